Source: an optimization exercise on an open RTL-to-GDS flow (aim: small area and few clock cycles per item). Production flows keep margins and buffers that such runs may drop. The RTL was checked by simulation tests, not by an equivalence proof against the original design. Runs are listed by start time; runs that overlapped did not see each other's results, and the first one shown may already differ from the original design. The series may have gaps, and a smaller design here may also do less where the tests do not look. Power is estimated from default activity; no workload was simulated.

==> flow/design.v <==
`timescale 1ns / 1ps
module rrs_ram #(
  parameter int WIDTH = 24,
  parameter int DEPTH = 8
) (
  input  logic                     clk,
  input  logic                     we,
  input  logic [$clog2(DEPTH)-1:0] waddr,
  input  logic [WIDTH-1:0]         wdata,
  input  logic                     re,
  input  logic [$clog2(DEPTH)-1:0] raddr,
  output logic [WIDTH-1:0]         rdata
);
  logic [WIDTH-1:0] mem [DEPTH];
  always_ff @(posedge clk) begin
    if (we) begin
      mem[waddr] <= wdata;
    end
    if (re) begin
      rdata <= mem[raddr];
    end
  end
endmodule
`timescale 1ns / 1ps
module rocket_recovery_sequencer #(
  parameter int WINDOW_DEPTH = 8
) (
  input  logic                   clk,
  input  logic                   rst,
  input  logic                   s_axis_tvalid,
  output logic                   s_axis_tready,
  input  logic [111:0]           s_axis_tdata,
  output logic                   m_axis_tvalid,
  input  logic                   m_axis_tready,
  output logic [31:0]            m_axis_tdata,
  input  logic                   cfg_valid,
  output logic                   cfg_ready,
  input  logic [2:0]             cfg_index,
  input  logic [19:0]            cfg_data
);
  localparam int ACC_W    = 16;
  localparam int ALT_W    = 24;
  localparam int TIME_W   = 32;
  localparam int STATUS_W = 3;
  localparam int LIMIT_W  = 15;
  localparam int MS_W     = 20;
  localparam int HEIGHT_W = 16;
  localparam int CFG_IDX_W  = 3;
  localparam int CFG_DATA_W = 20;
  localparam int CHARGE_PULSE_MS = 1000;
  localparam int IN_ACC_LSB    = 0;
  localparam int IN_ALT_LSB    = 48;
  localparam int IN_TIME_LSB   = 72;
  localparam int IN_STATUS_LSB = 104;
  localparam int IN_TDATA_W    = 112;
  localparam int OUT_STATUS_LSB  = 0;
  localparam int OUT_CHANGED_BIT = 3;
  localparam int OUT_DROGUE_BIT  = 4;
  localparam int OUT_MAIN_BIT    = 5;
  localparam int OUT_MEAN_LSB    = 6;
  localparam int OUT_TDATA_W     = 32;
  typedef enum logic [STATUS_W-1:0] {
    ST_PREPARING = 3'd0,
    ST_READY     = 3'd1,
    ST_ASCENDING = 3'd2,
    ST_DROGUE    = 3'd3,
    ST_MAIN      = 3'd4,
    ST_LANDED    = 3'd5
  } status_t;
  typedef enum logic [1:0] {
    CH_READY    = 2'd0,
    CH_IGNITING = 2'd1,
    CH_DONE     = 2'd2
  } charge_t;
  typedef enum logic [CFG_IDX_W-1:0] {
    REG_LIFTOFF_LIMIT   = 3'd0,
    REG_TOUCHDOWN_LIMIT = 3'd1,
    REG_DROGUE_MIN_MS   = 3'd2,
    REG_DROGUE_MAX_MS   = 3'd3,
    REG_APOGEE_DROP     = 3'd4,
    REG_MAIN_MIN_MS     = 3'd5,
    REG_MAIN_MAX_MS     = 3'd6,
    REG_MAIN_HEIGHT     = 3'd7
  } reg_index_t;
  typedef struct packed {
    logic [TIME_W-1:0] time_ms;
    status_t           status;
    logic              liftoff_hit;
    logic              touchdown_hit;
  } flight_t;
  localparam int IDX_W  = $clog2(WINDOW_DEPTH);
  localparam int SUM_W  = ALT_W + IDX_W;
  localparam int NW     = SUM_W + 1;
  localparam int MW     = NW + 1;
  localparam int SHIFT  = NW + IDX_W;
  localparam int QW     = ALT_W + 1;
  localparam logic [63:0] RECIP_FULL  = (64'd1 << SHIFT) / 64'(WINDOW_DEPTH);
  localparam logic [63:0] OFFSET_FULL = 64'(WINDOW_DEPTH) << ALT_W;
  localparam logic [MW-1:0] RECIP   = RECIP_FULL[MW-1:0];
  localparam logic [NW-1:0] OFFSET  = OFFSET_FULL[NW-1:0];
  localparam logic [NW-1:0] DEPTH_N = NW'(WINDOW_DEPTH);
  function automatic logic over_limit(input logic [3*ACC_W-1:0] acc3,
                                      input logic [LIMIT_W-1:0] lim);
    logic signed [ACC_W:0] a;
    logic signed [ACC_W:0] l;
    logic hit;
    hit = 1'b0;
    l = $signed({2'b00, lim});
    for (int i = 0; i < 3; i++) begin
      a = (ACC_W+1)'($signed(acc3[i*ACC_W +: ACC_W]));
      if (a >= l || a <= -l) begin
        hit = 1'b1;
      end
    end
    over_limit = hit;
  endfunction
  logic [LIMIT_W-1:0]  liftoff_limit;
  logic [LIMIT_W-1:0]  touchdown_limit;
  logic [MS_W-1:0]     drogue_min_ms;
  logic [MS_W-1:0]     drogue_max_ms;
  logic [HEIGHT_W-1:0] apogee_drop;
  logic [MS_W-1:0]     main_min_ms;
  logic [MS_W-1:0]     main_max_ms;
  logic [HEIGHT_W-1:0] main_height;
  logic                   in_accept;
  logic [IDX_W-1:0]       write_index;
  logic [WINDOW_DEPTH-1:0] filled;
  logic [ALT_W-1:0]       ram_rdata;
  logic                    v1, v2, v3, v4;
  logic                    adv1, adv2, adv3, adv4;
  logic                    free1, free2, free3, free4, free_out;
  flight_t                 f1, f2, f3, f4;
  logic signed [ALT_W-1:0] alt1;
  logic [IDX_W-1:0]        idx1;
  logic                    rvalid1;
  logic signed [ALT_W-1:0] old1;
  logic signed [SUM_W-1:0] window_sum;
  logic signed [SUM_W-1:0] sum_next;
  logic [NW-1:0]           n2, n3;
  logic [NW+MW-1:0]        prod;
  logic [QW-1:0]           q3;
  logic [NW-1:0]           rem;
  logic [QW-1:0]           qfix;
  logic signed [ALT_W-1:0] mean4;
  logic signed [ALT_W-1:0] highest_mean, highest_mean_next;
  logic signed [ALT_W-1:0] launch_altitude, launch_altitude_next;
  logic [TIME_W-1:0]       liftoff_time, liftoff_time_next;
  charge_t                 drogue_state, drogue_state_next;
  charge_t                 main_state, main_state_next;
  logic [TIME_W-1:0]       drogue_fire_time, drogue_fire_time_next;
  logic [TIME_W-1:0]       main_fire_time, main_fire_time_next;
  logic                    drogue_pin, drogue_pin_next;
  logic                    main_pin, main_pin_next;
  status_t                 status_next;
  logic [OUT_TDATA_W-1:0]  out_next;
  logic [TIME_W-1:0]       since;
  logic signed [ALT_W:0]   drop;
  logic signed [ALT_W:0]   height;
  logic                    drogue_due, main_due;
  assign cfg_ready = 1'b1;
  always_ff @(posedge clk) begin
    if (rst) begin
      liftoff_limit   <= LIMIT_W'(24576);
      touchdown_limit <= LIMIT_W'(16384);
      drogue_min_ms   <= MS_W'(8000);
      drogue_max_ms   <= MS_W'(20000);
      apogee_drop     <= HEIGHT_W'(160);
      main_min_ms     <= MS_W'(20000);
      main_max_ms     <= MS_W'(120000);
      main_height     <= HEIGHT_W'(3200);
    end else if (cfg_valid) begin
      case (cfg_index)
        REG_LIFTOFF_LIMIT:   liftoff_limit   <= cfg_data[LIMIT_W-1:0];
        REG_TOUCHDOWN_LIMIT: touchdown_limit <= cfg_data[LIMIT_W-1:0];
        REG_DROGUE_MIN_MS:   drogue_min_ms   <= cfg_data[MS_W-1:0];
        REG_DROGUE_MAX_MS:   drogue_max_ms   <= cfg_data[MS_W-1:0];
        REG_APOGEE_DROP:     apogee_drop     <= cfg_data[HEIGHT_W-1:0];
        REG_MAIN_MIN_MS:     main_min_ms     <= cfg_data[MS_W-1:0];
        REG_MAIN_MAX_MS:     main_max_ms     <= cfg_data[MS_W-1:0];
        REG_MAIN_HEIGHT:     main_height     <= cfg_data[HEIGHT_W-1:0];
        default: ;
      endcase
    end
  end
  assign free_out = !m_axis_tvalid || m_axis_tready;
  assign adv4  = v4 && free_out;
  assign free4 = !v4 || adv4;
  assign adv3  = v3 && free4;
  assign free3 = !v3 || adv3;
  assign adv2  = v2 && free3;
  assign free2 = !v2 || adv2;
  assign adv1  = v1 && free2;
  assign free1 = !v1 || adv1;
  assign s_axis_tready = free1;
  assign in_accept     = s_axis_tvalid && free1;
  rrs_ram #(
    .WIDTH (ALT_W),
    .DEPTH (WINDOW_DEPTH)
  ) u_window (
    .clk   (clk),
    .we    (adv1),
    .waddr (idx1),
    .wdata (alt1),
    .re    (in_accept),
    .raddr (write_index),
    .rdata (ram_rdata)
  );
  assign old1     = rvalid1 ? $signed(ram_rdata) : '0;
  assign sum_next = window_sum + SUM_W'(alt1) - SUM_W'(old1);
  assign prod = (NW+MW)'(n2) * (NW+MW)'(RECIP);
  assign rem  = n3 - NW'(NW'(q3) * DEPTH_N);
  assign qfix = q3 + QW'(rem >= DEPTH_N);
  always_ff @(posedge clk) begin
    if (rst) begin
      v1          <= 1'b0;
      v2          <= 1'b0;
      v3          <= 1'b0;
      v4          <= 1'b0;
      write_index <= '0;
      filled      <= '0;
      window_sum  <= '0;
    end else begin
      if (in_accept) begin
        v1          <= 1'b1;
        rvalid1     <= filled[write_index];
        write_index <= (write_index == IDX_W'(WINDOW_DEPTH - 1)) ? '0 : write_index + 1'b1;
      end else if (adv1) begin
        v1 <= 1'b0;
      end
      if (adv1) begin
        window_sum   <= sum_next;
        filled[idx1] <= 1'b1;
        v2           <= 1'b1;
      end else if (adv2) begin
        v2 <= 1'b0;
      end
      if (adv2) begin
        v3 <= 1'b1;
      end else if (adv3) begin
        v3 <= 1'b0;
      end
      if (adv3) begin
        v4 <= 1'b1;
      end else if (adv4) begin
        v4 <= 1'b0;
      end
    end
  end
  always_ff @(posedge clk) begin
    if (in_accept) begin
      idx1 <= write_index;
      alt1 <= $signed(s_axis_tdata[IN_ALT_LSB +: ALT_W]);
      f1.time_ms       <= s_axis_tdata[IN_TIME_LSB +: TIME_W];
      f1.status        <= status_t'(s_axis_tdata[IN_STATUS_LSB +: STATUS_W]);
      f1.liftoff_hit   <= over_limit(s_axis_tdata[IN_ACC_LSB +: 3*ACC_W], liftoff_limit);
      f1.touchdown_hit <= over_limit(s_axis_tdata[IN_ACC_LSB +: 3*ACC_W], touchdown_limit);
    end
    if (adv1) begin
      n2 <= NW'({sum_next[SUM_W-1], sum_next}) + OFFSET;
      f2 <= f1;
    end
    if (adv2) begin
      q3 <= prod[SHIFT +: QW];
      n3 <= n2;
      f3 <= f2;
    end
    if (adv3) begin
      mean4 <= $signed(qfix[ALT_W-1:0]);
      f4    <= f3;
    end
  end
  always_comb begin
    highest_mean_next     = (mean4 > highest_mean) ? mean4 : highest_mean;
    since                 = f4.time_ms - liftoff_time;
    drop                  = (ALT_W+1)'(highest_mean_next) - (ALT_W+1)'(mean4);
    height                = (ALT_W+1)'(mean4) - (ALT_W+1)'(launch_altitude);
    if (since < TIME_W'(drogue_min_ms)) begin
      drogue_due = 1'b0;
    end else if (since >= TIME_W'(drogue_max_ms)) begin
      drogue_due = 1'b1;
    end else begin
      drogue_due = $unsigned(drop) >= (ALT_W+1)'(apogee_drop);
    end
    if (since < TIME_W'(main_min_ms)) begin
      main_due = 1'b0;
    end else if (since > TIME_W'(main_max_ms)) begin
      main_due = 1'b1;
    end else begin
      main_due = height <= $signed((ALT_W+1)'(main_height));
    end
    status_next           = f4.status;
    launch_altitude_next  = launch_altitude;
    liftoff_time_next     = liftoff_time;
    drogue_state_next     = drogue_state;
    main_state_next       = main_state;
    drogue_fire_time_next = drogue_fire_time;
    main_fire_time_next   = main_fire_time;
    drogue_pin_next       = drogue_pin;
    main_pin_next         = main_pin;
    case (f4.status)
      ST_READY: begin
        if (f4.liftoff_hit) begin
          status_next          = ST_ASCENDING;
          launch_altitude_next = mean4;
          liftoff_time_next    = f4.time_ms;
        end
      end
      ST_ASCENDING: begin
        if (drogue_due) begin
          case (drogue_state)
            CH_READY: begin
              drogue_pin_next       = 1'b1;
              drogue_fire_time_next = f4.time_ms;
              drogue_state_next     = CH_IGNITING;
            end
            CH_IGNITING: begin
              if (f4.time_ms - drogue_fire_time >= TIME_W'(CHARGE_PULSE_MS)) begin
                drogue_pin_next   = 1'b0;
                drogue_state_next = CH_DONE;
                status_next       = ST_DROGUE;
              end
            end
            default: begin
              status_next = ST_DROGUE;
            end
          endcase
        end
      end
      ST_DROGUE: begin
        if (main_due) begin
          case (main_state)
            CH_READY: begin
              main_pin_next       = 1'b1;
              main_fire_time_next = f4.time_ms;
              main_state_next     = CH_IGNITING;
            end
            CH_IGNITING: begin
              if (f4.time_ms - main_fire_time >= TIME_W'(CHARGE_PULSE_MS)) begin
                main_pin_next   = 1'b0;
                main_state_next = CH_DONE;
                status_next     = ST_MAIN;
              end
            end
            default: begin
              status_next = ST_MAIN;
            end
          endcase
        end
      end
      ST_MAIN: begin
        if (f4.touchdown_hit) begin
          status_next = ST_LANDED;
        end
      end
      default: ;
    endcase
    out_next = '0;
    out_next[OUT_STATUS_LSB +: STATUS_W] = status_next;
    out_next[OUT_CHANGED_BIT]            = (status_next != f4.status);
    out_next[OUT_DROGUE_BIT]             = drogue_pin_next;
    out_next[OUT_MAIN_BIT]               = main_pin_next;
    out_next[OUT_MEAN_LSB +: ALT_W]      = mean4;
  end
  always_ff @(posedge clk) begin
    if (rst) begin
      highest_mean     <= '0;
      launch_altitude  <= '0;
      liftoff_time     <= '0;
      drogue_state     <= CH_READY;
      main_state       <= CH_READY;
      drogue_fire_time <= '0;
      main_fire_time   <= '0;
      drogue_pin       <= 1'b0;
      main_pin         <= 1'b0;
      m_axis_tvalid    <= 1'b0;
    end else begin
      if (adv4) begin
        highest_mean     <= highest_mean_next;
        launch_altitude  <= launch_altitude_next;
        liftoff_time     <= liftoff_time_next;
        drogue_state     <= drogue_state_next;
        main_state       <= main_state_next;
        drogue_fire_time <= drogue_fire_time_next;
        main_fire_time   <= main_fire_time_next;
        drogue_pin       <= drogue_pin_next;
        main_pin         <= main_pin_next;
        m_axis_tvalid    <= 1'b1;
      end else if (m_axis_tready) begin
        m_axis_tvalid <= 1'b0;
      end
    end
  end
  always_ff @(posedge clk) begin
    if (adv4) begin
      m_axis_tdata <= out_next;
    end
  end
endmodule
==> flow/run.sh <==
#!/bin/bash
# synth_recipe.tcl (not shown) runs the flow's synth.tcl, then flattens the netlist and writes it again
# the make line also repeats each setting of config.mk as NAME=value (left out here)
make -C /OpenROAD-flow-scripts/flow DESIGN_CONFIG=/design/flow/config.mk WORK_HOME=/design/flow/orfs CLKGATE_MAP_FILE= SYNTH_SCRIPT=/design/flow/synth_recipe.tcl finish
==> flow/config.mk <==
export PLATFORM = sky130hd
export DESIGN_NAME = rocket_recovery_sequencer
export DESIGN_NICKNAME = rocket_recovery_sequencer
export VERILOG_FILES = /design/flow/design.v
export SDC_FILE = /design/flow/constraint.sdc
export NUM_CORES = 4
export LEC_CHECK = 0
export CAP_MARGIN = 20
export CORE_MARGIN = 2
export CORE_UTILIZATION = 40
export SLEW_MARGIN = 20
==> flow/constraint.sdc <==
create_clock -name core_clock -period 8.0 [get_ports {clk}]
set_input_delay 1.6000 -clock core_clock [delete_from_list [all_inputs] [get_ports {clk}]]
set_output_delay 1.6000 -clock core_clock [all_outputs]
set_load 0.01 [all_outputs]
==> results of run 1 <==
## placed cells by master (no fill, tap or decap), types with 56 or more instances in the layout
cell type / instances
inv_1: 471
buf_4: 74
nor2_1: 270
dfxtp_1: 332
clkdlybuf4s50_1: 165
ha_1: 496
a21o_1: 94
o21a_1: 88
nor2b_1: 56
nand2_1: 601
mux2i_1: 105
edfxtp_1: 494
o21ai_0: 174
clkbuf_16: 90
nor3_1: 65
nand3_1: 74
a21oi_1: 395
nand4_1: 74
xnor2_1: 87
## worst min-delay path by stage
| stage | from | to | slack, ns | cells after the start |
|---|---|---|---|---|
| after global placement | f3[23] | f4[23] | 0.40 | 0 |
| after CTS | f1[12] | f2[12] | 0.38 | 0 |
| after detailed placement | f1[12] | f2[12] | 0.40 | 0 |
| after global routing | f1[12] | f2[12] | 0.40 | 0 |
| after floorplan | f1[0] | f2[0] | 0.40 | 0 |
| final | f1[10] | f2[10] | 0.39 | 0 |
## logic make-up (layout without fill, tap and decap cells)
| family | count (synthesis) | count (layout) | synth area share |
|---|---|---|---|
| and+or+nand+nor | 1357 | 1357 | 0.132 |
| AOI/OAI and AO/OA | 1067 | 1067 | 0.143 |
| DFF | 829 | 829 | 0.454 |
| buffers and inverters | 636 | 887 | 0.0520 |
| adders and majority gates | 527 | 527 | 0.144 |
| muxes | 185 | 185 | 0.0530 |
| xor gates and xnor gates | 124 | 124 | 0.0229 |
| other | 2 | 5 | 0.000158 |
## metrics by stage
step           setup WS [ns]  hold WS (ns)  instances  total power, W   util
6_report               0.773         0.391       6517          0.0109  0.461
5_1_grt                0.106         0.397       6516          0.0114  0.461
4_1_cts                0.697         0.384       6514          0.0110  0.461
3_5_place_dp           0.723         0.405       6345         0.00640  0.433
3_3_place_gp           0.290         0.401       6343         0.00637  0.433
2_1_floorplan           1.09         0.400       4728         0.00592      -
## report_power, final
part	switching, W	internal (W)	total (W)
clock	0.00189	0.00272	0.00461
sequential	0.000113	0.00474	0.00485
combinational	0.000847	0.000616	0.00146
## registers in the layout, summed over array words and instances (netlist names), 16 cells and up
name              count
n2                   24
f1                   37
main_fire_time       32
drogue_max_ms        20
m_axis_tdata         30
drogue_fire_time     32
apogee_drop          16
f4                   37
u_window.mem        192
f3                   37
u_window.rdata       24
main_height          16
alt1                 24
liftoff_time         32
f2                   37
n3                   24
mean4                24
window_sum           27
highest_mean         24
main_max_ms          20
drogue_min_ms        20
main_min_ms          20
launch_altitude      24
## area by class of cell
type	instances	area [um2]	area share
flip-flops and latches	829	21500	0.396
diodes	2	5.00	0.0000920
clock inverters	63	968	0.0178
repair buffers	243	2280	0.0419
inverters	475	1790	0.0328
well taps	1536	1920	0.0353
clock buffers	106	2360	0.0434
multi-input cells	3263	23500	0.432
## per-layer routing
layer | vias to the layer above | part of all wire | global-route usage
li1 | 17300 | - | -
met2 | 793 | 0.45 | 0.330
met1 | 16800 | 0.47 | 0.293
met4 | 0 | 0.032 | 0.0689
met5 | - | 0 | 0
met3 | 201 | 0.053 | 0.0358
## Yosys cell counts (73+ instances only)
cell,instances,share of area
a21o_1,94,0.015
a21oi_1,395,0.042
clkbuf_1,120,0.0095
dfxtp_1,335,0.14
edfxtp_1,494,0.31
ha_1,496,0.13
inv_1,472,0.037
mux2i_1,105,0.022
nand2_1,601,0.048
nand3_1,74,0.0078
nand4_1,74,0.0098
nor2_1,272,0.022
nor3_1,73,0.0077
o21a_1,88,0.014
o21ai_0,175,0.018
xnor2_1,87,0.016
## worst register-to-register path, delay by kind of cell, from the launching register on
| kind | cells | cell delay [ns] |
|---|---|---|
| AOI/OAI and AO/OA | 19 | 3.53 |
| DFF | 1 | 0.40 |
| xor gates and xnor gates | 1 | 0.13 |
| and+or+nand+nor | 7 | 0.99 |
| buffers and inverters | 4 | 0.67 |
| muxes | 1 | 0.21 |
| adders and majority gates | 4 | 1.19 |
==> impl_metrics.tcl, run 1 <==
set metrics [dict create \
    status "no timing/DRC/antenna violations" \
    fillers 10900 \
    grt_pass1_vias 33500 \
    worst_pin_slew_ns 1.04 \
    yosys_warnings 2 \
    grt_first_pass_wirelength_mm 198 \
    fp.dieH_um 348 \
    detailed_place.area_um2 51000 \
    hp-class "reg -> reg" \
    dp_hpwl_mm 94.9 \
    maxSlewHeadroom 0.309 \
    cts_max_level 3 \
    leakage_nw 20.6 \
    ctsRootBufferMaster "clkbuf_16" \
    antenna_found_initial 7 \
    cts_hold_buf 0 \
    yosysUniqueCellTypes 88 \
    initial_core_util 0.402 \
    critPathKind "reg -> reg" \
    crit_required_ns 8.54 \
    startpoint "mean4[1]" \
    clk_path_buf_depth 3 \
    rr_worst_depth 36 \
    cp_max_fo 17 \
    worst_path_largest_cell_delay_ns 0.49 \
    numCtsBuffers 90 \
    grt_max_degree 98 \
    syn_area_per_cell_um2 10.0 \
    max_freq_ghz 0.138 \
    cts.repair.resized 0 \
    drive_gt1_frac 0.0735 \
    io_buffer_count 166 \
    first_pass_iters 5 \
    maxCapViolCount 0 \
    dieArea_um2 121000 \
    cts_tree "built" \
    drt_iter0_markers 2432 \
    die_width_um 348 \
    post-route-period-util 0.903 \
    vias_per_cell 5.38 \
    track_usage 0.210 \
    worst_skew_pair.late_latency_ns 0.72 \
    gp_congestion 0.919 \
    drc 0 \
    routedWlPerCell_um 19.8 \
    grt_overflow 0 \
    startpoint_type "flop" \
    finalNetCount 5569 \
    slew_viol_final 0 \
    syn2layout_area_growth_pct 14.6 \
    via_count 35100 \
    crit_end "drogue_fire_time[19]" \
    pwr_density_cell_nw_per_um2 201 \
    end_kind "flop" \
    period_needed_ns 7.23 \
    routed_wl_mm 129 \
    synth_area_um2 47500 \
    clk_pin_slew_ns 0.06 \
    cp_common_cell "o21a_1" \
    final_area_um2 54400 \
    skew_ns 0.0835 \
    fp.coreArea_um2 118000 \
    rows 126 \
    async_reset_ff_frac 0 \
    cts_sinks 829 \
    setup_tns_ns 0 \
    synth_seq_area_share 0.454 \
    worstReg2RegEnd "drogue_fire_time[19]" \
    regToRegSetupSlack_ns 0.77 \
    setup_viol 0 \
    ios 175 \
    synth_edf_count 494 \
    post-cts-setup-buffers 0 \
    r2r-start "mean4[1]" \
    syn-instance-count 4727 \
    ant_nets 0 \
    arrival_ns 7.77 \
    path_depth 36 \
    synth-seq-cells 829 \
    hold_viol_final 0 \
    ys.flop_type "edfxtp_1" \
    rsz0062_at_grt "no" \
    critPathTopFamily "compound AO/OA/AOI/OAI gates" \
    worst-path-buf-inv 4 \
    crit_slowest_cell "nor3_4" \
    vdd_drop_max_uv 176 \
]
Testbench counts, summed over its fixed seeds: cycles 16,048, items 16,000.
==> run 2: changes to the inputs <==
==> flow/design.v (replaced) <==
`timescale 1ns / 1ps
module rrs_ram #(
  parameter int WIDTH = 24,
  parameter int DEPTH = 8
) (
  input  logic             clk,
  input  logic             shift,
  input  logic [WIDTH-1:0] wdata,
  output logic [WIDTH-1:0] oldest
);
  logic [WIDTH-1:0] mem [DEPTH];
  always_ff @(posedge clk) begin
    if (shift) begin
      mem[0] <= wdata;
      for (int i = 1; i < DEPTH; i++) begin
        mem[i] <= mem[i-1];
      end
    end
  end
  assign oldest = mem[DEPTH-1];
endmodule
`timescale 1ns / 1ps
module rocket_recovery_sequencer (
  input  logic           clk,
  input  logic           rst,
  input  logic           s_axis_tvalid,
  output logic           s_axis_tready,
  input  logic [111:0]   s_axis_tdata,
  output logic           m_axis_tvalid,
  input  logic           m_axis_tready,
  output logic [31:0]    m_axis_tdata,
  input  logic           cfg_valid,
  output logic           cfg_ready,
  input  logic [2:0]     cfg_index,
  input  logic [19:0]    cfg_data
);
  localparam logic [2:0] ST_READY     = 3'd1;
  localparam logic [2:0] ST_ASCENDING = 3'd2;
  localparam logic [2:0] ST_DROGUE    = 3'd3;
  localparam logic [2:0] ST_MAIN      = 3'd4;
  localparam logic [2:0] ST_LANDED    = 3'd5;
  localparam logic [1:0] CH_READY    = 2'd0;
  localparam logic [1:0] CH_IGNITING = 2'd1;
  localparam logic [1:0] CH_DONE     = 2'd2;
  function automatic logic over_limit(input logic [47:0] acc3, input logic [14:0] lim);
    logic signed [16:0] a;
    logic signed [16:0] l;
    logic hit;
    hit = 1'b0;
    l = $signed({2'b00, lim});
    for (int i = 0; i < 3; i++) begin
      a = 17'($signed(acc3[i*16 +: 16]));
      if (a >= l || a <= -l) begin
        hit = 1'b1;
      end
    end
    over_limit = hit;
  endfunction
  logic [14:0] liftoff_limit, touchdown_limit;
  logic [19:0] drogue_min_ms, drogue_max_ms, main_min_ms, main_max_ms;
  logic [15:0] apogee_drop, main_height;
  assign cfg_ready = 1'b1;
  always_ff @(posedge clk) begin
    if (rst) begin
      liftoff_limit   <= 15'd24576;
      touchdown_limit <= 15'd16384;
      drogue_min_ms   <= 20'd8000;
      drogue_max_ms   <= 20'd20000;
      apogee_drop     <= 16'd160;
      main_min_ms     <= 20'd20000;
      main_max_ms     <= 20'd120000;
      main_height     <= 16'd3200;
    end else if (cfg_valid) begin
      case (cfg_index)
        3'd0: liftoff_limit   <= cfg_data[14:0];
        3'd1: touchdown_limit <= cfg_data[14:0];
        3'd2: drogue_min_ms   <= cfg_data;
        3'd3: drogue_max_ms   <= cfg_data;
        3'd4: apogee_drop     <= cfg_data[15:0];
        3'd5: main_min_ms     <= cfg_data;
        3'd6: main_max_ms     <= cfg_data;
        default: main_height  <= cfg_data[15:0];
      endcase
    end
  end
  logic        accept;
  logic [47:0] acc3;
  logic signed [23:0] alt;
  logic [31:0] t;
  logic [2:0]  st_in;
  assign s_axis_tready = !m_axis_tvalid || m_axis_tready;
  assign accept = s_axis_tvalid && s_axis_tready;
  assign acc3   = s_axis_tdata[47:0];
  assign alt    = $signed(s_axis_tdata[71:48]);
  assign t      = s_axis_tdata[103:72];
  assign st_in  = s_axis_tdata[106:104];
  logic [23:0] oldest;
  logic [3:0]  count;      
  logic signed [26:0] sum;
  rrs_ram #(.WIDTH(24), .DEPTH(8)) u_window (
    .clk    (clk),
    .shift  (accept),
    .wdata  (alt),
    .oldest (oldest)
  );
  logic signed [23:0] peak, launch_alt;
  logic [31:0] liftoff_time, drogue_time, main_time;
  logic [1:0]  drogue_state, main_state;
  logic [2:0]  res_status;
  logic        res_changed;
  logic signed [23:0] old;
  logic signed [26:0] sum_next;
  logic signed [23:0] avg, peak_next;
  logic signed [24:0] drop, height;
  logic [31:0] since;
  logic        drogue_due, main_due, lhit, thit;
  logic [2:0]  st_next;
  logic signed [23:0] launch_next;
  logic [31:0] liftoff_next, drogue_time_next, main_time_next;
  logic [1:0]  drogue_next, main_next;
  always_comb begin
    lhit      = over_limit(acc3, liftoff_limit);
    thit      = over_limit(acc3, touchdown_limit);
    old       = count[3] ? $signed(oldest) : 24'sd0;
    sum_next  = sum + 27'(alt) - 27'(old);
    avg       = sum_next[26:3];
    peak_next = (avg > peak) ? avg : peak;
    drop      = 25'(peak_next) - 25'(avg);
    height    = 25'(avg) - 25'(launch_alt);
    since     = t - liftoff_time;
    if (since < 32'(drogue_min_ms))       drogue_due = 1'b0;
    else if (since >= 32'(drogue_max_ms)) drogue_due = 1'b1;
    else                                  drogue_due = $unsigned(drop) >= 25'(apogee_drop);
    if (since < 32'(main_min_ms))         main_due = 1'b0;
    else if (since > 32'(main_max_ms))    main_due = 1'b1;
    else                                  main_due = height <= $signed(25'(main_height));
    st_next          = st_in;
    launch_next      = launch_alt;
    liftoff_next     = liftoff_time;
    drogue_next      = drogue_state;
    main_next        = main_state;
    drogue_time_next = drogue_time;
    main_time_next   = main_time;
    case (st_in)
      ST_READY: begin
        if (lhit) begin
          st_next      = ST_ASCENDING;
          launch_next  = avg;
          liftoff_next = t;
        end
      end
      ST_ASCENDING: begin
        if (drogue_due) begin
          case (drogue_state)
            CH_READY: begin
              drogue_time_next = t;
              drogue_next      = CH_IGNITING;
            end
            CH_IGNITING: begin
              if (t - drogue_time >= 32'd1000) begin
                drogue_next = CH_DONE;
                st_next     = ST_DROGUE;
              end
            end
            default: st_next = ST_DROGUE;
          endcase
        end
      end
      ST_DROGUE: begin
        if (main_due) begin
          case (main_state)
            CH_READY: begin
              main_time_next = t;
              main_next      = CH_IGNITING;
            end
            CH_IGNITING: begin
              if (t - main_time >= 32'd1000) begin
                main_next = CH_DONE;
                st_next   = ST_MAIN;
              end
            end
            default: st_next = ST_MAIN;
          endcase
        end
      end
      ST_MAIN: begin
        if (thit) st_next = ST_LANDED;
      end
      default: ;
    endcase
  end
  always_ff @(posedge clk) begin
    if (rst) begin
      count         <= '0;
      sum           <= '0;
      peak          <= '0;
      launch_alt    <= '0;
      liftoff_time  <= '0;
      drogue_time   <= '0;
      main_time     <= '0;
      drogue_state  <= CH_READY;
      main_state    <= CH_READY;
      m_axis_tvalid <= 1'b0;
    end else begin
      if (accept) begin
        if (!count[3]) count <= count + 4'd1;
        sum           <= sum_next;
        peak          <= peak_next;
        launch_alt    <= launch_next;
        liftoff_time  <= liftoff_next;
        drogue_time   <= drogue_time_next;
        main_time     <= main_time_next;
        drogue_state  <= drogue_next;
        main_state    <= main_next;
        m_axis_tvalid <= 1'b1;
      end else if (m_axis_tready) begin
        m_axis_tvalid <= 1'b0;
      end
    end
  end
  always_ff @(posedge clk) begin
    if (accept) begin
      res_status  <= st_next;
      res_changed <= (st_next != st_in);
    end
  end
  assign m_axis_tdata = {2'b00, sum[26:3], main_state == CH_IGNITING,
                         drogue_state == CH_IGNITING, res_changed, res_status};
endmodule
==> impl_metrics.tcl, run 2 <==
set metrics [dict create \
    critPathTopFamily "compound AO/OA/AOI/OAI gates" \
    synthTopCellsByArea "dfxtp_1 (17%), ha_1 (17%), edfxtp_1 (16%), a21oi_1 (5.3%), nand2_1 (5.3%)" \
    first_pass_iters 5 \
    syn2layout_area_growth_pct 23.6 \
    syn-instance-count 4302 \
    multi_input_area_um2 23300 \
    crit_required_ns 8.37 \
    fp.coreArea_um2 91800 \
    dp_hpwl_mm 81.6 \
    dieArea_um2 95200 \
    largest_register_ffs 192 \
    path_depth 50 \
    critPathKind "in -> reg" \
    worst-path-buf-inv 9 \
    rr_worst_depth 49 \
    synth_area_um2 37100 \
    largest_register "u_window.mem" \
    synth_edf_count 196 \
    layout_commonest_cell "nand2_1" \
    end_kind "flop" \
    seq_area_um2 12300 \
    hp-class "reg -> reg" \
    drc 0 \
    crit_slowest_cell "fa_1" \
    routedWlPerCell_um 18.0 \
    synth-seq-cells 518 \
    antenna_found_initial 4 \
    worst_skew_pair.late_latency_ns 0.65 \
    hold_viol_final 0 \
    setup_tns_ns -55.58 \
    ios 175 \
    initial_core_util 0.404 \
    grt_overflow 0 \
    arrival_ns 9.83 \
    drt_iter0_markers 1969 \
    worst_path_largest_cell_delay_ns 0.52 \
    ant_nets 0 \
    rows 111 \
    so.violations "setup timing" \
    netlist_top_cells_count "nand2_1 (520), ha_1 (492), inv_1 (470)" \
    grt_max_degree 154 \
    maxSlewHeadroom 0.302 \
    skew_ns 0.0308 \
    io_buffer_count 166 \
    setup_viol 63 \
    cp_common_cell "a21o_1" \
    fillers 8695 \
    period_needed_ns 9.47 \
    clk_pin_slew_ns 0.06 \
    track_usage 0.223 \
    yosysUniqueCellTypes 84 \
    clk_path_buf_depth 3 \
    startpoint_type "input pin" \
    gp_congestion 0.935 \
    drive_gt1_frac 0.143 \
    numCtsBuffers 60 \
    slew_viol_final 0 \
    ctsRootBufferMaster "clkbuf_16" \
    synth_top_area_share 0.174 \
    post-route-period-util 1.18 \
    finalNetCount 5408 \
    yosys_warnings 3 \
    async_reset_ff_frac 0 \
    worst_pin_slew_ns 1.05 \
    synth_most_common_cell "nand2_1" \
    status "failed layout checks" \
    final_cell_mix "nand2_1 (515), ha_1 (470), inv_1 (455), a21oi_1 (365), buf_4 (354)" \
    layout_setup_ws_ns -1.47 \
    grt_pass1_vias 30600 \
    cts_tree "built" \
    syn_area_per_cell_um2 8.62 \
    grt_first_pass_wirelength_mm 168 \
    fp.dieH_um 309 \
    rsz0062_at_grt "yes" \
    min_path_cells 0 \
    maxCapViolCount 0 \
    max_freq_ghz 0.106 \
    ys.flop_type "dfxtp_1" \
    yosysTopAreaCell "dfxtp_1" \
    vias_per_cell 5.31 \
    cts_sinks 518 \
    synth_seq_area_share 0.332 \
    via_count 32100 \
    routed_wl_mm 109 \
    die_width_um 309 \
    cp_max_fo 7 \
    cts_max_level 2 \
]
## run 2: worst paths after layout
check,start,endpoint,slack [ns]
hold / removal,u_window.mem[4][15],u_window.mem[5][15],0.40
setup / recovery,s_axis_tdata[49],res_changed,-1.47
hold reg to reg,u_window.mem[4][15],u_window.mem[5][15],0.40
setup reg to reg,u_window.mem[7][1],res_changed,-0.96
## run 2: layout make-up
cell class              count  share of cell area
diodes                      7            0.000382
well taps                1243              0.0339
inverters                 470              0.0388
clock inverters            39              0.0104
flip-flops and latches    518               0.269
clock buffers              75              0.0351
multi-input cells        3141               0.507
repair buffers            554               0.105
## run 2: logic make-up after synthesis
group,count (synthesis),share of synthesized area
adder cells (fa/ha/maj),523,0.183
buffers and inverters,644,0.0697
XOR/XNOR,126,0.0297
other,2,0.000202
flip-flops,518,0.332
multiplexers,158,0.0430
AND/OR/NAND/NOR,1274,0.160
AO/OA/AOI/OAI,1057,0.183
## run 2: stage by stage
stage	std cells	utilization	worst slack, ns	hold WS, ns	area [um2]
after global placement	5866	0.459	-2.75	0.401	42100
final	6047	0.500	-1.47	0.402	45900
after CTS	6017	0.492	-1.39	0.393	45200
after floorplan	4303	-	-1.63	0.400	37200
after detailed placement	5866	0.459	-2.85	0.405	42100
after global routing	6042	0.499	-1.83	0.417	45900
## run 2: metal layers
layer / GRT usage / part of all wire
met5: 0 / 0.000064
met4: 0.0580 / 0.027
met3: 0.0261 / 0.045
met2: 0.377 / 0.47
met1: 0.300 / 0.46
## run 2: repair_timing
| action | 4_1_cts | 5_1_grt |
|---|---|---|
| gates resized for setup | 145 | 105 |
| cloned | 4 | 3 |
| hold buffers | 0 | 0 |
| endpoints found under the setup margin | 72 | 72 |
| pin swaps | 102 | 73 |
| setup buffers | 33 | 29 |
Testbench counts for the RTL of run 2, summed over its fixed seeds: cycles 16,016, items 16,000.
Power of run 2 is not shown: the default activity estimate is doubtful for this run.
==> run 3: changes to the inputs <==
==> flow/design.v (replaced) <==
`timescale 1ns / 1ps
module rrs_ram #(
  parameter int WIDTH = 24,
  parameter int DEPTH = 8
) (
  input  logic             clk,
  input  logic             shift,
  input  logic [WIDTH-1:0] wdata,
  output logic [WIDTH-1:0] oldest
);
  logic [WIDTH-1:0] mem [DEPTH];
  always_ff @(posedge clk) begin
    if (shift) begin
      mem[0] <= wdata;
      for (int i = 1; i < DEPTH; i++) begin
        mem[i] <= mem[i-1];
      end
    end
  end
  assign oldest = mem[DEPTH-1];
endmodule
`timescale 1ns / 1ps
module rocket_recovery_sequencer (
  input  logic           clk,
  input  logic           rst,
  input  logic           s_axis_tvalid,
  output logic           s_axis_tready,
  input  logic [111:0]   s_axis_tdata,
  output logic           m_axis_tvalid,
  input  logic           m_axis_tready,
  output logic [31:0]    m_axis_tdata,
  input  logic           cfg_valid,
  output logic           cfg_ready,
  input  logic [2:0]     cfg_index,
  input  logic [19:0]    cfg_data
);
  localparam logic [2:0] ST_READY     = 3'd1;
  localparam logic [2:0] ST_ASCENDING = 3'd2;
  localparam logic [2:0] ST_DROGUE    = 3'd3;
  localparam logic [2:0] ST_MAIN      = 3'd4;
  localparam logic [2:0] ST_LANDED    = 3'd5;
  localparam logic [1:0] CH_READY    = 2'd0;
  localparam logic [1:0] CH_IGNITING = 2'd1;
  localparam logic [1:0] CH_DONE     = 2'd2;
  function automatic logic geq34(input logic [33:0] a, input logic [33:0] b, input logic cin);
    logic c;
    c = cin;
    for (int i = 0; i < 34; i++) begin
      c = (a[i] & ~b[i]) | ((a[i] | ~b[i]) & c);
    end
    geq34 = c;
  endfunction
  function automatic logic [33:0] add34(input logic [33:0] a, input logic [33:0] b,
                                        input logic cin);
    logic [33:0] p, g, gg, pp, c;
    p  = a ^ b;
    g  = a & b;
    gg = g;
    pp = p;
    gg[0] = g[0] | (p[0] & cin);
    for (int l = 0; l < 6; l++) begin
      for (int i = 0; i < 34; i++) begin
        if (((i + 1) % (2 << l)) == 0) begin
          gg[i] = gg[i] | (pp[i] & gg[i - (1 << l)]);
          pp[i] = pp[i] & pp[i - (1 << l)];
        end
      end
    end
    for (int l = 4; l >= 0; l--) begin
      for (int i = 0; i < 34; i++) begin
        if (i >= (3 << l) - 1 && ((i + 1) % (2 << l)) == (1 << l)) begin
          gg[i] = gg[i] | (pp[i] & gg[i - (1 << l)]);
          pp[i] = pp[i] & pp[i - (1 << l)];
        end
      end
    end
    c = {gg[32:0], cin};
    add34 = p ^ c;
  endfunction
  function automatic logic nonneg3(input logic [25:0] a, input logic [25:0] b,
                                   input logic [25:0] c, input logic [1:0] k);
    logic [25:0] s, cy, x, y;
    s  = a ^ b ^ c;
    cy = (a & b) | (a & c) | (b & c);
    x  = s;
    y  = {cy[24:0], k[1]};
    nonneg3 = !(x[25] ^ y[25] ^ geq34({9'h1ff, x[24:0]}, ~{9'd0, y[24:0]}, k[0]) );
  endfunction
  logic [14:0] lift_m1, td_m1;
  logic        lift_z, td_z;
  logic [19:0] drogue_min_ms, drogue_max_ms, main_min_ms, main_max_ms;
  logic [15:0] apogee_drop, main_height;
  logic [14:0] cfg_m1;
  logic        cfg_z;
  assign cfg_ready = 1'b1;
  assign cfg_m1 = 15'(add34({19'd0, cfg_data[14:0]}, {34{1'b1}}, 1'b0));
  assign cfg_z  = (cfg_data[14:0] == 15'd0);
  always_ff @(posedge clk) begin
    if (rst) begin
      lift_m1         <= 15'd24575;
      lift_z          <= 1'b0;
      td_m1           <= 15'd16383;
      td_z            <= 1'b0;
      drogue_min_ms   <= 20'd8000;
      drogue_max_ms   <= 20'd20000;
      apogee_drop     <= 16'd160;
      main_min_ms     <= 20'd20000;
      main_max_ms     <= 20'd120000;
      main_height     <= 16'd3200;
    end else if (cfg_valid) begin
      case (cfg_index)
        3'd0: begin lift_m1 <= cfg_m1; lift_z <= cfg_z; end
        3'd1: begin td_m1   <= cfg_m1; td_z   <= cfg_z; end
        3'd2: drogue_min_ms   <= cfg_data;
        3'd3: drogue_max_ms   <= cfg_data;
        3'd4: apogee_drop     <= cfg_data[15:0];
        3'd5: main_min_ms     <= cfg_data;
        3'd6: main_max_ms     <= cfg_data;
        default: main_height  <= cfg_data[15:0];
      endcase
    end
  end
  logic advance, accept, v2;
  assign advance       = !m_axis_tvalid || m_axis_tready;
  assign s_axis_tready = advance;
  assign accept        = s_axis_tvalid && advance;
  logic [23:0] alt;
  logic [31:0] t;
  logic [2:0]  st;
  assign alt = s_axis_tdata[71:48];
  assign t   = s_axis_tdata[103:72];
  assign st  = s_axis_tdata[106:104];
  logic lhit, thit;
  always_comb begin
    lhit = lift_z;
    thit = td_z;
    for (int i = 0; i < 3; i++) begin
      logic s;
      logic [14:0] m;
      s = s_axis_tdata[16*i + 15];
      m = s_axis_tdata[16*i +: 15] ^ {15{s}};
      lhit = lhit | geq34({19'd0, m}, {19'd0, lift_m1}, s) & 1'b1;
      thit = thit | geq34({19'd0, m}, {19'd0, td_m1}, s);
    end
  end
  logic [23:0] oldest, old;
  logic [3:0]  count;
  logic [26:0] sum, sum_next;
  rrs_ram #(.WIDTH(24), .DEPTH(8)) u_window (
    .clk    (clk),
    .shift  (accept),
    .wdata  (alt),
    .oldest (oldest)
  );
  always_comb begin
    logic [26:0] a, b, c, s3, cy;
    old = count[3] ? oldest : 24'd0;
    a   = sum;
    b   = {{3{alt[23]}}, alt};
    c   = ~{{3{old[23]}}, old};
    s3  = a ^ b ^ c;
    cy  = (a & b) | (a & c) | (b & c);
    sum_next = 27'(add34({7'd0, s3}, {7'd0, cy[25:0], 1'b1}, 1'b0));
  end
  logic [31:0] liftoff_time, since;
  logic        lo1, hi1;
  assign since = 32'(add34({2'd0, t}, {2'd0, ~liftoff_time}, 1'b1));
  always_comb begin
    logic upper0;
    upper0 = (since[31:20] == 12'd0);
    if (st == ST_ASCENDING) begin
      lo1 = upper0 & !geq34({14'd0, since[19:0]}, {14'd0, drogue_min_ms}, 1'b1);
      hi1 = !upper0 | geq34({14'd0, since[19:0]}, {14'd0, drogue_max_ms}, 1'b1);
    end else begin
      lo1 = upper0 & !geq34({14'd0, since[19:0]}, {14'd0, main_min_ms}, 1'b1);
      hi1 = !upper0 | geq34({14'd0, since[19:0]}, {14'd0, main_max_ms}, 1'b0);
    end
  end
  logic [31:0] t2;
  logic [2:0]  st2;
  logic        hit2, lo2, hi2;
  always_ff @(posedge clk) begin
    if (rst) begin
      count        <= '0;
      sum          <= '0;
      liftoff_time <= '0;
      v2           <= 1'b0;
    end else if (advance) begin
      v2 <= accept;
      if (accept) begin
        if (!count[3]) count <= count + 4'd1;
        sum <= sum_next;
        if (st == ST_READY && lhit) liftoff_time <= t;
      end
    end
  end
  always_ff @(posedge clk) begin
    if (accept) begin
      t2   <= t;
      st2  <= st;
      hit2 <= (st == ST_READY) ? lhit : thit;
      lo2  <= lo1;
      hi2  <= hi1;
    end
  end
  logic [23:0] avg, peak, launch_alt, avg_out;
  logic [31:0] drogue_time, main_time;
  logic [1:0]  drogue_state, main_state;
  logic [2:0]  res_status;
  logic        res_changed;
  assign avg = sum[26:3];
  logic        peak_up, drop_ok, height_ok, held;
  logic        drogue_due, main_due;
  logic [2:0]  st_next;
  logic [1:0]  drogue_next, main_next;
  logic        fire_d, fire_m;
  always_comb begin
    logic [31:0] ft;
    logic [31:0] held_t;
    peak_up   = !geq34({10'd0, ~peak[23], peak[22:0]}, {10'd0, ~avg[23], avg[22:0]}, 1'b1);
    drop_ok   = (apogee_drop == 16'd0) |
                nonneg3({{2{peak[23]}}, peak}, ~{{2{avg[23]}}, avg}, ~{10'd0, apogee_drop}, 2'b11);
    height_ok = nonneg3({{2{launch_alt[23]}}, launch_alt}, {10'd0, main_height},
                        ~{{2{avg[23]}}, avg}, 2'b01);
    ft        = (st2 == ST_ASCENDING) ? drogue_time : main_time;
    held_t    = 32'(add34({2'd0, t2}, {2'd0, ~ft}, 1'b1));
    held      = (held_t[31:10] != 22'd0) | (held_t[9:3] == 7'b1111101) | (held_t[9:5] == 5'b11111 && held_t[4]);
    drogue_due = !lo2 & (hi2 | drop_ok);
    main_due   = !lo2 & (hi2 | height_ok);
    st_next     = st2;
    drogue_next = drogue_state;
    main_next   = main_state;
    fire_d      = 1'b0;
    fire_m      = 1'b0;
    case (st2)
      ST_READY: if (hit2) st_next = ST_ASCENDING;
      ST_ASCENDING: begin
        if (drogue_due) begin
          case (drogue_state)
            CH_READY: begin
              fire_d      = 1'b1;
              drogue_next = CH_IGNITING;
            end
            CH_IGNITING: begin
              if (held) begin
                drogue_next = CH_DONE;
                st_next     = ST_DROGUE;
              end
            end
            default: st_next = ST_DROGUE;
          endcase
        end
      end
      ST_DROGUE: begin
        if (main_due) begin
          case (main_state)
            CH_READY: begin
              fire_m    = 1'b1;
              main_next = CH_IGNITING;
            end
            CH_IGNITING: begin
              if (held) begin
                main_next = CH_DONE;
                st_next   = ST_MAIN;
              end
            end
            default: st_next = ST_MAIN;
          endcase
        end
      end
      ST_MAIN: if (hit2) st_next = ST_LANDED;
      default: ;
    endcase
  end
  logic done2;
  assign done2 = v2 && advance;
  always_ff @(posedge clk) begin
    if (rst) begin
      peak          <= '0;
      launch_alt    <= '0;
      drogue_state  <= CH_READY;
      main_state    <= CH_READY;
      m_axis_tvalid <= 1'b0;
    end else if (advance) begin
      m_axis_tvalid <= v2;
      if (v2) begin
        if (peak_up) peak <= avg;
        if (st2 == ST_READY && hit2) launch_alt <= avg;
        drogue_state <= drogue_next;
        main_state   <= main_next;
      end
    end
  end
  always_ff @(posedge clk) begin
    if (done2) begin
      if (fire_d) drogue_time <= t2;
      if (fire_m) main_time   <= t2;
      res_status  <= st_next;
      res_changed <= (st_next != st2);
      avg_out     <= avg;
    end
  end
  assign m_axis_tdata = {2'b00, avg_out, main_state == CH_IGNITING,
                         drogue_state == CH_IGNITING, res_changed, res_status};
endmodule
--- a/flow/config.mk
+++ b/flow/config.mk
@@ -6,4 +6,5 @@
 export NUM_CORES = 4
 export LEC_CHECK = 0
+export ABC_AREA = 1
 export CAP_MARGIN = 20
 export CORE_MARGIN = 2
==> impl_metrics.tcl, run 3 <==
set metrics [dict create \
    ios 175 \
    grt_overflow 0 \
    vias_per_cell 4.86 \
    synth_top_area_share 0.329 \
    largest_register_ffs 192 \
    layout_setup_ws_ns 1.38 \
    worst-path-buf-inv 5 \
    die_width_um 275 \
    drt_iter0_markers 1209 \
    syn-instance-count 3064 \
    post-route-period-util 0.828 \
    rows 99 \
    synthMuxAreaShare 0.00749 \
    yosys_warnings 3 \
    dp_slack_ns 0.669 \
    cts.repair.resized 0 \
    leakage_nw 14.7 \
    fillers 6824 \
    drc 0 \
    cts_hold_buf 0 \
    cts_sinks 583 \
    max_freq_ghz 0.151 \
    worst_pin_slew_ns 1.11 \
    arrival_ns 7.08 \
    synthSimpleGateAreaFrac 0.114 \
    crit_slowest_cell "clkdlybuf4s50_1" \
    initial_core_util 0.404 \
    syn2layout_area_growth_pct 16.4 \
    cts_tree "built" \
    maxCapViolCount 0 \
    synth_comb_area_leader "adder cells" \
    setup_viol 0 \
    grt_first_pass_wirelength_mm 105 \
    ant_nets 0 \
    gp_congestion 0.836 \
    setup_tns_ns 0 \
    final_cell_mix "inv_1 (516), nand2_1 (465), edfxtp_1 (322), dfxtp_1 (261), o21ai_0 (260)" \
    maxSlewHeadroom 0.258 \
    via_count 20600 \
    routed_wl_mm 66.1 \
    grt_pass1_vias 19500 \
    combinationalPowerShare 0.191 \
    worst_skew_pair.late_latency_ns 0.67 \
    power_frac_clock 0.374 \
    grt_util_met2 0.277 \
    synth_area_um2 29400 \
    vdd_drop_max_uv 214 \
    antenna_found_initial 5 \
    slew_viol_final 0 \
    synth_edf_count 322 \
    grt_busiest_layer "met2" \
    netlist_top_cells_count "inv_1 (518), nand2_1 (466), edfxtp_1 (322)" \
    post-cts-setup-buffers 0 \
    first_pass_iters 5 \
    synth-xor-area-share 0.0238 \
    rsz0062_at_grt "no" \
    critPathKind "in -> reg" \
    power.share.switching 0.286 \
    synth_seq_area_share 0.506 \
    whs_ns 0.415 \
    hold_viol_final 0 \
    synth_most_common_cell "inv_1" \
    skew_ns 0.0716 \
    seq_power_share 0.435 \
    numCtsBuffers 61 \
    cp_max_fo 3 \
    synthTopCellsByArea "edfxtp_1 (33%), dfxtp_1 (18%), fa_1 (6.8%), inv_1 (6.6%), ha_1 (6.5%)" \
    ys.flop_type "edfxtp_1" \
    dieArea_um2 75700 \
    fp.coreArea_um2 72800 \
    worst_path_largest_cell_delay_ns 0.45 \
    largest_register "u_window.mem" \
    critPathTopFamily "compound AO/OA/AOI/OAI gates" \
    cts_max_level 2 \
    status "no timing/DRC/antenna violations" \
    pwr_density_cell_nw_per_um2 234 \
    gr-usage-met1 0.252 \
    layout_commonest_cell "inv_1" \
    clk_pin_slew_ns 0.06 \
    syn_area_per_cell_um2 9.60 \
    crit_required_ns 8.46 \
    io_buffer_count 166 \
    synth_fa_ha_area_frac 0.136 \
    startpoint_type "input pin" \
    synth_compound_area_frac 0.129 \
    async_reset_ff_frac 0 \
    finalNonFillerCells 4232 \
    drive_gt1_frac 0.0547 \
    dp_cells 4113 \
    fp.dieH_um 275 \
    grtUsageMet3 0.0267 \
    clk_path_buf_depth 3 \
    switching_power_w 0.00229 \
    hp-class "reg -> reg" \
    dp_hpwl_mm 47.0 \
    grt_max_degree 116 \
    synth-seq-cells 583 \
    power.total_w 0.00801 \
    routedWlPerCell_um 15.6 \
    p_int_w 0.00572 \
    yosysUniqueCellTypes 59 \
    ctsRootBufferMaster "clkbuf_16" \
    end_kind "flop" \
    yosysTopAreaCell "edfxtp_1" \
    cp_common_cell "nand2_1" \
    finalNetCount 3611 \
    track_usage 0.174 \
    period_needed_ns 6.62 \
]
[run 3: worst paths after layout]
kind / slack (ns) / depth (start not counted) / end / from
worst max-delay path: 1.38 / 37 / lo2 / s_axis_tdata[72]
worst min-delay path: 0.41 / 0 / u_window.mem[7][20] / u_window.mem[6][20]
worst min register to register: 0.41 / 0 / u_window.mem[7][20] / u_window.mem[6][20]
worst max register to register: 1.54 / 36 / drogue_time[21] / st2[2]
[run 3: area by class of cell]
type / count / area (um2) / area share
clock buffers: 79 / 1680 / 0.0490
inverters: 523 / 1980 / 0.0578
multi-input cells: 1861 / 12100 / 0.355
well taps: 959 / 1200 / 0.0351
flip-flops and latches: 583 / 14900 / 0.435
clock inverters: 37 / 479 / 0.0140
repair buffers: 188 / 1840 / 0.0538
diodes: 2 / 5.00 / 0.000146
[run 3: cells by family (layout without fill, tap and decap cells)]
logic type,count (synthesis),in the layout
and+or+nand+nor,823,823
AOI/OAI and AO/OA,672,672
buffers and inverters,621,827
DFF,583,583
adders and majority gates,262,262
xor gates and xnor gates,79,79
muxes,22,22
other,2,5
[run 3: worst reg2reg max path, delay by kind of cell, from the launching register on]
kind	cells	cell delay, ns
buf+inv	3	0.55
simple gates	17	2.31
compound gates	13	2.11
flops	1	0.45
fa+ha+maj	2	0.48
mux	1	0.20
[run 3: metal layers]
metal | up-vias | wire length [um]
met5 | - | 34
met4 | 6 | 1070
met3 | 88 | 3400
met2 | 391 | 29500
met1 | 9627 | 32200
li1 | 10400 | -
[run 3: power by group through the flow]
stage | clock, W | sequential, W | combinational [W]
floorplan | 0 | 0.00352 | 0.00111
global placement | 0 | 0.00355 | 0.00151
detailed placement | 0 | 0.00355 | 0.00154
CTS | 0.00308 | 0.00349 | 0.00154
global route | 0.00320 | 0.00351 | 0.00178
finish | 0.00300 | 0.00348 | 0.00153
[run 3: per-stage QoR]
stage,utilization,instance area (um2)
after floorplan,-,29400
after global placement,0.440,32000
after detailed placement,0.440,32000
after CTS,0.469,34200
after global routing,0.470,34200
final,0.470,34200
Testbench counts for the RTL of run 3, summed over its fixed seeds: cycles 16,024, items 16,000.
==> run 4: changes to the inputs <==
--- a/flow/design.v
+++ b/flow/design.v
@@ -93,36 +93,38 @@
   logic [14:0] cfg_m1;
   logic        cfg_z;
+  logic [20:0] cfg_wd, cd0, cd1;
+  logic [7:0]  cfg_we;
   assign cfg_ready = 1'b1;
   assign cfg_m1 = 15'(add34({19'd0, cfg_data[14:0]}, {34{1'b1}}, 1'b0));
   assign cfg_z  = (cfg_data[14:0] == 15'd0);
-  always_ff @(posedge clk) begin
-    if (rst) begin
-      lift_m1         <= 15'd24575;
-      lift_z          <= 1'b0;
-      td_m1           <= 15'd16383;
-      td_z            <= 1'b0;
-      drogue_min_ms   <= 20'd8000;
-      drogue_max_ms   <= 20'd20000;
-      apogee_drop     <= 16'd160;
-      main_min_ms     <= 20'd20000;
-      main_max_ms     <= 20'd120000;
-      main_height     <= 16'd3200;
-    end else if (cfg_valid) begin
-      case (cfg_index)
-        3'd0: begin lift_m1 <= cfg_m1; lift_z <= cfg_z; end
-        3'd1: begin td_m1   <= cfg_m1; td_z   <= cfg_z; end
-        3'd2: drogue_min_ms   <= cfg_data;
-        3'd3: drogue_max_ms   <= cfg_data;
-        3'd4: apogee_drop     <= cfg_data[15:0];
-        3'd5: main_min_ms     <= cfg_data;
-        3'd6: main_max_ms     <= cfg_data;
-        default: main_height  <= cfg_data[15:0];
-      endcase
-    end
-  end
-  logic advance, accept, v2;
-  assign advance       = !m_axis_tvalid || m_axis_tready;
-  assign s_axis_tready = advance;
-  assign accept        = s_axis_tvalid && advance;
+  assign cfg_wd = {cfg_z, cfg_data};
+  assign cd0    = cfg_wd & {21{~rst}};
+  assign cd1    = cfg_wd | {21{rst}};
+  function automatic logic [20:0] rv(input logic [20:0] r);
+    rv = (r & cd1) | (~r & cd0);
+  endfunction
+  function automatic logic [15:0] rvm(input logic [15:0] r);
+    logic [15:0] d;
+    d = {cfg_z, cfg_m1};
+    rvm = (r & (d | {16{rst}})) | (~r & (d & {16{~rst}}));
+  endfunction
+  always_comb begin
+    for (int k = 0; k < 8; k++) cfg_we[k] = rst | (cfg_valid & (cfg_index == 3'(k)));
+  end
+  always_ff @(posedge clk) begin
+    if (cfg_we[0]) {lift_z, lift_m1} <= rvm({1'b0, 15'd24575});
+    if (cfg_we[1]) {td_z, td_m1}     <= rvm({1'b0, 15'd16383});
+    if (cfg_we[2]) drogue_min_ms     <= 20'(rv(21'd8000));
+    if (cfg_we[3]) drogue_max_ms     <= 20'(rv(21'd20000));
+    if (cfg_we[4]) apogee_drop       <= 16'(rv(21'd160));
+    if (cfg_we[5]) main_min_ms       <= 20'(rv(21'd20000));
+    if (cfg_we[6]) main_max_ms       <= 20'(rv(21'd120000));
+    if (cfg_we[7]) main_height       <= 16'(rv(21'd3200));
+  end
+  logic v2, accept, xfer;
+  assign m_axis_tvalid = v2;
+  assign s_axis_tready = !v2 || m_axis_tready;
+  assign accept        = s_axis_tvalid && s_axis_tready;
+  assign xfer          = v2 && m_axis_tready;
   logic [23:0] alt;
   logic [31:0] t;
@@ -140,5 +142,5 @@
       s = s_axis_tdata[16*i + 15];
       m = s_axis_tdata[16*i +: 15] ^ {15{s}};
-      lhit = lhit | geq34({19'd0, m}, {19'd0, lift_m1}, s) & 1'b1;
+      lhit = lhit | geq34({19'd0, m}, {19'd0, lift_m1}, s);
       thit = thit | geq34({19'd0, m}, {19'd0, td_m1}, s);
     end
@@ -177,45 +179,23 @@
     end
   end
-  logic [31:0] t2;
-  logic [2:0]  st2;
-  logic        hit2, lo2, hi2;
-  always_ff @(posedge clk) begin
-    if (rst) begin
-      count        <= '0;
-      sum          <= '0;
-      liftoff_time <= '0;
-      v2           <= 1'b0;
-    end else if (advance) begin
-      v2 <= accept;
-      if (accept) begin
-        if (!count[3]) count <= count + 4'd1;
-        sum <= sum_next;
-        if (st == ST_READY && lhit) liftoff_time <= t;
-      end
-    end
-  end
-  always_ff @(posedge clk) begin
-    if (accept) begin
-      t2   <= t;
-      st2  <= st;
-      hit2 <= (st == ST_READY) ? lhit : thit;
-      lo2  <= lo1;
-      hi2  <= hi1;
-    end
-  end
-  logic [23:0] avg, peak, launch_alt, avg_out;
   logic [31:0] drogue_time, main_time;
+  logic        held1;
+  always_comb begin
+    logic [31:0] ft, held_t;
+    ft     = (st == ST_ASCENDING) ? drogue_time : main_time;
+    held_t = 32'(add34({2'd0, t}, {2'd0, ~ft}, 1'b1));
+    held1  = (held_t[31:10] != 22'd0) | (held_t[9:3] == 7'b1111101) |
+             (held_t[9:5] == 5'b11111 && held_t[4]);
+  end
+  logic [2:0] st2;
+  logic       hit2, lo2, hi2, held2;
+  logic [23:0] avg, peak, launch_alt;
   logic [1:0]  drogue_state, main_state;
-  logic [2:0]  res_status;
-  logic        res_changed;
-  assign avg = sum[26:3];
-  logic        peak_up, drop_ok, height_ok, held;
+  logic        peak_up, drop_ok, height_ok;
   logic        drogue_due, main_due;
   logic [2:0]  st_next;
   logic [1:0]  drogue_next, main_next;
-  logic        fire_d, fire_m;
-  always_comb begin
-    logic [31:0] ft;
-    logic [31:0] held_t;
+  assign avg = sum[26:3];
+  always_comb begin
     peak_up   = !geq34({10'd0, ~peak[23], peak[22:0]}, {10'd0, ~avg[23], avg[22:0]}, 1'b1);
     drop_ok   = (apogee_drop == 16'd0) |
@@ -223,7 +203,4 @@
     height_ok = nonneg3({{2{launch_alt[23]}}, launch_alt}, {10'd0, main_height},
                         ~{{2{avg[23]}}, avg}, 2'b01);
-    ft        = (st2 == ST_ASCENDING) ? drogue_time : main_time;
-    held_t    = 32'(add34({2'd0, t2}, {2'd0, ~ft}, 1'b1));
-    held      = (held_t[31:10] != 22'd0) | (held_t[9:3] == 7'b1111101) | (held_t[9:5] == 5'b11111 && held_t[4]);
     drogue_due = !lo2 & (hi2 | drop_ok);
     main_due   = !lo2 & (hi2 | height_ok);
@@ -231,6 +208,4 @@
     drogue_next = drogue_state;
     main_next   = main_state;
-    fire_d      = 1'b0;
-    fire_m      = 1'b0;
     case (st2)
       ST_READY: if (hit2) st_next = ST_ASCENDING;
@@ -238,10 +213,7 @@
         if (drogue_due) begin
           case (drogue_state)
-            CH_READY: begin
-              fire_d      = 1'b1;
-              drogue_next = CH_IGNITING;
-            end
+            CH_READY:    drogue_next = CH_IGNITING;
             CH_IGNITING: begin
-              if (held) begin
+              if (held2) begin
                 drogue_next = CH_DONE;
                 st_next     = ST_DROGUE;
@@ -255,10 +227,7 @@
         if (main_due) begin
           case (main_state)
-            CH_READY: begin
-              fire_m    = 1'b1;
-              main_next = CH_IGNITING;
-            end
+            CH_READY:    main_next = CH_IGNITING;
             CH_IGNITING: begin
-              if (held) begin
+              if (held2) begin
                 main_next = CH_DONE;
                 st_next   = ST_MAIN;
@@ -273,18 +242,35 @@
     endcase
   end
-  logic done2;
-  assign done2 = v2 && advance;
+  assign m_axis_tdata = {2'b00, avg, main_next == CH_IGNITING, drogue_next == CH_IGNITING,
+                         st_next != st2, st_next};
+  logic [1:0] drogue_eff, main_eff;
+  assign drogue_eff = v2 ? drogue_next : drogue_state;
+  assign main_eff   = v2 ? main_next : main_state;
+  logic [23:0] avg_d;
+  logic [26:0] sum_d;
+  logic [31:0] t_d;
+  assign avg_d = avg & {24{~rst}};
+  assign sum_d = sum_next & {27{~rst}};
+  assign t_d   = t & {32{~rst}};
+  always_ff @(posedge clk) begin
+    if (rst || accept) sum <= sum_d;
+    if (rst || (accept && st == ST_READY && lhit)) liftoff_time <= t_d;
+    if (rst || (xfer && peak_up)) peak <= avg_d;
+    if (rst || (xfer && st2 == ST_READY && hit2)) launch_alt <= avg_d;
+  end
   always_ff @(posedge clk) begin
     if (rst) begin
-      peak          <= '0;
-      launch_alt    <= '0;
-      drogue_state  <= CH_READY;
-      main_state    <= CH_READY;
-      m_axis_tvalid <= 1'b0;
-    end else if (advance) begin
-      m_axis_tvalid <= v2;
-      if (v2) begin
-        if (peak_up) peak <= avg;
-        if (st2 == ST_READY && hit2) launch_alt <= avg;
+      count        <= '0;
+      v2           <= 1'b0;
+      drogue_state <= CH_READY;
+      main_state   <= CH_READY;
+    end else begin
+      if (accept) begin
+        v2 <= 1'b1;
+        if (!count[3]) count <= count + 4'd1;
+      end else if (m_axis_tready) begin
+        v2 <= 1'b0;
+      end
+      if (xfer) begin
         drogue_state <= drogue_next;
         main_state   <= main_next;
@@ -293,13 +279,13 @@
   end
   always_ff @(posedge clk) begin
-    if (done2) begin
-      if (fire_d) drogue_time <= t2;
-      if (fire_m) main_time   <= t2;
-      res_status  <= st_next;
-      res_changed <= (st_next != st2);
-      avg_out     <= avg;
-    end
-  end
-  assign m_axis_tdata = {2'b00, avg_out, main_state == CH_IGNITING,
-                         drogue_state == CH_IGNITING, res_changed, res_status};
+    if (accept) begin
+      st2   <= st;
+      hit2  <= (st == ST_READY) ? lhit : thit;
+      lo2   <= lo1;
+      hi2   <= hi1;
+      held2 <= held1;
+    end
+    if (accept && st == ST_ASCENDING && drogue_eff == CH_READY) drogue_time <= t;
+    if (accept && st == ST_DROGUE && main_eff == CH_READY) main_time <= t;
+  end
 endmodule
==> impl_metrics.tcl, run 4 <==
set metrics [dict create \
    dieArea_um2 71100 \
    synth_seq_area_share 0.566 \
    dp_hpwl_mm 44.0 \
    rsz0062_at_grt "no" \
    max_freq_ghz 0.143 \
    die_width_um 267 \
    first_pass_iters 8 \
    worstReg2RegEnd "hi2" \
    post-cts-setup-buffers 0 \
    numCtsBuffers 54 \
    wl_met1_mm 25.9 \
    dr.max_layer_used "met5" \
    largest_register_ffs 192 \
    cp_max_fo 3 \
    regToRegSetupSlack_ns 2.28 \
    drc 0 \
    synth_area_um2 27600 \
    maxSlewHeadroom 0.279 \
    end_kind "flop" \
    synth-seq-cells 523 \
    maxCapViolCount 0 \
    via_count 17300 \
    synthTopCellsByArea "edfxtp_1 (56%), fa_1 (7.3%), inv_1 (7.0%), ha_1 (6.9%), nand2_1 (5.8%)" \
    pwr_density_cell_nw_per_um2 271 \
    layout_setup_ws_ns 0.996 \
    hold_viol_final 0 \
    grt_overflow 0 \
    worst_skew_pair.late_latency_ns 0.61 \
    startpoint "s_axis_tdata[72]" \
    startpoint_type "input pin" \
    worst-path-buf-inv 4 \
    final_cell_mix "inv_1 (517), edfxtp_1 (514), nand2_1 (422), nor2_1 (177), clkdlybuf4s50_1 (165)" \
    ant_nets 0 \
    netlist_top_cells_count "inv_1 (518), edfxtp_1 (514), nand2_1 (424)" \
    arrival_ns 7.33 \
    vias_per_cell 4.83 \
    worst_pin_slew_ns 1.08 \
    crit_required_ns 8.33 \
    vdd_drop_max_uv 168 \
    cts.repair.resized 0 \
    largest_register "u_window.mem" \
    yosysUniqueCellTypes 60 \
    ctsRootBufferMaster "clkbuf_16" \
    wl_met3_mm 3.02 \
    ios 175 \
    setup_tns_ns 0 \
    dp_slack_ns 0.375 \
    yosysTopAreaCell "edfxtp_1" \
    r2r-start "liftoff_time[0]" \
    drt_iter0_markers 1117 \
    grt_pass1_vias 17900 \
    antenna_found_initial 5 \
    fp.dieH_um 267 \
    layout_commonest_cell "inv_1" \
    routed_wl_mm 59.8 \
    crit_end "hi2" \
    syn-instance-count 2471 \
    hp-class "reg -> reg" \
    status "no timing/DRC/antenna violations" \
    clk_path_buf_depth 3 \
    met2RoutedLength_mm 29.1 \
    ys.flop_type "edfxtp_1" \
    grt_first_pass_wirelength_mm 94.3 \
    gp_congestion 0.861 \
    multi_input_area_um2 9730 \
    cts_hold_buf 0 \
    synth_most_common_cell "inv_1" \
    fp.coreArea_um2 68500 \
    seq_area_um2 15600 \
    leakage_nw 13.8 \
    setup_viol 0 \
    syn_area_per_cell_um2 11.2 \
    io_buffer_count 166 \
    grt_max_degree 169 \
    synth_top_area_share 0.559 \
    routedWlPerCell_um 16.7 \
    slew_viol_final 0 \
    track_usage 0.169 \
    syn2layout_area_growth_pct 16.5 \
    rr_worst_depth 31 \
    async_reset_ff_frac 0 \
    path_depth 33 \
    yosys_warnings 3 \
    drive_gt1_frac 0.0644 \
    fillers 6147 \
    clk_pin_slew_ns 0.07 \
    worst_path_largest_cell_delay_ns 0.51 \
    critPathTopFamily "compound AO/OA/AOI/OAI gates" \
    cts_max_level 2 \
    period_needed_ns 7.00 \
    cts_tree "built" \
    rows 96 \
    finalNetCount 3050 \
    synth_edf_count 514 \
    crit_slowest_cell "clkdlybuf4s50_1" \
    post-route-period-util 0.876 \
    skew_ns 0.0182 \
    initial_core_util 0.403 \
    cts_sinks 523 \
    critPathKind "in -> reg" \
]
-- run 4: layout make-up --
cell class              instances  area share
multi-input cells            1370       0.303
flip-flops and latches        523       0.486
well taps                     882      0.0343
diodes                          2    0.000156
repair buffers                189      0.0574
inverters                     519      0.0608
clock inverters                41      0.0160
clock buffers                  59      0.0433
-- run 4: power by group --
group	internal [W]	leakage [nW]	total [W]	switching (W)
Combinational	0.00101	7.72	0.00246	0.00144
Clock	0.00164	0.934	0.00272	0.00108
Sequential	0.00336	5.10	0.00355	0.000187
-- run 4: worst min path at each step --
| stage | cells after the start | end | from |
|---|---|---|---|
| after floorplan | 0 | u_window.mem[1][0] | u_window.mem[0][0] |
| after global placement | 0 | u_window.mem[7][14] | u_window.mem[6][14] |
| after detailed placement | 0 | u_window.mem[4][2] | u_window.mem[3][2] |
| after CTS | 0 | u_window.mem[7][12] | u_window.mem[6][12] |
| after global routing | 0 | u_window.mem[7][19] | u_window.mem[6][19] |
| final | 0 | u_window.mem[6][9] | u_window.mem[5][9] |
-- run 4: kinds of logic (layout without fill, tap and decap cells) --
family | Yosys count | count (layout) | share of synthesized area
xor gates and xnor gates | 75 | 75 | 0.0243
DFF | 523 | 523 | 0.566
other | 2 | 5 | 0.000272
buffers and inverters | 579 | 808 | 0.0835
AOI/OAI and AO/OA | 283 | 283 | 0.0627
and+or+nand+nor | 709 | 709 | 0.104
adders and majority gates | 280 | 280 | 0.152
muxes | 20 | 20 | 0.00725
-- run 4: through the flow --
stage / utilization / area (um2) / hold WS [ns] / total power (W) / instances
floorplan: - / 27600 / 0.400 / 0.00537 / 2472
global placement: 0.442 / 30200 / 0.400 / 0.00598 / 3483
detailed placement: 0.442 / 30200 / 0.405 / 0.00610 / 3483
CTS: 0.470 / 32200 / 0.411 / 0.00884 / 3583
global route: 0.470 / 32200 / 0.421 / 0.00933 / 3584
finish: 0.470 / 32200 / 0.413 / 0.00873 / 3585
-- run 4: routing by layer --
| layer | GRT usage | vias up |
|---|---|---|
| met5 | 0 | - |
| li1 | - | 8471 |
| met4 | 0.0562 | 6 |
| met1 | 0.215 | 8382 |
| met3 | 0.0311 | 112 |
| met2 | 0.291 | 361 |
Testbench counts for the RTL of run 4, summed over its fixed seeds: cycles 16,016, items 16,000.
==> run 5: changes to the inputs <==
--- a/flow/design.v
+++ b/flow/design.v
@@ -87,4 +87,42 @@
     nonneg3 = !(x[25] ^ y[25] ^ geq34({9'h1ff, x[24:0]}, ~{9'd0, y[24:0]}, k[0]) );
   endfunction
+  function automatic logic [26:0] add27(input logic [26:0] a, input logic [26:0] b,
+                                        input logic cin);
+    logic [26:0] r, s;
+    logic        c, blk_c, all1;
+    blk_c = cin;
+    for (int k = 0; k < 3; k++) begin
+      c = (k == 0) ? cin : 1'b0;
+      for (int i = 9*k; i < 9*k + 9; i++) begin
+        r[i] = a[i] ^ b[i] ^ c;
+        c    = (a[i] & b[i]) | (a[i] & c) | (b[i] & c);
+      end
+      if (k == 0) begin
+        s[8:0] = r[8:0];
+        blk_c  = c;
+      end else begin
+        all1 = 1'b1;
+        for (int i = 9*k; i < 9*k + 9; i++) begin
+          s[i] = r[i] ^ (blk_c & all1);
+          all1 = all1 & r[i];
+        end
+        blk_c = c | (blk_c & all1);
+      end
+    end
+    add27 = s;
+  endfunction
+  function automatic logic eq_plus(input logic [21:0] x, input logic [21:0] y, input int n,
+                                   input logic inc);
+    logic ok, m;
+    ok = 1'b1;
+    m  = inc;
+    for (int i = 0; i < 22; i++) begin
+      if (i < n) begin
+        ok = ok & ((x[i] ^ y[i]) == m);
+        m  = m & y[i];
+      end
+    end
+    eq_plus = ok;
+  endfunction
   logic [14:0] lift_m1, td_m1;
   logic        lift_z, td_z;
@@ -163,12 +201,14 @@
     s3  = a ^ b ^ c;
     cy  = (a & b) | (a & c) | (b & c);
-    sum_next = 27'(add34({7'd0, s3}, {7'd0, cy[25:0], 1'b1}, 1'b0));
+    sum_next = add27(s3, {cy[25:0], 1'b1}, 1'b0);
   end
   logic [31:0] liftoff_time, since;
   logic        lo1, hi1;
-  assign since = 32'(add34({2'd0, t}, {2'd0, ~liftoff_time}, 1'b1));
+  logic [20:0] since_lo;
+  assign since_lo = 21'(add34({14'd0, t[19:0]}, {14'd0, ~liftoff_time[19:0]}, 1'b1));
+  assign since    = {12'd0, since_lo[19:0]};
   always_comb begin
     logic upper0;
-    upper0 = (since[31:20] == 12'd0);
+    upper0 = eq_plus({10'd0, t[31:20]}, {10'd0, liftoff_time[31:20]}, 12, !since_lo[20]);
     if (st == ST_ASCENDING) begin
       lo1 = upper0 & !geq34({14'd0, since[19:0]}, {14'd0, drogue_min_ms}, 1'b1);
@@ -182,9 +222,12 @@
   logic        held1;
   always_comb begin
-    logic [31:0] ft, held_t;
+    logic [31:0] ft;
+    logic [10:0] lo;
+    logic        under1k;
     ft     = (st == ST_ASCENDING) ? drogue_time : main_time;
-    held_t = 32'(add34({2'd0, t}, {2'd0, ~ft}, 1'b1));
-    held1  = (held_t[31:10] != 22'd0) | (held_t[9:3] == 7'b1111101) |
-             (held_t[9:5] == 5'b11111 && held_t[4]);
+    lo      = 11'(add34({24'd0, t[9:0]}, {24'd0, ~ft[9:0]}, 1'b1));
+    under1k = eq_plus(t[31:10], ft[31:10], 22, !lo[10]) &
+              !(lo[9:5] == 5'b11111 && (lo[4] | lo[3]));
+    held1   = !under1k;
   end
   logic [2:0] st2;
--- a/flow/config.mk
+++ b/flow/config.mk
@@ -10,3 +10,4 @@
 export CORE_MARGIN = 2
 export CORE_UTILIZATION = 40
+export CTS_BUF_LIST = sky130_fd_sc_hd__clkbuf_4
 export SLEW_MARGIN = 20
==> impl_metrics.tcl, run 5 <==
set metrics [dict create \
    status "no timing/DRC/antenna violations" \
    synth_top_area_share 0.572 \
    die_width_um 264 \
    synthTopCellsByArea "edfxtp_1 (57%), fa_1 (6.9%), inv_1 (6.5%), nand2_1 (6.1%), ha_1 (4.8%)" \
    syn2layout_area_growth_pct 16.5 \
    final_cell_mix "edfxtp_1 (514), inv_1 (463), nand2_1 (438), clkbuf_4 (210), nor2_1 (172)" \
    vdd_drop_max_uv 97.2 \
    met2RoutedLength_mm 27.7 \
    period_needed_ns 7.03 \
    fillers 6162 \
    whs_endpoint "u_window.mem[4][12]" \
    ys.flop_type "edfxtp_1" \
    setup_viol 0 \
    worst_path_largest_cell_delay_ns 0.57 \
    cp_max_fo 4 \
    fin_util 0.470 \
    end_kind "output port" \
    ctsRootBufferMaster "clkbuf_4" \
    cts.repair.resized 0 \
    rows 95 \
    yosysTopAreaCell "edfxtp_1" \
    numCtsBuffers 146 \
    fp.dieH_um 264 \
    max_freq_ghz 0.142 \
    ant_nets 0 \
    leakage_nw 13.3 \
    drive_gt1_frac 0.110 \
    r2r-start "count[3]" \
    min_path_cells 0 \
    track_usage 0.165 \
    netlist_top_cells_count "edfxtp_1 (514), inv_1 (464), nand2_1 (438)" \
    drc 0 \
    layout_commonest_cell "edfxtp_1" \
    synth_seq_area_share 0.579 \
    drt_iter0_markers 1009 \
    worstReg2RegEnd "sum[26]" \
    finalNetCount 3024 \
    routed_wl_mm 56.1 \
    wl_met1_mm 24.3 \
    worst_skew_pair.late_latency_ns 0.97 \
    clk_path_buf_depth 3 \
    arrival_ns 5.43 \
    cts_max_level 4 \
    grt_overflow 0 \
    slew_viol_final 0 \
    gp_congestion 0.857 \
    synth_area_um2 27000 \
    layout_setup_ws_ns 0.973 \
    crit_slowest_cell "fa_1" \
    grt_first_pass_wirelength_mm 90.6 \
    dp_hpwl_mm 39.5 \
    antenna_found_initial 2 \
    syn_area_per_cell_um2 11.2 \
    maxCapViolCount 0 \
    crit_required_ns 6.40 \
    hold_viol_final 0 \
    synth_most_common_cell "edfxtp_1" \
    skew_ns 0.0887 \
    dieArea_um2 69500 \
    regToRegSetupSlack_ns 1.71 \
    grt_max_degree 173 \
    grt_pass1_vias 18000 \
    dp_cells 3413 \
    rsz0062_at_grt "no" \
    largest_register_ffs 192 \
    synth-seq-cells 523 \
    via_count 17200 \
    largest_register "u_window.mem" \
    finalNonFillerCells 3672 \
    power.total_w 0.00819 \
    cts_hold_buf 0 \
    hp-class "reg -> reg" \
    setup_tns_ns 0 \
    first_pass_iters 5 \
    post-route-period-util 0.878 \
    dp_slack_ns 0.315 \
    rr_worst_depth 38 \
    hp-start "u_window.mem[3][12]" \
    syn-instance-count 2411 \
    async_reset_ff_frac 0 \
    fp.coreArea_um2 66900 \
    clk_pin_slew_ns 0.06 \
    critPathKind "reg -> out" \
    yosysUniqueCellTypes 62 \
    dr.max_layer_used "met4" \
    ios 175 \
    pwr_density_cell_nw_per_um2 261 \
    wl_met3_mm 2.82 \
    cts_tree "built" \
    worst_pin_slew_ns 1.04 \
    yosys_warnings 3 \
    cp_common_cell "nand2_1" \
    maxSlewHeadroom 0.309 \
    post-cts-setup-buffers 0 \
    synth_edf_count 514 \
    cts_sinks 523 \
    routedWlPerCell_um 15.3 \
    io_buffer_count 166 \
    startpoint_type "flop" \
    initial_core_util 0.403 \
    vias_per_cell 4.68 \
]
[run 5: power by group]
| part | total (W) | switching, W | leakage, nW | internal, W |
|---|---|---|---|---|
| Clock | 0.00236 | 0.00114 | 1.08 | 0.00122 |
| Sequential | 0.00359 | 0.000229 | 5.10 | 0.00336 |
| Combinational | 0.00224 | 0.00128 | 7.17 | 0.000955 |
| Total | 0.00819 | 0.00265 | 13.3 | 0.00554 |
[run 5: per-layer routing]
layer,global-route usage,up-vias
li1,-,8538
met1,0.203,8173
met2,0.277,380
met3,0.0433,110
met4,0.0639,0
met5,0,-
[run 5: worst max path at each step]
stage                     startpoint         endpoint  slack (ns)  cells past startpoint
finish                        sum[3]  m_axis_tdata[3]        0.97                     39
global route                  sum[3]  m_axis_tdata[3]        0.32                     39
CTS                           sum[3]  m_axis_tdata[3]        0.76                     39
detailed placement  s_axis_tdata[49]          sum[26]        0.31                     38
global placement    s_axis_tdata[57]          sum[26]        0.41                     31
floorplan           s_axis_tdata[57]          sum[26]        1.33                     30
[run 5: logic make-up after synthesis]
kind of cell | count (synthesis) | share of synthesized area
simple gates | 755 | 0.118
buf+inv | 525 | 0.0771
flops | 523 | 0.579
compound gates | 249 | 0.0540
fa+ha+maj | 227 | 0.128
xor+xnor | 114 | 0.0370
mux | 16 | 0.00594
other cells | 2 | 0.000278
[run 5: through the flow]
| stage | hold WS, ns | area [um2] |
|---|---|---|
| global route | 0.377 | 31400 |
| finish | 0.384 | 31400 |
| detailed placement | 0.405 | 29600 |
| CTS | 0.363 | 31400 |
| global placement | 0.400 | 29600 |
| floorplan | 0.400 | 27000 |
[run 5: critical path, delay by kind of cell (launching register included)]
family / cells / cell delay, ns
buf+inv: 2 / 0.67
simple gates: 31 / 2.18
flops: 1 / 0.47
fa+ha+maj: 1 / 0.57
compound gates: 5 / 0.59
[run 5: final cells by class]
cell class	instances	area, um2	share of cell area
Tap cell	873	1090	0.0348
Multi-Input combinational cell	1364	9320	0.297
Clock inverter	47	233	0.00741
Timing Repair Buffer	185	1820	0.0578
Clock buffer	210	1580	0.0502
Sequential cell	523	15600	0.497
Antenna cell	2	5.00	0.000159
Inverter	468	1770	0.0562
Testbench counts for the RTL of run 5, summed over its fixed seeds: cycles 16,016, items 16,000.
==> run 6: changes to the inputs <==
--- a/flow/design.v
+++ b/flow/design.v
@@ -171,8 +171,10 @@
   assign t   = s_axis_tdata[103:72];
   assign st  = s_axis_tdata[106:104];
-  logic lhit, thit;
+  logic        hit1, lim_z;
+  logic [14:0] lim_m1;
   always_comb begin
-    lhit = lift_z;
-    thit = td_z;
+    lim_z  = (st == ST_READY) ? lift_z : td_z;
+    lim_m1 = (st == ST_READY) ? lift_m1 : td_m1;
+    hit1   = lim_z;
     for (int i = 0; i < 3; i++) begin
       logic s;
@@ -180,6 +182,5 @@
       s = s_axis_tdata[16*i + 15];
       m = s_axis_tdata[16*i +: 15] ^ {15{s}};
-      lhit = lhit | geq34({19'd0, m}, {19'd0, lift_m1}, s);
-      thit = thit | geq34({19'd0, m}, {19'd0, td_m1}, s);
+      hit1 = hit1 | geq34({19'd0, m}, {19'd0, lim_m1}, s);
     end
   end
@@ -209,13 +210,12 @@
   assign since    = {12'd0, since_lo[19:0]};
   always_comb begin
-    logic upper0;
+    logic upper0, asc;
+    logic [19:0] thr_lo, thr_hi;
     upper0 = eq_plus({10'd0, t[31:20]}, {10'd0, liftoff_time[31:20]}, 12, !since_lo[20]);
-    if (st == ST_ASCENDING) begin
-      lo1 = upper0 & !geq34({14'd0, since[19:0]}, {14'd0, drogue_min_ms}, 1'b1);
-      hi1 = !upper0 | geq34({14'd0, since[19:0]}, {14'd0, drogue_max_ms}, 1'b1);
-    end else begin
-      lo1 = upper0 & !geq34({14'd0, since[19:0]}, {14'd0, main_min_ms}, 1'b1);
-      hi1 = !upper0 | geq34({14'd0, since[19:0]}, {14'd0, main_max_ms}, 1'b0);
-    end
+    asc  = (st == ST_ASCENDING);
+    thr_lo = asc ? drogue_min_ms : main_min_ms;
+    thr_hi = asc ? drogue_max_ms : main_max_ms;
+    lo1 = upper0 & !geq34({14'd0, since[19:0]}, {14'd0, thr_lo}, 1'b1);
+    hi1 = !upper0 | geq34({14'd0, since[19:0]}, {14'd0, thr_hi}, asc);
   end
   logic [31:0] drogue_time, main_time;
@@ -235,5 +235,7 @@
   logic [23:0] avg, peak, launch_alt;
   logic [1:0]  drogue_state, main_state;
-  logic        peak_up, drop_ok, height_ok;
+  logic        peak_up, cond_ok, asc2;
+  logic [23:0] base;
+  logic [25:0] bound;
   logic        drogue_due, main_due;
   logic [2:0]  st_next;
@@ -242,10 +244,11 @@
   always_comb begin
     peak_up   = !geq34({10'd0, ~peak[23], peak[22:0]}, {10'd0, ~avg[23], avg[22:0]}, 1'b1);
-    drop_ok   = (apogee_drop == 16'd0) |
-                nonneg3({{2{peak[23]}}, peak}, ~{{2{avg[23]}}, avg}, ~{10'd0, apogee_drop}, 2'b11);
-    height_ok = nonneg3({{2{launch_alt[23]}}, launch_alt}, {10'd0, main_height},
-                        ~{{2{avg[23]}}, avg}, 2'b01);
-    drogue_due = !lo2 & (hi2 | drop_ok);
-    main_due   = !lo2 & (hi2 | height_ok);
+    asc2  = (st2 == ST_ASCENDING);
+    base  = asc2 ? peak : launch_alt;
+    bound = asc2 ? ~{10'd0, apogee_drop} : {10'd0, main_height};
+    cond_ok = (asc2 & (apogee_drop == 16'd0)) |
+              nonneg3({{2{base[23]}}, base}, bound, ~{{2{avg[23]}}, avg}, {asc2, 1'b1});
+    drogue_due = !lo2 & (hi2 | cond_ok);
+    main_due   = drogue_due;
     st_next     = st2;
     drogue_next = drogue_state;
@@ -298,5 +301,5 @@
   always_ff @(posedge clk) begin
     if (rst || accept) sum <= sum_d;
-    if (rst || (accept && st == ST_READY && lhit)) liftoff_time <= t_d;
+    if (rst || (accept && st == ST_READY && hit1)) liftoff_time <= t_d;
     if (rst || (xfer && peak_up)) peak <= avg_d;
     if (rst || (xfer && st2 == ST_READY && hit2)) launch_alt <= avg_d;
@@ -324,5 +327,5 @@
     if (accept) begin
       st2   <= st;
-      hit2  <= (st == ST_READY) ? lhit : thit;
+      hit2  <= hit1;
       lo2   <= lo1;
       hi2   <= hi1;
--- a/flow/config.mk
+++ b/flow/config.mk
@@ -10,4 +10,3 @@
 export CORE_MARGIN = 2
 export CORE_UTILIZATION = 40
-export CTS_BUF_LIST = sky130_fd_sc_hd__clkbuf_4
 export SLEW_MARGIN = 20
==> impl_metrics.tcl, run 6 <==
set metrics [dict create \
    status "no timing/DRC/antenna violations" \
    ant_nets 0 \
    pwr_density_cell_nw_per_um2 269 \
    syn-instance-count 2173 \
    critPathKind "in -> reg" \
    dp_hpwl_mm 36.0 \
    fp.coreArea_um2 63100 \
    syn2layout_area_growth_pct 17.5 \
    yosys_warnings 3 \
    layout_commonest_cell "edfxtp_1" \
    slew_viol_final 0 \
    grt_overflow 0 \
    maxCapViolCount 0 \
    crit_slowest_cell "fa_1" \
    finalNetCount 2609 \
    crit_required_ns 8.36 \
    routed_wl_mm 52.2 \
    synth_seq_area_share 0.611 \
    worst_pin_slew_ns 1.03 \
    drc 0 \
    cp_common_cell "inv_1" \
    synth_most_common_cell "edfxtp_1" \
    track_usage 0.160 \
    synth-seq-cells 523 \
    die_width_um 257 \
    final_cell_mix "edfxtp_1 (514), nand2_1 (365), inv_1 (323), clkdlybuf4s50_1 (165), nor2_1 (147)" \
    worst_skew_pair.late_latency_ns 0.63 \
    vdd_drop_max_uv 167 \
    finalNonFillerCells 3239 \
    max_freq_ghz 0.138 \
    gp_congestion 0.819 \
    cts_sinks 523 \
    largest_register_ffs 192 \
    ctsRootBufferMaster "clkbuf_16" \
    io_buffer_count 166 \
    maxSlewHeadroom 0.315 \
    rsz0062_at_grt "no" \
    numCtsBuffers 57 \
    grt_pass1_vias 15800 \
    routedWlPerCell_um 16.1 \
    synth_area_um2 25600 \
    clk_path_buf_depth 3 \
    startpoint_type "input pin" \
    drive_gt1_frac 0.0911 \
    ys.flop_type "edfxtp_1" \
    synthTopCellsByArea "edfxtp_1 (60%), fa_1 (6.1%), nand2_1 (5.4%), inv_1 (4.8%), mux2i_1 (2.5%)" \
    setup_viol 0 \
    dieArea_um2 66000 \
    syn_area_per_cell_um2 11.8 \
    cts_hold_buf 0 \
    cts_tree "built" \
    post-route-period-util 0.907 \
    yosysUniqueCellTypes 56 \
    end_kind "flop" \
    largest_register "u_window.mem" \
    cp_max_fo 4 \
    vias_per_cell 4.76 \
    rows 92 \
    num_antenna_cells 0 \
    grt_first_pass_wirelength_mm 83.9 \
    yosysTopAreaCell "edfxtp_1" \
    netlist_top_cells_count "edfxtp_1 (514), nand2_1 (366), inv_1 (325)" \
    dp_cells 3136 \
    period_needed_ns 7.26 \
    setup_tns_ns 0 \
    drt_iter0_markers 932 \
    arrival_ns 7.62 \
    grt_max_degree 178 \
    hp-class "reg -> reg" \
    initial_core_util 0.405 \
    hold_viol_final 0 \
    ios 175 \
    synth_top_area_share 0.604 \
    first_pass_iters 5 \
    synth_edf_count 514 \
    fp.dieH_um 257 \
    clk_pin_slew_ns 0.06 \
    worst_path_largest_cell_delay_ns 0.53 \
    antenna_found_initial 2 \
    leakage_nw 12.3 \
    async_reset_ff_frac 0 \
    cts_max_level 2 \
    via_count 15400 \
    skew_ns 0.0439 \
]
[run 6: changes by cell type in the layout (fill, tap and decap cells not counted), moves of 12 or more]
cell,change
nand3_1,+23
fa_1,-15
xnor2_1,+12
clkbuf_16,+58
clkinv_1,-21
mux2i_1,+47
clkbuf_4,-210
o22ai_1,-14
ha_1,-61
or2_2,+46
nand2_1,-73
nor2_1,-25
maj3_1,-25
inv_1,-140
[run 6: worst max-delay path, delay by kind of cell]
kind	cells	cell delay, ns
simple gates	17	1.12
xor+xnor	1	0.12
buf+inv	13	1.32
fa+ha+maj	9	3.46
[run 6: worst paths after layout]
check	from	end	slack [ns]	cells past startpoint
max	s_axis_tdata[48]	sum[26]	0.74	40
min	u_window.mem[0][16]	u_window.mem[1][16]	0.42	0
max reg2reg	u_window.mem[7][0]	sum[26]	1.89	40
min reg2reg	u_window.mem[0][16]	u_window.mem[1][16]	0.42	0
[run 6: logic make-up (layout without fill, tap and decap cells)]
kind of cell               count (synthesis)  after routing  synth area share
AOI/OAI and AO/OA                        218            218            0.0491
DFF                                      523            523             0.611
adders and majority gates                126            126            0.0840
and+or+nand+nor                          723            723             0.127
xor gates and xnor gates                 120            120            0.0411
other                                      2              3          0.000294
buffers and inverters                    397            616            0.0630
muxes                                     64             64            0.0251
[run 6: what timing repair did]
| item | CTS | global route |
|---|---|---|
| setup buffers | 0 | 0 |
| endpoints found under the setup margin | 0 | 1 |
| gates resized for setup | 0 | 1 |
[run 6: per-stage QoR]
step | total power (W) | hold WS (ns) | cell area (um2) | utilization | setup slack [ns]
floorplan | 0.00496 | 0.400 | 25600 | - | 1.16
global placement | 0.00543 | 0.400 | 28100 | 0.446 | 0.155
detailed placement | 0.00549 | 0.405 | 28100 | 0.446 | 0.0836
CTS | 0.00820 | 0.405 | 30000 | 0.476 | 0.540
global route | 0.00863 | 0.423 | 30000 | 0.476 | 0.105
finish | 0.00809 | 0.417 | 30000 | 0.476 | 0.741
[run 6: layer usage]
metal	GRT usage	wire length [um]	part of all wire
met5	0	19	0.00036
met4	0.0386	930	0.018
met1	0.224	24700	0.47
met2	0.257	24000	0.46
met3	0.0313	2550	0.049
[run 6: power by group]
| part | switching (W) | leakage (nW) | internal (W) |
|---|---|---|---|
| logic | 0.00108 | 6.27 | 0.000810 |
| registers | 0.000165 | 5.10 | 0.00336 |
| clock network | 0.00109 | 0.918 | 0.00159 |
[run 6: cell type report]
class	instances	area (um2)
clock buffer	68	1490
clock inverter	35	422
fill	5686	33000
inverter	326	1230
multi-input combinational	1254	8390
sequential	523	15600
tap	846	1060
timing repair buffer	187	1830
Testbench counts for the RTL of run 6, summed over its fixed seeds: cycles 16,016, items 16,000.
==> run 7: changes to the inputs <==
==> flow/flow/run.sh (new file) <==
#!/bin/bash
set -euo pipefail
export BUFFER_PORTS_ARGS="-buffer_cell sky130_fd_sc_hd__buf_1"
bash standard.sh > standard_flow.log 2>&1
==> flow/standard.sh (new file) <==
#!/bin/bash
# synth_recipe.tcl (not shown) runs the flow's synth.tcl, then flattens the netlist and writes it again
# the make line also repeats each setting of config.mk as NAME=value (left out here)
make -C /OpenROAD-flow-scripts/flow DESIGN_CONFIG=/design/flow/config.mk WORK_HOME=/design/flow/orfs CLKGATE_MAP_FILE= SYNTH_SCRIPT=/design/flow/synth_recipe.tcl "${@:-finish}"
removed: flow/run.sh
==> impl_metrics.tcl, run 7 <==
set metrics [dict create \
    status "no timing/DRC/antenna violations" \
    rows 92 \
    syn_area_per_cell_um2 11.8 \
    cp_max_fo 22 \
    cts.repair.resized 0 \
    grt_overflow 0 \
    period_needed_ns 6.96 \
    rsz0062_at_grt "no" \
    synth_top_area_share 0.604 \
    rr_worst_depth 38 \
    gp_congestion 0.801 \
    synthTopCellsByArea "edfxtp_1 (60%), fa_1 (6.1%), nand2_1 (5.4%), inv_1 (4.8%), mux2i_1 (2.5%)" \
    cts_hold_buf 0 \
    dieArea_um2 66000 \
    synth-seq-cells 523 \
    maxCapViolCount 0 \
    startpoint "st2[0]" \
    ctsRootBufferMaster "clkbuf_16" \
    syn-instance-count 2173 \
    hp-class "reg -> reg" \
    drc 0 \
    first_pass_iters 5 \
    cts_sinks 523 \
    cts_max_level 2 \
    whs_endpoint "u_window.mem[5][1]" \
    vdd_drop_max_uv 173 \
    leakage_nw 11.9 \
    drt_iter0_markers 1074 \
    setup_tns_ns 0 \
    cts_tree "built" \
    largest_register_ffs 192 \
    io_buffer_count 166 \
    fp.dieH_um 257 \
    largest_register "u_window.mem" \
    worstReg2RegEnd "sum[26]" \
    ys.flop_type "edfxtp_1" \
    grt_pass1_vias 15700 \
    r2r-start "count[3]" \
    dp_hpwl_mm 35.9 \
    crit_slowest_cell "edfxtp_1" \
    ant_nets 0 \
    synth_area_um2 25600 \
    critPathKind "reg -> out" \
    syn2layout_area_growth_pct 13.7 \
    drive_gt1_frac 0.0951 \
    die_width_um 257 \
    vias_per_cell 4.77 \
    synth_edf_count 514 \
    regToRegSetupSlack_ns 1.71 \
    maxSlewHeadroom 0.350 \
    arrival_ns 5.36 \
    synth_seq_area_share 0.611 \
    layout_setup_ws_ns 1.04 \
    yosysTopAreaCell "edfxtp_1" \
    antenna_found_initial 0 \
    min_path_cells 0 \
    slew_viol_final 0 \
    synth_fa_ha_area_frac 0.0840 \
    fillers 5808 \
    synth_comb_area_leader "simple AND/OR/NAND/NOR gates" \
    synth_most_common_cell "edfxtp_1" \
    synth-xor-area-share 0.0411 \
    fp.coreArea_um2 63100 \
    layout_commonest_cell "edfxtp_1" \
    synthSimpleGateAreaFrac 0.127 \
    post-cts-setup-buffers 0 \
    grt_first_pass_wirelength_mm 83.1 \
    routedWlPerCell_um 16.0 \
    worst_path_largest_cell_delay_ns 0.41 \
    netlist_top_cells_count "edfxtp_1 (514), nand2_1 (366), inv_1 (325)" \
    clk_path_buf_depth 3 \
    crit_required_ns 6.40 \
    post-route-period-util 0.869 \
    yosysUniqueCellTypes 56 \
    skew_ns 0.0287 \
    setup_viol 0 \
    ios 175 \
    worst_skew_pair.late_latency_ns 0.62 \
    cp_common_cell "nand2_1" \
    max_freq_ghz 0.144 \
    track_usage 0.159 \
    grt_max_degree 75 \
    numCtsBuffers 56 \
    startpoint_type "flop" \
    end_kind "output port" \
    synth_compound_area_frac 0.0491 \
    yosys_warnings 3 \
    routed_wl_mm 52.1 \
    initial_core_util 0.405 \
    pwr_density_cell_nw_per_um2 277 \
    clk_pin_slew_ns 0.06 \
    via_count 15500 \
    final_cell_mix "edfxtp_1 (514), nand2_1 (366), inv_1 (323), buf_1 (165), nor2_1 (147)" \
    num_antenna_cells 0 \
    synthMuxAreaShare 0.0251 \
    hp-start "u_window.mem[4][1]" \
    hold_viol_final 0 \
    finalNetCount 2611 \
    async_reset_ff_frac 0 \
    worst_pin_slew_ns 0.975 \
    dp_slack_ns 0.469 \
]
-- run 7: layer usage --
metal / up-vias / global-route usage / share of wire
met5: - / 0 / 0
met4: 0 / 0.0410 / 0.018
met3: 76 / 0.0302 / 0.056
met2: 311 / 0.255 / 0.46
met1: 7476 / 0.222 / 0.46
li1: 7613 / - / -
-- run 7: worst max-delay path: cells and delay by family, from the launching register on --
kind | cells | cell delay, ns
flops | 1 | 0.41
buf+inv | 6 | 1.15
fa+ha+maj | 1 | 0.41
compound gates | 3 | 0.62
simple gates | 30 | 2.12
-- run 7: cell type report --
class / count / area (um2) / share of cell area
clock inverters: 43 / 546 / 0.0188
flip-flops and latches: 523 / 15600 / 0.537
inverters: 326 / 1230 / 0.0422
repair buffers: 190 / 807 / 0.0278
clock buffers: 62 / 1420 / 0.0490
multi-input cells: 1254 / 8390 / 0.289
well taps: 846 / 1060 / 0.0364
-- run 7: logic make-up (layout without fill, tap and decap cells) --
family          count (synthesis)  in the layout
other cells                     2              3
flops                         523            523
mux                            64             64
simple gates                  723            723
fa+ha+maj                     126            126
buf+inv                       397            621
compound gates                218            218
xor+xnor                      120            120
-- run 7: worst max-delay path by stage --
stage               cells after the start         endpoint  slack, ns
floorplan                              39          sum[26]       1.16
global placement                       40          sum[26]       0.52
detailed placement                     40          sum[26]       0.47
CTS                                    37  m_axis_tdata[4]       0.96
global route                           40  m_axis_tdata[4]       0.40
finish                                 40  m_axis_tdata[4]       1.04
-- run 7: metrics by stage --
step / std cells / hold slack [ns] / power [W] / util / area [um2]
global placement: 3139 / 0.402 / 0.00531 / 0.430 / 27100
detailed placement: 3139 / 0.405 / 0.00539 / 0.430 / 27100
global route: 3244 / 0.414 / 0.00860 / 0.461 / 29100
CTS: 3244 / 0.413 / 0.00817 / 0.461 / 29100
floorplan: 2174 / 0.400 / 0.00496 / - / 25600
finish: 3244 / 0.401 / 0.00806 / 0.461 / 29100
-- run 7: where the power goes --
group / internal [W] / total [W] / leakage, nW / switching [W]
Clock: 0.00165 / 0.00275 / 0.939 / 0.00111
Sequential: 0.00336 / 0.00353 / 5.10 / 0.000171
Combinational: 0.000697 / 0.00178 / 5.83 / 0.00108
==> run 8: changes to the inputs <==
==> flow/flow/run.sh (replaced) <==
#!/bin/bash
set -euo pipefail
export BUFFER_PORTS_ARGS="-buffer_cell sky130_fd_sc_hd__buf_1"
export RECOVER_POWER=100
bash standard.sh > standard_flow.log 2>&1
--- a/flow/config.mk
+++ b/flow/config.mk
@@ -10,3 +10,4 @@
 export CORE_MARGIN = 2
 export CORE_UTILIZATION = 40
+export CTS_BUF_LIST = sky130_fd_sc_hd__clkbuf_4
 export SLEW_MARGIN = 20
==> impl_metrics.tcl, run 8 <==
set metrics [dict create \
    cts_sinks 523 \
    die_width_um 257 \
    finalNetCount 2696 \
    io_buffer_count 166 \
    fp.coreArea_um2 63100 \
    final_cell_mix "edfxtp_1 (514), nand2_1 (368), inv_1 (323), clkbuf_4 (205), nor2_1 (147)" \
    dp_hpwl_mm 35.9 \
    vdd_drop_max_uv 131 \
    fp.dieH_um 257 \
    cp_max_fo 26 \
    first_pass_iters 5 \
    post-cts-setup-buffers 0 \
    status "failed layout checks" \
    synth_edf_count 514 \
    crit_slowest_cell "fa_1" \
    period_needed_ns 7.15 \
    crit_required_ns 6.40 \
    rows 92 \
    clk_pin_slew_ns 0.07 \
    layout_commonest_cell "edfxtp_1" \
    post-route-period-util 0.894 \
    worst-path-buf-inv 3 \
    drt_iter0_markers 948 \
    setup_tns_ns 0 \
    ant_nets 0 \
    gp_congestion 0.801 \
    hold_viol_final 0 \
    vias_per_cell 4.72 \
    dp_cells 3139 \
    initial_core_util 0.405 \
    track_usage 0.163 \
    arrival_ns 5.55 \
    synth-seq-cells 523 \
    synth_most_common_cell "edfxtp_1" \
    fin_util 0.457 \
    dieArea_um2 66000 \
    leakage_nw 11.9 \
    antenna_found_initial 2 \
    routed_wl_mm 52.7 \
    worst_skew_pair.late_latency_ns 0.97 \
    finalNonFillerCells 3388 \
    yosys_warnings 3 \
    cp_common_cell "nand2_1" \
    rsz0062_at_grt "no" \
    worst_pin_slew_ns 3.93 \
    grt_max_degree 75 \
    syn_area_per_cell_um2 11.8 \
    critPathTopFamily "simple AND/OR/NAND/NOR gates" \
    ys.flop_type "edfxtp_1" \
    cts_max_level 4 \
    ios 175 \
    via_count 16000 \
    ctsRootBufferMaster "clkbuf_4" \
    largest_register_ffs 192 \
    synth_seq_area_share 0.611 \
    skew_ns 0.0536 \
    yosysTopAreaCell "edfxtp_1" \
    cts_tree "built" \
    max_freq_ghz 0.140 \
    worst_path_largest_cell_delay_ns 0.50 \
    syn-instance-count 2173 \
    maxSlewHeadroom -1.62 \
    drc 0 \
    maxCapViolCount 13 \
    grt_overflow 0 \
    drive_gt1_frac 0.131 \
    hp-class "reg -> reg" \
    slew_viol_final 525 \
    syn2layout_area_growth_pct 12.8 \
    end_kind "output port" \
    setup_viol 0 \
    netlist_top_cells_count "edfxtp_1 (514), nand2_1 (366), inv_1 (325)" \
    synth_area_um2 25600 \
    numCtsBuffers 141 \
    critPathKind "reg -> out" \
    routedWlPerCell_um 15.5 \
    yosysUniqueCellTypes 56 \
    clk_path_buf_depth 3 \
    pwr_density_cell_nw_per_um2 267 \
    startpoint_type "flop" \
    synth_top_area_share 0.604 \
    so.violations "capacitance limit, slew limit" \
    largest_register "u_window.mem" \
    grt_first_pass_wirelength_mm 84.1 \
    async_reset_ff_frac 0 \
    synthTopCellsByArea "edfxtp_1 (60%), fa_1 (6.1%), nand2_1 (5.4%), inv_1 (4.8%), mux2i_1 (2.5%)" \
    grt_pass1_vias 16400 \
]
==> run 8: cell counts after synthesis <==
No cell type changed its count.
==> run 8: cell type report <==
type	count	area, um2
clock buffer	205	1540
clock inverter	40	290
antenna	4	10.0
inverter	326	1220
fill	5977	34200
timing repair buffer	190	733
multi-input combinational	1254	8370
sequential	523	15600
tap	846	1060
==> run 8: report_power, final <==
part / internal (W) / leakage, nW / switching (W) / total (W)
logic: 0.000695 / 5.74 / 0.00108 / 0.00177
clock network: 0.00128 / 1.07 / 0.00111 / 0.00239
registers: 0.00337 / 5.10 / 0.000171 / 0.00354
==> run 8: worst paths after layout <==
path	start	to	slack, ns	cells after the start
worst max-delay path	st2[0]	m_axis_tdata[4]	0.85	37
worst min-delay path	u_window.mem[4][1]	u_window.mem[5][1]	0.40	0
worst max register to register	count[3]	sum[26]	1.61	38
worst min register to register	u_window.mem[4][1]	u_window.mem[5][1]	0.40	0
==> run 8: cell families (layout without fill, tap and decap cells) <==
family / Yosys count / count (layout) / synth area share
buffers and inverters: 397 / 761 / 0.0630
and+or+nand+nor: 723 / 723 / 0.127
other: 2 / 7 / 0.000294
AOI/OAI and AO/OA: 218 / 218 / 0.0491
DFF: 523 / 523 / 0.611
muxes: 64 / 64 / 0.0251
xor gates and xnor gates: 120 / 120 / 0.0411
adders and majority gates: 126 / 126 / 0.0840
==> run 8: stage by stage <==
stage	hold slack (ns)	power [W]	worst slack, ns	instance area (um2)
6_report	0.397	0.00771	0.845	28800
5_1_grt	0.400	0.00830	0.154	28800
4_1_cts	0.395	0.00784	0.509	28900
3_5_place_dp	0.405	0.00539	0.469	27100
3_3_place_gp	0.402	0.00531	0.524	27100
2_1_floorplan	0.400	0.00496	1.16	25600
==> run 8: repair_timing <==
| action | in CTS | in global routing |
|---|---|---|
| setup endpoints to repair | 0 | 1 |
| gates resized for setup | 0 | 1 |
| hold buffers | 0 | 0 |
==> run 8: routing by layer <==
metal / up-vias / share of wire / global-route usage
met5: - / 0 / 0
met2: 392 / 0.46 / 0.254
met3: 91 / 0.057 / 0.0459
li1: 7870 / - / -
met4: 0 / 0.023 / 0.0596
met1: 7637 / 0.46 / 0.219

## separate check: timing with driven ports
How much do the figures lean on ideal ports? The routed layouts below were timed once more, with nothing changed but the port constraints. Step 1 sets driving cells, clkbuf_16 on the clock port and buf_2 on the other inputs (assumed; they add their load-dependent delay and slew). Step 2 also shifts input and output timing later by t, the mid clock arrival at the registers, as if the neighbouring blocks saw the same clock. Slacks: ideal ports / drivers / drivers and shift; pairs: ideal ports / drivers.
| run | t, ns | setup WS [ns] | worst hold slack (ns) | clock arrival spread, ns | worst register clock-pin slew, ns |
|---|---|---|---|---|---|
| run 1 | 0.745 | 0.773 / 0.773 / 0.773 | 0.391 / 0.391 / 0.391 | 0.086 / 0.086 | 0.07 / 0.07 |
| run 2 | 0.695 | -1.469 / -1.473 / -2.167 | 0.402 / 0.402 / 0.402 | 0.033 / 0.033 | 0.07 / 0.07 |
| run 3 | 0.692 | 1.378 / 1.418 / 0.726 | 0.415 / 0.415 / 0.415 | 0.075 / 0.075 | 0.07 / 0.07 |
| run 4 | 0.656 | 0.996 / 1.032 / 0.376 | 0.413 / 0.413 / 0.413 | 0.018 / 0.018 | 0.07 / 0.07 |
| run 5 | 0.984 | 0.973 / 0.915 / 0.383 | 0.384 / 0.384 / 0.384 | 0.089 / 0.089 | 0.07 / 0.07 |
| run 6 | 0.661 | 0.741 / 0.701 / 0.108 | 0.417 / 0.417 / 0.417 | 0.045 / 0.045 | 0.07 / 0.07 |
| run 7 | 0.659 | 1.044 / 0.993 / 0.451 | 0.401 / 0.401 / 0.401 | 0.031 / 0.031 | 0.06 / 0.06 |
| run 8 | 1.002 | 0.845 / 0.794 / 0.365 | 0.397 / 0.397 / 0.397 | 0.064 / 0.064 | 0.07 / 0.07 |
The setup slack of run 2, which loses most, moves by -0.004 ns with the drivers and by -0.698 ns with both steps.
